This design comes from an exercise in tuning for small area and a short achievable clock period on the open sky130 flow, not from production work.
Where RTL was checked, it was by simulation tests only, not by an equivalence proof against the original.
Order is by start time. A run may have started before the one above it ended, and the first run may already hold edits.
Not every run is shown, and edits may drop behaviour that the tests do not exercise.
No functional check of the RTL was part of run 9.
Power is estimated from default activity; no workload was simulated. The clock port is modelled as an ideal driver; clocking choices that lean on that would not hold on a real chip.

### design/flow/config.mk
export PLATFORM = sky130hd
export DESIGN_NAME = rf_top
export DESIGN_NICKNAME = rf_top
export VERILOG_FILES = /design/flow/design.v
export SDC_FILE = /design/flow/constraint.sdc
export NUM_CORES = 4
export LEC_CHECK = 0
export CAP_MARGIN = 30
export CORE_MARGIN = 2
export CORE_UTILIZATION = 40
export SLEW_MARGIN = 30
### design/flow/constraint.sdc
create_clock -name core_clock -period 15.0 [get_ports {clk_i}]
set_input_delay 3.0000 -clock core_clock [delete_from_list [all_inputs] [get_ports {clk_i}]]
set_output_delay 3.0000 -clock core_clock [all_outputs]
set_load 0.01 [all_outputs]
### design/flow/design.v
package rf_pkg;
  localparam int unsigned DataWidth = 32;
  localparam int unsigned IntgWidth = 7;
  localparam int unsigned WordWidth = DataWidth + IntgWidth;
  localparam int unsigned AddrWidth = 5;
  localparam logic [IntgWidth*DataWidth-1:0] IntgMask = {
    32'h0810_2040,   
    32'h0408_1020,
    32'h0204_0810,
    32'h8102_0408,
    32'h4081_0204,
    32'h2040_8102,
    32'h1020_4081    
  };
endpackage
module rf_intg_check (
  input  logic [rf_pkg::WordWidth-1:0] word_i,
  output logic                         err_o
);
  logic [rf_pkg::DataWidth-1:0] data;
  logic [rf_pkg::IntgWidth-1:0] intg;
  logic [rf_pkg::IntgWidth-1:0] intg_calc;
  assign data = word_i[rf_pkg::DataWidth-1:0];
  assign intg = word_i[rf_pkg::WordWidth-1:rf_pkg::DataWidth];
  always_comb begin
    for (int k = 0; k < rf_pkg::IntgWidth; k++) begin
      intg_calc[k] = ^(data & rf_pkg::IntgMask[32*k +: 32]);
    end
  end
  assign err_o = (intg_calc != intg);
endmodule
module rf_regs #(
  parameter int unsigned NumRegs = 32
) (
  input  logic                         clk_i,
  input  logic                         rst_ni,
  input  logic                         we_i,
  input  logic [rf_pkg::AddrWidth-1:0] waddr_i,
  input  logic [rf_pkg::WordWidth-1:0] wdata_i,
  input  logic                         re_i,
  input  logic [rf_pkg::AddrWidth-1:0] raddr_i,
  output logic [rf_pkg::WordWidth-1:0] rdata_o
);
  logic [rf_pkg::WordWidth-1:0] regs_q [1:NumRegs-1];
  logic [NumRegs-1:1]           valid_q;
  logic [NumRegs-1:1]           we_dec;
  logic [NumRegs-1:1]           re_dec;
  for (genvar i = 1; i < NumRegs; i++) begin : gen_regs
    assign we_dec[i] = we_i & (waddr_i == rf_pkg::AddrWidth'(i));
    always_ff @(posedge clk_i or negedge rst_ni) begin
      if (!rst_ni) begin
        valid_q[i] <= 1'b0;
      end else if (we_dec[i]) begin
        valid_q[i] <= 1'b1;
      end
    end
    always_ff @(posedge clk_i) begin
      if (we_dec[i]) begin
        regs_q[i] <= wdata_i;
      end
    end
  end
  always_comb begin
    rdata_o = '0;
    for (int i = 1; i < NumRegs; i++) begin
      re_dec[i] = re_i & valid_q[i] & (raddr_i == rf_pkg::AddrWidth'(i));
      rdata_o   = rdata_o | ({rf_pkg::WordWidth{re_dec[i]}} & regs_q[i]);
    end
  end
endmodule
module rf_ctrl (
  input  logic                         clk_i,
  input  logic                         rst_ni,
  input  logic                         acc_req_i,
  input  logic                         acc_we_i,
  output logic                         acc_gnt_o,
  output logic                         acc_rvalid_o,
  output logic [rf_pkg::DataWidth-1:0] acc_rdata_o,
  output logic                         acc_err_o,
  output logic                         core_sleep_o,
  output logic                         alert_major_o,
  output logic                         rf_we_o,
  output logic                         rf_re_o,
  input  logic [rf_pkg::WordWidth-1:0] rf_rdata_i
);
  logic                         gnt;
  logic                         rvalid_q;
  logic [rf_pkg::WordWidth-1:0] rword_q;
  logic                         intg_err;
  logic                         alert_q;
  assign gnt       = acc_req_i & ~rvalid_q;
  assign acc_gnt_o = gnt;
  assign rf_we_o = gnt & acc_we_i;
  assign rf_re_o = gnt & ~acc_we_i;
  always_ff @(posedge clk_i or negedge rst_ni) begin
    if (!rst_ni) begin
      rvalid_q <= 1'b0;
      rword_q  <= '0;
    end else begin
      rvalid_q <= gnt;
      rword_q  <= rf_rdata_i;
    end
  end
  rf_intg_check u_intg_check (
    .word_i(rword_q),
    .err_o (intg_err)
  );
  assign acc_rvalid_o = rvalid_q;
  assign acc_rdata_o  = rword_q[rf_pkg::DataWidth-1:0];
  assign acc_err_o    = intg_err;
  always_ff @(posedge clk_i or negedge rst_ni) begin
    if (!rst_ni) begin
      alert_q <= 1'b0;
    end else begin
      alert_q <= alert_q | intg_err;
    end
  end
  assign alert_major_o = alert_q;
  assign core_sleep_o  = ~acc_req_i & ~rvalid_q;
endmodule
module rf_top #(
  parameter int unsigned NumRegs = 32
) (
  input  logic                         clk_i,
  input  logic                         rst_ni,
  input  logic                         acc_req_i,
  output logic                         acc_gnt_o,
  input  logic                         acc_we_i,
  input  logic [rf_pkg::AddrWidth-1:0] acc_addr_i,
  input  logic [rf_pkg::DataWidth-1:0] acc_wdata_i,
  input  logic [rf_pkg::IntgWidth-1:0] acc_wintg_i,
  output logic                         acc_rvalid_o,
  output logic [rf_pkg::DataWidth-1:0] acc_rdata_o,
  output logic                         acc_err_o,
  output logic                         core_sleep_o,
  output logic                         alert_major_o
);
  logic                         rf_we;
  logic                         rf_re;
  logic [rf_pkg::WordWidth-1:0] rf_rdata;
  rf_ctrl u_ctrl (
    .clk_i        (clk_i),
    .rst_ni       (rst_ni),
    .acc_req_i    (acc_req_i),
    .acc_we_i     (acc_we_i),
    .acc_gnt_o    (acc_gnt_o),
    .acc_rvalid_o (acc_rvalid_o),
    .acc_rdata_o  (acc_rdata_o),
    .acc_err_o    (acc_err_o),
    .core_sleep_o (core_sleep_o),
    .alert_major_o(alert_major_o),
    .rf_we_o      (rf_we),
    .rf_re_o      (rf_re),
    .rf_rdata_i   (rf_rdata)
  );
  rf_regs #(
    .NumRegs(NumRegs)
  ) u_regs (
    .clk_i  (clk_i),
    .rst_ni (rst_ni),
    .we_i   (rf_we),
    .waddr_i(acc_addr_i),
    .wdata_i({acc_wintg_i, acc_wdata_i}),
    .re_i   (rf_re),
    .raddr_i(acc_addr_i),
    .rdata_o(rf_rdata)
  );
endmodule
### design/flow/run.sh
#!/bin/bash
# synth_recipe.tcl (not shown) runs the flow's synth.tcl, then flattens the netlist and writes it again
# the make line also repeats each setting of config.mk as NAME=value (left out here)
make -C /OpenROAD-flow-scripts/flow DESIGN_CONFIG=/design/flow/config.mk WORK_HOME=/design/flow/orfs CLKGATE_MAP_FILE= SYNTH_SCRIPT=/design/flow/synth_recipe.tcl finish
==> reports/results.txt, run 1 <==
Status = no timing/DRC/antenna violations
Drc violations = 0
Initial antenna violation count = 13
CTS-repair resized insts = 0
IO buf count = 84
Area growth syn-to-layout = 14.4%
Post-synth EDFFs = 1,209
CTS root buffer = clkbuf_16
Most common cell after layout, fill and taps aside = edfxtp_1
#FFs+latches synth = 1,281
Setup CP Type = in -> out
Post-synth ARST share = 5.62%
Sequential-to-total area share from yosys stat = 80.7%
Design Area, Final = 54,000 µm²
Share of layout cells above drive strength 1 = 14.1%
CP required = 12,000 ps
GR Layer Usage met3 = 5.55%
Nets = 2,866
Die X = 348 µm
Setup TNS = 0 ps
CTS max path bufs = 3
Met1 Track Usage GR = 33.5%
Worst Path Max Fanout = 4
Final worst-path cycle share = 48.9%
Gate power share = 3.5%
Synth Flop Type = edfxtp_1
Hold Buf Count CTS = 0
Average wire per standard cell = 34.5 µm
First-pass GRT wire length = 211 mm
Max-cap viol count = 0
Worst Tran Pin Value = 1050 ps
Critical Path Source Type = input port
CTS tree = done
Syn Nets = 2,758
Gpl congestion = 0.856
Num CTS Buffers = 131
Commonest cells after routing, fill and taps aside = edfxtp_1 (1,209), a22oi_1 (422), nand2_1 (133)
CTS sink cnt = 1,281
Number of global-route vias before repair = 26,900
Area share of the largest cell type after synthesis = 76.8%
Main area contributors after synthesis = edfxtp_1 (77%), a22oi_1 (6.7%), dfrtp_1 (3.8%), nand2_1 (1.1%), a22o_1 (1.0%)
Distinct cells, synth = 59
Die Ht = 348 µm
Final setup viols = 0
Crit path arrival time = 4330 ps
GRT busiest layer = met2
Pin count of the biggest net entering global routing = 80
Worst VDD drop = 0.0781 mV
Cell count after synthesis = 2,710
Setup WS pre-CTS = 7670 ps
Fmax = 136 MHz
Power density cells = 137 nW/µm²
Cell area after synthesis = 47,200 µm²
Fin. Hold Viols = 0
Initial Util = 40.2%
Core ar. = 118,000 µm²
Final min period = 7330 ps
Top Ports = 85
Clock latency on the worst-skew pair = 740 ps
Syn Area/Cell = 17.4 µm²
Post-CTS Setup Bufs = 0
YS warnings = 4
Rel. slew slack = 29.3%
Crit end category = output pin
Gr ovfl total = 0
Final WS setup = 7670 ps
Internal power = 5.82 mW
Detailed-route wire length = 154 mm
Die area = 121,000 µm²
Initial DRC Count = 4,451
Number of H-tree levels = 4
RSZ-0062 raised after global routing = false
HP Class = reg -> reg
Pre-antenna DRT Iters = 6
Synth area leader = edfxtp_1
Switching Power = 1.56 mW
Final antenna-violating net count = 0
GRT Util Overall = 25.0%
Met2 usage in global routing = 39.6%
Setup skew after layout = 31.8 ps
Leak = 17.3 nW
Via Count = 28,200
Area after DPL = 49,900 µm²
Via/cell ratio = 6.32
Reg clk slew, reported paths = 50 ps
Clk pwr share = 42.8%
Sequential power share = 53.7%
Post-DP HPWL = 84.3 mm
Max-slew violation count = 0
Site row count = 126
Tot Pwr = 7.38 mW
Switching Share = 21.1%
## worst max-delay path, cell delays in order
cell and delay [ps]:
clkdlybuf4s50_1 500, nor2b_1 240, clkdlybuf4s50_1 590
## layout make-up
type                    count  area (µm²)
diodes                      7        17.5
clock buffers             172        3470
clock inverters            62         637
fillers                  9838       63600
inverters                   3        11.3
multi-input cells        1231        8480
flip-flops and latches   1281       38100
well taps                1536        1920
repair buffers            170        1380
## power by group through the flow
| stage | clock (mW) | sequential (mW) | combinational [mW] |
|---|---|---|---|
| 2_1_floorplan | 0 | 4.02 | 0.111 |
| 3_3_place_gp | 0 | 4.03 | 0.250 |
| 3_5_place_dp | 0 | 4.03 | 0.255 |
| 4_1_cts | 3.18 | 3.96 | 0.256 |
| 5_1_grt | 3.32 | 3.96 | 0.269 |
| 6_report | 3.16 | 3.96 | 0.259 |
## kinds of logic after synthesis
logic type	count (synthesis)	synth area share, %
AOI/OAI and AO/OA	776	12.1
xor gates and xnor gates	32	0.593
buffers and inverters	198	2.07
DFF	1281	80.7
and+or+nand+nor	423	4.55
## flip-flops by register name, summed over array words and instances, names as in the netlist
register	cells
u_ctrl.alert_q	1
u_ctrl.rvalid_q	1
u_ctrl.rword_q	39
u_regs.regs_q	1209
u_regs.valid_q	31
## cells in the mapped netlist, types with 6 or more instances
cell type,number
o21ai_0,59
nor2_1,65
nand4_1,22
o211ai_1,9
nor2b_1,12
nand2_1,134
o22ai_1,18
buf_2,54
dfrtp_1,72
a22oi_1,422
or2_2,30
o31ai_1,11
nor3_1,11
edfxtp_1,1209
a221oi_1,47
a22o_1,56
a32oi_1,15
a2111oi_0,8
a21oi_1,64
clkbuf_1,75
a32o_1,10
and3_1,32
xnor2_1,29
and2_1,29
a31oi_1,19
a31o_2,6
and4_1,6
buf_1,25
buf_4,38
nand3_1,52
a222oi_1,10
## metal layers
layer / part of all wire, % / vias to the layer above / wire (µm)
met4: 4.4 / 12 / 6830
met3: 11 / 372 / 17500
met2: 46 / 1970 / 71500
li1: - / 11300 / -
met5: 0.049 / - / 76
met1: 38 / 14600 / 58100
## path summary, 6_finish.rpt
| kind | startpoint | end | slack (ps) | depth (start not counted) |
|---|---|---|---|---|
| worst max-delay path | acc_req_i | acc_gnt_o | 7670 | 3 |
| worst min-delay path | u_regs.valid_q[9]$_DFFE_PN0P_ | u_regs.valid_q[9]$_DFFE_PN0P_ | 460 | 1 |
| worst max register to register | u_ctrl.rvalid_q$_DFF_PN0_ | u_regs.regs_q[11][29]$_DFFE_PP_ | 11690 | 6 |
| worst min register to register | u_regs.valid_q[9]$_DFFE_PN0P_ | u_regs.valid_q[9]$_DFFE_PN0P_ | 460 | 1 |
| max in group asynchronous | rst_ni | u_ctrl.rword_q[4]$_DFF_PN0_ | 11460 | 2 |
| min in group asynchronous | rst_ni | u_ctrl.rvalid_q$_DFF_PN0_ | 2320 | 1 |
## per-stage QoR
step / utilization (%) / instances / hold slack [ps]
2_1_floorplan: - / 2710 / 430
5_1_grt: 45.9 / 4456 / 484
3_5_place_dp: 42.5 / 4220 / 447
4_1_cts: 46.0 / 4454 / 462
6_report: 45.9 / 4462 / 460
3_3_place_gp: 42.5 / 4216 / 445
==> run 2, diff against run 1 <==
==> design/flow/flow/run.sh (new file) <==
#!/bin/bash
# Standard layout, with the port buffers made plain buffers and the timing
# repair aimed at a slack margin so it works below the 15 ns constraint.
set -euo pipefail
bash standard.sh \
  SETUP_SLACK_MARGIN=8.5 \
  "BUFFER_PORTS_ARGS=-buffer_cell sky130_fd_sc_hd__buf_2" \
  finish > standard.log 2>&1
==> design/flow/standard.sh (new file) <==
#!/bin/bash
# synth_recipe.tcl (not shown) runs the flow's synth.tcl, then flattens the netlist and writes it again
# the make line also repeats each setting of config.mk as NAME=value (left out here)
make -C /OpenROAD-flow-scripts/flow DESIGN_CONFIG=/design/flow/config.mk WORK_HOME=/design/flow/orfs CLKGATE_MAP_FILE= SYNTH_SCRIPT=/design/flow/synth_recipe.tcl "${@:-finish}"
removed: design/flow/run.sh
==> run 2 against run 1 <==
Critical path depth did not move; clock skew fell by 6.2 ps; critical path type unchanged; power rose by 0.24%; area after synthesis did not move; non-clock buffer count fell by 11; sequential power barely moved; synthesized cell count did not move; register-to-register slack got worse by 250 ps; largest power group unchanged; clock power barely moved; flip-flop and latch count did not move.
==> reports/results.txt, run 2 <==
Switching Power = 1.57 mW
Initial DRC Count = 4,553
Biggest register = u_regs.regs_q
Final setup viols = 0
Sequential power share = 53.6%
Number of H-tree levels = 4
Filler Cell Count = 9,948
Clk pwr share = 43.0%
Die X = 348 µm
Setup skew after layout = 25.6 ps
CTS sink cnt = 1,281
First-pass GRT wire length = 211 mm
CTS root buffer = clkbuf_16
Drc violations = 0
Top Ports = 85
Syn Area/Cell = 17.4 µm²
HP Class = reg -> reg
Distinct cells, synth = 59
Fmax = 155 MHz
Pin count of the biggest net entering global routing = 82
Max-cap viol count = 0
Reg clk slew, reported paths = 60 ps
Rel. slew slack = 33.3%
CP required = 12,000 ps
Synth area leader = edfxtp_1
Worst VDD drop = 0.0864 mV
Switching Share = 21.3%
Pre-antenna DRT Iters = 6
Site row count = 126
Cell count after synthesis = 2,710
CTS-repair resized insts = 1
YS warnings = 4
Syn Nets = 2,758
Hold path start = u_regs.valid_q[18]$_DFFE_PN0P_
Final worst-path cycle share = 42.9%
Fin cells = 4,451
Internal power = 5.82 mW
Max-slew violation count = 0
Post-synth ARST share = 5.62%
Post-DP HPWL = 84.7 mm
IO buf count = 84
Sequential-to-total area share from yosys stat = 80.7%
Hold path depth = 1
Critical Path Source Type = input port
Crit end category = output pin
Via/cell ratio = 6.32
Worst Tran Pin Value = 998 ps
Share of layout cells above drive strength 1 = 15.5%
Average wire per standard cell = 34.4 µm
Synth Flop Type = edfxtp_1
Worst R2R Path Depth = 6
Die area = 121,000 µm²
Nets = 2,854
CTS tree = done
Via Count = 28,100
Number of global-route vias before repair = 27,300
Hold Buf Count CTS = 0
Final min period = 6440 ps
#FFs+latches synth = 1,281
Num CTS Buffers = 130
Core ar. = 118,000 µm²
Count leader, synth = edfxtp_1
Gpl congestion = 0.858
Status = no timing/DRC/antenna violations
Worst R2R End = u_regs.regs_q[15][22]$_DFFE_PP_
Crit path arrival time = 3440 ps
Detailed-route wire length = 153 mm
GRT Util Overall = 25.0%
Cell area after synthesis = 47,200 µm²
RSZ-0062 raised after global routing = false
Area share of the largest cell type after synthesis = 76.8%
CTS max path bufs = 3
Number of instances in the placed design = 4,209
Synth cell count leaders = edfxtp_1 (1,209), a22oi_1 (422), nand2_1 (134)
Setup TNS = 0 ps
Area growth syn-to-layout = 13.6%
Clock latency on the worst-skew pair = 750 ps
Reg2reg start = u_ctrl.rvalid_q$_DFF_PN0_
Final core utilization = 45.6%
Most common cell after layout, fill and taps aside = edfxtp_1
Power density cells = 138 nW/µm²
Max reg flops = 1,209
Die Ht = 348 µm
Register-to-register setup slack = 11,440 ps
Gr ovfl total = 0
Initial antenna violation count = 17
Final antenna-violating net count = 0
WHS Endpoint = u_regs.valid_q[18]$_DFFE_PN0P_
Setup CP Type = in -> out
Fin. Hold Viols = 0
Post-synth EDFFs = 1,209
Initial Util = 40.2%
Main area contributors after synthesis = edfxtp_1 (77%), a22oi_1 (6.7%), dfrtp_1 (3.8%), nand2_1 (1.1%), a22o_1 (1.0%)
Largest registers = u_regs.regs_q: 1209 flops, u_ctrl.rword_q: 39 flops, u_regs.valid_q: 31 flops
Hold slack = 465 ps
Leak = 17.3 nW
Post-CTS Setup Bufs = 0
Gate power share = 3.4%
Commonest cells after routing, fill and taps aside = edfxtp_1 (1,209), a22oi_1 (422), clkbuf_16 (135)
Worst Path Max Fanout = 4
==> run 2: cell type report <==
type | instances | area (µm²) | area share, %
diodes | 5 | 12.5 | 0.0233
clock buffers | 176 | 3580 | 6.67
clock inverters | 60 | 579 | 1.08
inverters | 3 | 11.3 | 0.0210
multi-input cells | 1231 | 8470 | 15.8
flip-flops and latches | 1281 | 38100 | 71.0
well taps | 1536 | 1920 | 3.58
repair buffers | 159 | 1000 | 1.86
==> run 2: cells by family after synthesis <==
family	synth area share, %
buf+inv	2.07
xor+xnor	0.593
compound gates	12.1
simple gates	4.55
flops	80.7
==> run 2: power by group through the flow <==
| stage | sequential (mW) | clock [mW] | combinational (mW) |
|---|---|---|---|
| 6_report | 3.96 | 3.18 | 0.251 |
| 4_1_cts | 3.96 | 3.21 | 0.247 |
| 5_1_grt | 3.96 | 3.34 | 0.264 |
| 3_3_place_gp | 4.03 | 0 | 0.240 |
| 3_5_place_dp | 4.03 | 0 | 0.247 |
| 2_1_floorplan | 4.02 | 0 | 0.111 |
==> run 2: critical path: stages <==
cell and delay (ps):
buf_2 90, nor2b_2 180, buf_2 160
==> run 2: metal layers <==
layer	up-vias	GRT usage, %	part of all wire [%]
met4	4	12.2	4.8
met5	-	0	0.016
met1	14600	33.0	38
li1	11300	-	-
met2	1934	39.0	46
met3	350	5.77	11
==> run 2: worst max path at each step <==
stage                  startpoint                        endpoint  slack, ps  cells past startpoint
finish                  acc_req_i                       acc_gnt_o       8560                      3
global route            acc_req_i                       acc_gnt_o       8520                      3
CTS                     acc_req_i                       acc_gnt_o       8560                      3
detailed placement  acc_addr_i[3]  u_regs.regs_q[15][0]$_DFFE_PP_       8440                      5
global placement        acc_req_i                       acc_gnt_o       8500                      3
floorplan               acc_req_i                       acc_gnt_o       8720                      1
==> run 2: metrics by stage <==
step	area (µm²)	power [mW]	setup slack, ps
after global placement	49500	4.27	8500
after CTS	53600	7.42	8560
after detailed placement	49500	4.28	8440
after floorplan	47200	4.13	8720
final	53700	7.39	8560
after global routing	53700	7.57	8520
==> run 3, diff against run 2 <==
--- a/design/flow/config.mk
+++ b/design/flow/config.mk
@@ -10,2 +10,3 @@
 export CORE_UTILIZATION = 40
+export CTS_BUF_LIST = sky130_fd_sc_hd__clkbuf_4 sky130_fd_sc_hd__clkbuf_8
 export SLEW_MARGIN = 30
==> run 3 against run 2 <==
Still clean; sequential share of layout area about the same; global-route usage up 0.19 points; first-iteration DRC count down 6.3%; wire length up 0.83%; clock skew up 19 ps; critical path depth unchanged; sequential power about the same; final area about the same; register-to-register slack worse by 40 ps; via count up 1.1%; largest power group unchanged.
==> reports/results.txt, run 3 <==
Tot Pwr = 7.22 mW
CTS max path bufs = 3
Max-slew violation count = 0
Sequential-to-total area share from yosys stat = 80.7%
Worst VDD drop = 0.0668 mV
WL met1 = 58.0 mm
Average wire per standard cell = 33.7 µm
Gpl congestion = 0.858
Worst R2R Path Depth = 6
Max-cap viol count = 0
Area growth syn-to-layout = 13.6%
Num CTS Buffers = 197
Number of H-tree levels = 4
Syn Nets = 2,758
Initial antenna violation count = 17
Setup skew after layout = 44.8 ps
Commonest cells after routing, fill and taps aside = edfxtp_1 (1,209), a22oi_1 (422), clkbuf_8 (214)
CP startpoint = acc_req_i
Post-DP HPWL = 84.7 mm
Max reg flops = 1,209
Register-to-register setup slack = 11,400 ps
Main area contributors after synthesis = edfxtp_1 (77%), a22oi_1 (6.7%), dfrtp_1 (3.8%), nand2_1 (1.1%), a22o_1 (1.0%)
Site row count = 126
#FFs+latches synth = 1,281
Biggest register = u_regs.regs_q
DR WL met3 = 17.1 mm
Reg2reg start = u_ctrl.rvalid_q$_DFF_PN0_
Worst Path Max Fanout = 4
Count leader, synth = edfxtp_1
Final core utilization = 45.6%
Cell count after synthesis = 2,710
IO buf count = 84
Number of global-route vias before repair = 27,800
Fin cells = 4,584
Via/cell ratio = 6.21
Wire length on met2 = 72.2 mm
GRT Util Overall = 25.1%
Share of layout cells above drive strength 1 = 19.7%
Syn Area/Cell = 17.4 µm²
Crit end category = output pin
Pin count of the biggest net entering global routing = 82
RSZ-0062 raised after global routing = false
Most common cell after layout, fill and taps aside = edfxtp_1
First-pass GRT wire length = 213 mm
Gr ovfl total = 0
Number of instances in the placed design = 4,209
Worst setup endpoint = acc_gnt_o
Final antenna-violating net count = 0
Uppermost routed layer = met5
YS warnings = 4
Worst Tran Pin Value = 1110 ps
Fin. Hold Viols = 0
Power density cells = 135 nW/µm²
Final setup viols = 0
Cell area after synthesis = 47,200 µm²
CTS tree = done
CTS root buffer = clkbuf_8
Leak = 17.5 nW
Hold Buf Count CTS = 0
Largest registers = u_regs.regs_q: 1209 flops, u_ctrl.rword_q: 39 flops, u_regs.valid_q: 31 flops
Pre-antenna DRT Iters = 6
Synth area leader = edfxtp_1
CP required = 12,000 ps
Top Ports = 85
Core ar. = 118,000 µm²
Crit path arrival time = 3440 ps
Die area = 121,000 µm²
Reg clk slew, reported paths = 60 ps
Final min period = 6440 ps
Fmax = 155 MHz
Post-synth ARST share = 5.62%
Filler Cell Count = 10,000
Via Count = 28,500
Clock latency on the worst-skew pair = 870 ps
Rel. slew slack = 25.3%
Post-synth EDFFs = 1,209
Initial DRC Count = 4,264
Nets = 2,922
Detailed-route wire length = 154 mm
Drc violations = 0
FF+latch area = 38,100 µm²
Area share of the largest cell type after synthesis = 76.8%
Critical Path Source Type = input port
Die Ht = 348 µm
Synth cell count leaders = edfxtp_1 (1,209), a22oi_1 (422), nand2_1 (134)
Setup TNS = 0 ps
Distinct cells, synth = 59
Worst R2R End = u_regs.regs_q[7][30]$_DFFE_PP_
Status = no timing/DRC/antenna violations
Die X = 348 µm
Setup CP Type = in -> out
Final worst-path cycle share = 42.9%
Multi-input gate area = 8470 µm²
Initial Util = 40.2%
Synth Flop Type = edfxtp_1
CTS sink cnt = 1,281
HP Class = reg -> reg
-- run 3: kinds of logic after synthesis --
group / Yosys count / synth area share, %
AND/OR/NAND/NOR: 423 / 4.55
XOR/XNOR: 32 / 0.593
buffers and inverters: 198 / 2.07
AO/OA/AOI/OAI: 776 / 12.1
flip-flops: 1281 / 80.7
-- run 3: worst min-delay path by stage --
stage                                        start                              to  slack [ps]  cells after the start
CTS                 u_regs.valid_q[18]$_DFFE_PN0P_  u_regs.valid_q[18]$_DFFE_PN0P_         460                      1
floorplan           u_regs.valid_q[26]$_DFFE_PN0P_  u_regs.valid_q[26]$_DFFE_PN0P_         430                      1
detailed placement  u_regs.valid_q[18]$_DFFE_PN0P_  u_regs.valid_q[18]$_DFFE_PN0P_         450                      1
global placement    u_regs.valid_q[18]$_DFFE_PN0P_  u_regs.valid_q[18]$_DFFE_PN0P_         440                      1
global route        u_regs.valid_q[19]$_DFFE_PN0P_  u_regs.valid_q[19]$_DFFE_PN0P_         480                      1
finish              u_regs.valid_q[18]$_DFFE_PN0P_  u_regs.valid_q[18]$_DFFE_PN0P_         460                      1
-- run 3: per-layer routing --
layer / vias up / global-route usage (%)
met4: 6 / 12.1
met3: 371 / 5.85
met5: - / 0
met2: 2016 / 39.6
met1: 14600 / 33.0
li1: 11400 / -
-- run 3: layout make-up --
type                       instances  area share (%)
sequential                      1281            71.0
multi-input combinational       1231            15.8
clock buffer                     281            6.43
tap                             1536            3.58
timing repair buffer             160            1.88
clock inverter                    85            1.26
antenna                            7          0.0326
inverter                           3          0.0210
-- run 3: metrics by stage --
stage	worst slack, ps	instance area [µm²]	hold WS, ps
2_1_floorplan	8720	47200	430
3_3_place_gp	8500	49500	443
3_5_place_dp	8440	49500	448
4_1_cts	8510	53600	462
5_1_grt	8520	53600	477
6_report	8560	53700	462
-- run 3: report_power, final --
group	switching [mW]	internal [mW]	total [mW]
Sequential	0.0229	3.94	3.96
Combinational	0.189	0.0628	0.252
Clock	1.37	1.64	3.01
-- run 3: repair_timing --
item                                    CTS  global route
resized for setup                         1             0
cloned                                    0             0
setup buffers                             0             1
endpoints found under the setup margin    1             1
pin swaps                                 0             1
-- run 3: critical path: stages --
cell,delay (ps)
buf_2,90
nor2b_2,190
buf_2,160
==> run 4, diff against run 3 <==
--- a/design/flow/config.mk
+++ b/design/flow/config.mk
@@ -10,3 +10,5 @@
 export CORE_UTILIZATION = 40
-export CTS_BUF_LIST = sky130_fd_sc_hd__clkbuf_4 sky130_fd_sc_hd__clkbuf_8
+export CTS_BUF_LIST = sky130_fd_sc_hd__clkbuf_16
+export CTS_CLUSTER_DIAMETER = 80
+export CTS_CLUSTER_SIZE = 30
 export SLEW_MARGIN = 30
==> run 4 against run 3 <==
Sequential power about the same; non-clock buffer count decreased by 1; via count decreased by 3.6%; largest power group unchanged; highest routed layer unchanged.
==> reports/results.txt, run 4 <==
Status = no timing/DRC/antenna violations
Post-synthesis adder-cell area fraction = 0%
Distinct cells, synth = 59
Drc violations = 0
Num CTS Buffers = 51
Commonest cells after routing, fill and taps aside = edfxtp_1 (1,209), a22oi_1 (422), nand2_1 (133)
Hold Buf Count CTS = 0
Die X = 348 µm
Max-slew violation count = 0
Post-synth ARST share = 5.62%
Largest registers = u_regs.regs_q: 1209 flops, u_ctrl.rword_q: 39 flops, u_regs.valid_q: 31 flops
Synth cell count leaders = edfxtp_1 (1,209), a22oi_1 (422), nand2_1 (134)
Top Ports = 85
Fin. Hold Viols = 0
Synth Flop Type = edfxtp_1
Setup TNS = 0 ps
Worst VDD drop = 0.0848 mV
Cell count after synthesis = 2,710
Number of global-route vias before repair = 26,400
Hold path start = u_regs.valid_q[18]$_DFFE_PN0P_
IO buf count = 84
Gr ovfl total = 0
First-pass GRT wire length = 208 mm
Pin count of the biggest net entering global routing = 82
Setup skew after layout = 27.1 ps
Rel. slew slack = 29.6%
Pre-antenna DRT Iters = 7
Synth area leader = edfxtp_1
Nets = 2,775
Number of H-tree levels = 2
HP Class = reg -> reg
FF+latch area = 38,100 µm²
Worst Tran Pin Value = 1050 ps
Clock latency on the worst-skew pair = 680 ps
Syn Area/Cell = 17.4 µm²
CTS tree = done
Cell area after synthesis = 47,200 µm²
Final antenna-violating net count = 0
Sequential-to-total area share from yosys stat = 80.7%
Initial antenna violation count = 17
Reg clk slew, reported paths = 110 ps
Average wire per standard cell = 35.1 µm
Biggest register = u_regs.regs_q
Final min period = 6440 ps
CP startpoint = acc_req_i
Main area contributors after synthesis = edfxtp_1 (77%), a22oi_1 (6.7%), dfrtp_1 (3.8%), nand2_1 (1.1%), a22o_1 (1.0%)
Die area = 121,000 µm²
Crit path arrival time = 3440 ps
Count leader, synth = edfxtp_1
Area share of the largest cell type after synthesis = 76.8%
Fmax = 155 MHz
Post-synthesis xor/xnor area fraction = 0.593%
Power density cells = 117 nW/µm²
CTS-repair resized insts = 1
Gpl congestion = 0.858
Area growth syn-to-layout = 8.21%
Die Ht = 348 µm
Worst Path Max Fanout = 4
Fin cells = 4,305
Crit end category = output pin
Critical Path Source Type = input port
YS warnings = 4
#FFs+latches synth = 1,281
Initial DRC Count = 4,496
CTS sink cnt = 1,281
Area share of and/or/nand/nor cells after synthesis = 4.55%
Share of layout cells above drive strength 1 = 12.0%
RSZ-0062 raised after global routing = false
GRT Util Overall = 24.4%
Via Count = 27,400
Mux cell area share after synthesis = 0%
CP required = 12,000 ps
Post-CTS Setup Bufs = 0
Core ar. = 118,000 µm²
Post-synth EDFFs = 1,209
Max-cap viol count = 0
Site row count = 126
Final setup viols = 0
Detailed-route wire length = 151 mm
Largest family of logic cells by synthesized area = compound AO/OA/AOI/OAI gates
Reg2reg start = u_ctrl.rvalid_q$_DFF_PN0_
Leak = 16.1 nW
Post-DP HPWL = 84.7 mm
Max reg flops = 1,209
Initial Util = 40.2%
Compound-cell area share of the yosys netlist = 12.1%
Final worst-path cycle share = 42.9%
Filler Cell Count = 10,200
CTS max path bufs = 3
Via/cell ratio = 6.38
Number of instances in the placed design = 4,209
Most common cell after layout, fill and taps aside = edfxtp_1
Syn Nets = 2,758
Multi-input gate area = 8470 µm²
CTS root buffer = clkbuf_16
Setup CP Type = in -> out
-- run 4: cell types whose count changed in the layout (fill, tap and decap cells not counted), sizes merged, moves of 4 or more --
| cell | change |
|---|---|
| inv | +25 |
| bufinv | -7 |
| clkinv | -59 |
| diode | -5 |
| clkinvlp | -4 |
| clkbuf | -228 |
-- run 4: worst paths after layout --
| path | to | slack, ps | cells after the start |
|---|---|---|---|
| max in group asynchronous | u_ctrl.rword_q[9]$_DFF_PN0_ | 11440 | 2 |
| hold / removal | u_regs.valid_q[18]$_DFFE_PN0P_ | 480 | 1 |
| setup reg to reg | u_regs.regs_q[15][2]$_DFFE_PP_ | 11410 | 6 |
| min in group asynchronous | u_ctrl.rvalid_q$_DFF_PN0_ | 2310 | 1 |
| hold reg to reg | u_regs.valid_q[18]$_DFFE_PN0P_ | 480 | 1 |
| setup / recovery | acc_gnt_o | 8560 | 3 |
-- run 4: layout make-up --
cell class	count	area share, %
multi-input combinational	1231	16.6
tap	1536	3.76
clock buffer	53	2.59
inverter	3	0.0220
antenna	2	0.00979
timing repair buffer	159	1.96
sequential	1281	74.5
clock inverter	40	0.548
-- run 4: report_power, final --
part	total, mW	switching (mW)	internal [mW]
combinational	0.250	0.189	0.0612
sequential	3.95	0.0230	3.93
clock	1.77	1.08	0.696
total	5.98	1.29	4.69
-- run 4: metrics by stage --
| stage | utilization [%] | power (mW) | area, µm² | setup WS (ps) | hold WS [ps] |
|---|---|---|---|---|---|
| 2_1_floorplan | - | 4.13 | 47200 | 8720 | 430 |
| 3_3_place_gp | 42.1 | 4.27 | 49500 | 8500 | 443 |
| 3_5_place_dp | 42.1 | 4.28 | 49500 | 8440 | 448 |
| 4_1_cts | 43.4 | 5.99 | 51100 | 8560 | 475 |
| 5_1_grt | 43.5 | 6.12 | 51100 | 8520 | 491 |
| 6_report | 43.5 | 5.98 | 51100 | 8560 | 476 |
-- run 4: critical path, stage by stage --
cell and delay [ps]:
buf_2 90, nor2b_2 190, buf_2 160
-- run 4: kinds of logic after synthesis --
group                     Yosys count
DFF                              1281
xor gates and xnor gates           32
buffers and inverters             198
AOI/OAI and AO/OA                 776
and+or+nand+nor                   423
-- run 4: per-layer routing --
| metal | routed length (µm) | vias to the layer above | global-route usage, % |
|---|---|---|---|
| li1 | - | 11000 | - |
| met1 | 57800 | 14300 | 32.9 |
| met2 | 70700 | 1792 | 39.0 |
| met3 | 16000 | 300 | 4.80 |
| met4 | 6690 | 10 | 10.1 |
| met5 | 69 | - | 0 |
==> run 5, diff against run 4 <==
--- a/design/flow/config.mk
+++ b/design/flow/config.mk
@@ -10,5 +10,5 @@
 export CORE_UTILIZATION = 40
-export CTS_BUF_LIST = sky130_fd_sc_hd__clkbuf_16
-export CTS_CLUSTER_DIAMETER = 80
-export CTS_CLUSTER_SIZE = 30
+export CTS_BUF_LIST = sky130_fd_sc_hd__clkbuf_8
+export CTS_CLUSTER_DIAMETER = 60
+export CTS_CLUSTER_SIZE = 16
 export SLEW_MARGIN = 30
==> run 5 against run 4 <==
Still clean; final cell count is 2.0% higher; utilization up 0.35 points; first-iteration DRC count fell by 4.7%; flip-flop and latch count unchanged; non-clock buffer count up 1; synthesized cell count unchanged; worst hold slack worse by 5.1 ps; die area is the same; count of clock-buffer cells in the layout up 53; register-to-register slack barely moved; power up 2.8%; sequential power barely moved; largest power group unchanged.
==> reports/results.txt, run 5 <==
Hold path start = u_regs.valid_q[7]$_DFFE_PN0P_
Distinct cells, synth = 59
Leak = 16.4 nW
Post-synthesis xor/xnor area fraction = 0.593%
Mux cell area share after synthesis = 0%
Final worst-path cycle share = 42.9%
Reg2reg start = u_ctrl.rvalid_q$_DFF_PN0_
Multi-input gate area = 8470 µm²
Internal power = 4.78 mW
Slowest-stage cell, CP = nor2b_2
HP Class = reg -> reg
#FFs+latches synth = 1,281
Final setup viols = 0
Crit path arrival time = 3440 ps
Power density cells = 119 nW/µm²
Drc violations = 0
Critical Path Source Type = input port
Commonest cells after routing, fill and taps aside = edfxtp_1 (1,209), a22oi_1 (422), nand2_1 (133)
Worst Path Max Fanout = 4
Initial DRC Count = 4,284
Hold Buf Count CTS = 0
Average wire per standard cell = 34.5 µm
Largest family of logic cells by synthesized area = compound AO/OA/AOI/OAI gates
Status = no timing/DRC/antenna violations
Max-slew violation count = 0
Synth Flop Type = edfxtp_1
CTS sink cnt = 1,281
Count leader, synth = edfxtp_1
Worst R2R End = u_regs.regs_q[7][21]$_DFFE_PP_
Initial antenna violation count = 17
Setup WS pre-CTS = 8440 ps
Synth cell count leaders = edfxtp_1 (1,209), a22oi_1 (422), nand2_1 (134)
Initial Util = 40.2%
Clk pwr share = 31.6%
Die X = 348 µm
Max reg flops = 1,209
Area share of and/or/nand/nor cells after synthesis = 4.55%
CTS max path bufs = 3
First-pass GRT wire length = 209 mm
Register-to-register setup slack = 11,420 ps
Biggest register = u_regs.regs_q
YS warnings = 4
Hold path depth = 1
Sequential-to-total area share from yosys stat = 80.7%
Final WS setup = 8560 ps
Synth area leader = edfxtp_1
CP required = 12,000 ps
Setup TNS = 0 ps
Top Ports = 85
Worst VDD drop = 0.0654 mV
Largest stage delay on the critical path = 190 ps
IO buf count = 84
Reg clk slew, reported paths = 100 ps
Setup CP Type = in -> out
Largest registers = u_regs.regs_q: 1209 flops, u_ctrl.rword_q: 39 flops, u_regs.valid_q: 31 flops
Syn Nets = 2,758
Core ar. = 118,000 µm²
WL met1 = 56.6 mm
Site row count = 126
Post-synth EDFFs = 1,209
Area share of the largest cell type after synthesis = 76.8%
Post-synthesis adder-cell area fraction = 0%
Crit end category = output pin
DR WL met3 = 17.6 mm
Detailed-route wire length = 152 mm
Final min period = 6440 ps
Main area contributors after synthesis = edfxtp_1 (77%), a22oi_1 (6.7%), dfrtp_1 (3.8%), nand2_1 (1.1%), a22o_1 (1.0%)
Crit path max-delay family = buffers and inverters
Die Ht = 348 µm
Syn Area/Cell = 17.4 µm²
Worst Tran Pin Value = 1070 ps
Clock latency on the worst-skew pair = 790 ps
Gate power share = 4.1%
Area growth syn-to-layout = 9.08%
Filler Cell Count = 10,200
Number of H-tree levels = 3
Rel. slew slack = 28.2%
Gpl congestion = 0.858
Uppermost routed layer = met5
FF+latch area = 38,100 µm²
Post-DP HPWL = 84.7 mm
Number of global-route vias before repair = 27,100
CTS tree = done
Max-cap viol count = 0
WP buf/inv = 2
Cell count after synthesis = 2,710
Die area = 121,000 µm²
Via/cell ratio = 6.33
RSZ-0062 raised after global routing = false
Setup skew after layout = 56.0 ps
Pre-antenna DRT Iters = 10
Cell area after synthesis = 47,200 µm²
Most common cell after layout, fill and taps aside = edfxtp_1
CTS root buffer = clkbuf_8
Gr ovfl total = 0
Fmax = 155 MHz
Num CTS Buffers = 98
Post-synth ARST share = 5.62%
Wire length on met2 = 70.2 mm
Switching Power = 1.36 mW
Compound-cell area share of the yosys netlist = 12.1%
Most common cell on crit path = buf_2
Worst R2R Path Depth = 6
WHS Endpoint = u_regs.valid_q[7]$_DFFE_PN0P_
Nets = 2,823
Pin count of the biggest net entering global routing = 82
Via Count = 27,800
Share of layout cells above drive strength 1 = 14.1%
GRT Util Overall = 24.7%
Fin. Hold Viols = 0
Final antenna-violating net count = 0
CP Cell Sequence = buf_2 > nor2b_2 > buf_2
Switching Share = 22.2%
Sequential power share = 64.3%
==> run 5: through the flow <==
step / power (mW) / hold WS [ps] / instance area, µm² / util, % / std cells
after CTS: 6.17 / 472 / 51500 / 43.8 / 4385
after detailed placement: 4.28 / 448 / 49500 / 42.1 / 4209
after floorplan: 4.13 / 430 / 47200 / - / 2710
after global placement: 4.27 / 443 / 49500 / 42.1 / 4209
final: 6.15 / 471 / 51500 / 43.8 / 4393
after global routing: 6.31 / 489 / 51500 / 43.8 / 4389
==> run 5: layout make-up <==
cell class	count	share of cell area (%)
repair buffers	160	1.96
flip-flops and latches	1281	73.9
well taps	1536	3.73
multi-input cells	1231	16.4
diodes	6	0.0291
clock buffers	106	2.83
clock inverters	70	1.05
inverters	3	0.0219
==> run 5: per-layer routing <==
layer | up-vias | GRT usage [%]
met1 | 14400 | 32.6
met4 | 8 | 11.2
met2 | 1934 | 39.0
li1 | 11100 | -
met3 | 326 | 5.59
met5 | - | 0
==> run 5: cell families (layout without fill, tap and decap cells) <==
logic type | count (synthesis) | in the layout
buffers and inverters | 198 | 339
flip-flops | 1281 | 1281
other | 0 | 6
XOR/XNOR | 32 | 32
AND/OR/NAND/NOR | 423 | 423
AO/OA/AOI/OAI | 776 | 776
==> run 5: power groups by stage <==
stage          Combinational [mW]  Sequential, mW  Clock [mW]
4_1_cts                     0.247            3.95        1.97
2_1_floorplan               0.111            4.02           0
6_report                    0.252            3.95        1.94
3_3_place_gp                0.240            4.03           0
3_5_place_dp                0.247            4.03           0
5_1_grt                     0.265            3.96        2.09
==> run 5: worst max path at each step <==
stage                   from  cells after the start                              to  slack (ps)
2_1_floorplan      acc_req_i                      1                       acc_gnt_o        8720
5_1_grt            acc_req_i                      3                       acc_gnt_o        8520
4_1_cts            acc_req_i                      3                       acc_gnt_o        8560
6_report           acc_req_i                      3                       acc_gnt_o        8560
3_5_place_dp   acc_addr_i[3]                      5  u_regs.regs_q[15][0]$_DFFE_PP_        8440
3_3_place_gp       acc_req_i                      3                       acc_gnt_o        8500
==> run 5: timing repair <==
item,4_1_cts,5_1_grt
pin swaps,0,1
setup buffers,0,1
endpoints found under the setup margin,1,1
hold endpoints to repair,0,0
gates resized for setup,1,0
==> run 6, diff against run 5 <==
==> design/flow/flow/run.sh (replaced) <==
#!/bin/bash
# Standard layout, with
# - the final ABC mapping of synthesis aimed at area (flow/synth_area.tcl),
# - the port buffers made plain buffers,
# - the timing repair aimed at a slack margin so it works below the 15 ns
#   constraint.
# All tool output goes to standard.log here and ORFS's logs under orfs/logs.
set -euo pipefail
export AREA_ABC=$(pwd)/flow/area.abc
bash standard.sh \
  SYNTH_SCRIPT=$(pwd)/flow/synth_area.tcl \
  SETUP_SLACK_MARGIN=8.75 \
  "BUFFER_PORTS_ARGS=-buffer_cell sky130_fd_sc_hd__buf_2" \
  finish > standard.log 2>&1
==> design/flow/flow/area.abc (new file) <==
&get -n
&st
&dc2
&syn3
&dch -f
&nf -a -R 1000
&put
==> design/flow/flow/synth_area.tcl (new file) <==
# The standard synthesis (synth_recipe.tcl), except that the final ABC
# mapping uses an area-oriented script (area.abc, named by AREA_ABC)
proc synth {args} { yosys synth -nofsm -noshare {*}$args }
proc abc {args} {
  set i [lsearch -exact $args -script]
  if { $i >= 0 } {
    lset args [expr { $i + 1 }] $::env(AREA_ABC)
  }
  yosys abc {*}$args
}
source $::env(SCRIPTS_DIR)/synth.tcl
# left out here: clear keep_hierarchy, flatten, clean up, hide names made inside functions, write 1_2_yosys.v
--- a/design/flow/config.mk
+++ b/design/flow/config.mk
@@ -10,5 +10,5 @@
 export CORE_UTILIZATION = 40
-export CTS_BUF_LIST = sky130_fd_sc_hd__clkbuf_8
-export CTS_CLUSTER_DIAMETER = 60
-export CTS_CLUSTER_SIZE = 16
+export CTS_BUF_LIST = sky130_fd_sc_hd__clkbuf_16
+export CTS_CLUSTER_DIAMETER = 80
+export CTS_CLUSTER_SIZE = 30
 export SLEW_MARGIN = 30
==> run 6 against run 5 <==
Still clean on timing, DRC and antenna; highest routed layer unchanged; maximum frequency grew 1.5%; critical path type unchanged; largest power group unchanged; critical endpoint unchanged; clock skew is 26 ps lower; non-clock buffer count fell by 4.
==> reports/results.txt, run 6 <==
Syn Area/Cell = 20.3 µm²
Worst Tran Pin Value = 1090 ps
Final antenna-violating net count = 0
Max-slew violation count = 0
Syn Nets = 2,274
CP required = 12,000 ps
Commonest cells after routing, fill and taps aside = edfxtp_1 (1,209), a22oi_1 (312), nand4_1 (120)
Crit path arrival time = 3340 ps
Final min period = 6340 ps
Number of H-tree levels = 2
Worst Path Max Fanout = 2
Area after DPL = 48,100 µm²
Crit end category = output pin
Status = no timing/DRC/antenna violations
CP startpoint = acc_req_i
GRT Util Overall = 25.4%
Setup TNS = 0 ps
Setup CP Type = in -> out
Hold Buf Count CTS = 0
Design Area, Final = 49,700 µm²
Clock latency on the worst-skew pair = 670 ps
Rel. slew slack = 27.2%
Cell count after synthesis = 2,226
Average wire per standard cell = 38.1 µm
Setup WS pre-CTS = 8510 ps
Final worst-path cycle share = 42.3%
Gpl congestion = 0.795
Fin. Hold Viols = 0
Worst setup endpoint = acc_gnt_o
Detailed-route wire length = 150 mm
Power density cells = 117 nW/µm²
Reg2reg start = u_ctrl.rvalid_q$_DFF_PN0_
Max reg flops = 1,209
RSZ-0062 raised after global routing = true
Reg clk slew, reported paths = 100 ps
HP Class = reg -> reg
Count leader, synth = edfxtp_1
Distinct cells, synth = 22
Via/cell ratio = 6.58
CTS root buffer = clkbuf_16
Core ar. = 112,000 µm²
Initial antenna violation count = 10
Die X = 340 µm
Initial DRC Count = 4,580
CTS sink cnt = 1,281
Via Count = 26,000
CTS max path bufs = 3
Worst R2R Path Depth = 11
Worst VDD drop = 0.0966 mV
Worst R2R End = u_ctrl.rword_q[32]$_DFF_PN0_
Register-to-register setup slack = 11,280 ps
Final core utilization = 44.3%
Critical Path Source Type = input port
First-pass GRT wire length = 204 mm
Num CTS Buffers = 51
Post-DP HPWL = 68.9 mm
Gr ovfl total = 0
Setup skew after layout = 30.0 ps
Main area contributors after synthesis = edfxtp_1 (80%), a22oi_1 (5.2%), dfrtp_1 (4.0%), a221oi_1 (2.3%), a22o_1 (2.3%)
Area share of the largest cell type after synthesis = 80.4%
Synth area leader = edfxtp_1
Max-cap viol count = 0
Final setup viols = 0
YS warnings = 4
Post-synth ARST share = 5.62%
IO buf count = 84
Share of layout cells above drive strength 1 = 11.6%
Pin count of the biggest net entering global routing = 54
Synth cell count leaders = edfxtp_1 (1,209), a22oi_1 (312), nand4_1 (120)
Drc violations = 0
#FFs+latches synth = 1,281
Site row count = 123
Cell area after synthesis = 45,100 µm²
Top Ports = 85
Initial Util = 40.2%
Area growth syn-to-layout = 10.2%
Post-synth EDFFs = 1,209
Final WS setup = 8660 ps
Pre-antenna DRT Iters = 6
Synth Flop Type = edfxtp_1
Die Ht = 340 µm
Number of global-route vias before repair = 24,600
Die area = 116,000 µm²
Most common cell after layout, fill and taps aside = edfxtp_1
Fmax = 158 MHz
CTS tree = done
Largest registers = u_regs.regs_q: 1209 flops, u_ctrl.rword_q: 39 flops, u_regs.valid_q: 31 flops
Nets = 2,451
Biggest register = u_regs.regs_q
Sequential-to-total area share from yosys stat = 84.4%
Leak = 15.6 nW
run 6: cell types whose count changed in the layout (fill, tap and decap cells not counted), sizes merged, moves of 59 or more:
| cell | before | now |
|---|---|---|
| nand2 | 134 | 8 |
| o21ai | 59 | 0 |
| nand4 | 22 | 120 |
| a21oi | 64 | 0 |
| a22oi | 422 | 312 |
| a221oi | 49 | 117 |
| a22o | 56 | 117 |
run 6: timing repair:
item	CTS	global route
gates resized for setup	3	0
endpoints found under the setup margin	2	2
setup buffers	2	0
run 6: layout make-up:
class | count | area (µm²)
fillers | 9512 | 62500
repair buffers | 156 | 1070
well taps | 1500 | 1880
multi-input cells | 912 | 7050
flip-flops and latches | 1281 | 38100
diodes | 5 | 12.5
inverters | 1 | 3.75
clock buffers | 54 | 1350
clock inverters | 41 | 250
run 6: cells by family after synthesis:
family | synth area share [%]
AOI/OAI and AO/OA | 10.6
buffers and inverters | 0.541
and+or+nand+nor | 3.81
xor gates and xnor gates | 0.621
DFF | 84.4
run 6: through the flow:
stage / hold WS, ps / cells / total power, mW
global route: 493 / 3949 / 5.97
floorplan: 435 / 2226 / 4.06
global placement: 450 / 3844 / 4.14
CTS: 484 / 3945 / 5.84
detailed placement: 457 / 3848 / 4.15
finish: 478 / 3950 / 5.84
run 6: report_power, final:
| part | switching [mW] | internal [mW] |
|---|---|---|
| Sequential | 0.0132 | 3.93 |
| Combinational | 0.0998 | 0.0269 |
| Clock | 1.07 | 0.692 |
| Total | 1.18 | 4.65 |
run 6: how the worst min path moves through the flow:
stage | slack (ps) | endpoint | depth (start not counted) | from
floorplan | 430 | u_regs.valid_q[10]$_DFFE_PN0P_ | 1 | u_regs.valid_q[10]$_DFFE_PN0P_
global placement | 450 | u_regs.valid_q[16]$_DFFE_PN0P_ | 1 | u_regs.valid_q[16]$_DFFE_PN0P_
detailed placement | 460 | u_regs.valid_q[16]$_DFFE_PN0P_ | 1 | u_regs.valid_q[16]$_DFFE_PN0P_
CTS | 480 | u_regs.valid_q[30]$_DFFE_PN0P_ | 1 | u_regs.valid_q[30]$_DFFE_PN0P_
global route | 490 | u_regs.valid_q[24]$_DFFE_PN0P_ | 1 | u_regs.valid_q[24]$_DFFE_PN0P_
finish | 480 | u_ctrl.alert_q$_DFF_PN0_ | 1 | u_ctrl.alert_q$_DFF_PN0_
run 6: critical path: stages:
cell,delay [ps]
buf_6,80
nor2b_4,150
buf_6,110
run 6: layer usage:
layer / wire [µm] / share of wire, % / GRT usage, %
met1: 55500 / 37 / 34.4
met4: 4900 / 3.3 / 7.45
met5: 33 / 0.022 / 0
met3: 16900 / 11 / 3.99
met2: 73000 / 49 / 42.4
==> run 7, diff against run 6 <==
--- a/design/flow/flow/run.sh
+++ b/design/flow/flow/run.sh
@@ -11,3 +11,3 @@
   SYNTH_SCRIPT=$(pwd)/flow/synth_area.tcl \
-  SETUP_SLACK_MARGIN=8.75 \
+  SETUP_SLACK_MARGIN=8.5 \
   "BUFFER_PORTS_ARGS=-buffer_cell sky130_fd_sc_hd__buf_2" \
==> run 7 against run 6 <==
Via count is 1.6% lower; area after synthesis stayed put; register-to-register slack better by 110 ps; count of clock-buffer cells in the layout stayed put; flip-flop and latch count stayed put; sequential share of layout area hardly changed; highest routed layer unchanged; still clean on timing, DRC and antenna; critical endpoint unchanged; utilization hardly changed.
==> reports/results.txt, run 7 <==
Number of global-route vias before repair = 24,800
Power density cells = 117 nW/µm²
Initial antenna violation count = 12
Final worst-path cycle share = 42.4%
Num CTS Buffers = 51
Setup TNS = 0 ps
Nets = 2,455
GRT Util Overall = 25.1%
Leak = 15.6 nW
Share of layout cells above drive strength 1 = 11.7%
Die area = 116,000 µm²
First-pass GRT wire length = 200 mm
Register-to-register setup slack = 11,390 ps
Final setup viols = 0
Core ar. = 112,000 µm²
Area growth syn-to-layout = 10.2%
Top Ports = 85
Die Ht = 340 µm
IO buf count = 84
Number of instances in the placed design = 3,852
Pre-antenna DRT Iters = 6
CTS sink cnt = 1,281
Largest registers = u_regs.regs_q: 1209 flops, u_ctrl.rword_q: 39 flops, u_regs.valid_q: 31 flops
Critical Path Source Type = input port
CTS root buffer = clkbuf_16
Worst Path Max Fanout = 2
Final core utilization = 44.3%
Syn Area/Cell = 20.3 µm²
Via Count = 25,600
Cell count after synthesis = 2,226
Fin. Hold Viols = 0
Cell area after synthesis = 45,100 µm²
Biggest register = u_regs.regs_q
Status = no timing/DRC/antenna violations
Final min period = 6360 ps
Initial Util = 40.2%
Setup skew after layout = 28.6 ps
Distinct cells, synth = 22
Hold path depth = 1
Synth cell count leaders = edfxtp_1 (1,209), a22oi_1 (312), nand4_1 (120)
Max reg flops = 1,209
Worst Tran Pin Value = 1090 ps
CP startpoint = acc_req_i
Crit end category = output pin
Hold path start = u_regs.valid_q[19]$_DFFE_PN0P_
Initial DRC Count = 4,319
Fin cells = 3,948
Synth Flop Type = edfxtp_1
Number of H-tree levels = 2
Count leader, synth = edfxtp_1
CP required = 12,000 ps
Most common cell after layout, fill and taps aside = edfxtp_1
Site row count = 123
Post-synth ARST share = 5.62%
Final antenna-violating net count = 0
Main area contributors after synthesis = edfxtp_1 (80%), a22oi_1 (5.2%), dfrtp_1 (4.0%), a221oi_1 (2.3%), a22o_1 (2.3%)
Post-DP HPWL = 69.2 mm
Setup CP Type = in -> out
Max-cap viol count = 0
Die X = 340 µm
CTS max path bufs = 3
Reg clk slew, reported paths = 100 ps
Area share of the largest cell type after synthesis = 80.4%
Fmax = 157 MHz
#FFs+latches synth = 1,281
Max-slew violation count = 0
Sequential-to-total area share from yosys stat = 84.4%
Reg2reg start = u_ctrl.rvalid_q$_DFF_PN0_
Clock latency on the worst-skew pair = 670 ps
Crit path arrival time = 3360 ps
CTS tree = done
YS warnings = 4
Synth area leader = edfxtp_1
Syn Nets = 2,274
Worst R2R Path Depth = 9
Gpl congestion = 0.775
Average wire per standard cell = 37.8 µm
Hold slack = 484 ps
Commonest cells after routing, fill and taps aside = edfxtp_1 (1,209), a22oi_1 (312), nand4_1 (120)
Detailed-route wire length = 149 mm
Gr ovfl total = 0
Post-synth EDFFs = 1,209
HP Class = reg -> reg
Pin count of the biggest net entering global routing = 42
Via/cell ratio = 6.48
RSZ-0062 raised after global routing = false
Worst VDD drop = 0.0970 mV
Rel. slew slack = 27.2%
Drc violations = 0
[run 7: layout make-up]
class                   count  area (µm²)
multi-input cells         912        7050
clock buffers              54        1350
fillers                  9480       62500
repair buffers            160        1100
diodes                      1        2.50
flip-flops and latches   1281       38100
well taps                1500        1880
clock inverters            39         233
inverters                   1        3.75
[run 7: cell families (layout without fill, tap and decap cells)]
logic type             count (synthesis)  in the layout  synth area share [%]
AO/OA/AOI/OAI                        585            585                  10.6
XOR/XNOR                              32             32                 0.621
buffers and inverters                 33            254                 0.541
flip-flops                          1281           1281                  84.4
other                                  0              1                     0
AND/OR/NAND/NOR                      295            295                  3.81
[run 7: what timing repair did]
item / 4_1_cts / 5_1_grt
hold buffers: 0 / 0
resized for setup: 2 / 0
setup endpoints to repair: 1 / 1
setup buffers: 0 / 1
[run 7: power by group]
group | internal, mW | switching [mW]
clock network | 0.690 | 1.06
registers | 3.93 | 0.0132
logic | 0.0264 | 0.0982
total | 4.65 | 1.17
[run 7: stage by stage]
step           total power, mW  worst slack, ps  area (µm²)
4_1_cts                   5.83             8530       49700
6_report                  5.82             8640       49700
5_1_grt                   5.95             8610       49700
2_1_floorplan             4.06             7980       45100
3_5_place_dp              4.15             8300       48100
3_3_place_gp              4.14             8310       48000
[run 7: final timing paths]
path,to
setup / recovery,acc_gnt_o
hold / removal,u_regs.valid_q[19]$_DFFE_PN0P_
setup reg to reg,u_ctrl.rword_q[22]$_DFF_PN0_
hold reg to reg,u_regs.valid_q[19]$_DFFE_PN0P_
max in group asynchronous,u_ctrl.rword_q[24]$_DFF_PN0_
min in group asynchronous,u_ctrl.rword_q[2]$_DFF_PN0_
[run 7: critical path: stages]
cell,delay (ps)
buf_2,110
nor2b_4,120
buf_2,130
[run 7: metal layers]
metal  wire length [µm]  global-route usage (%)
met5                 43                       0
met3              16700                    5.32
met4               6060                    9.09
met2              71800                    41.7
met1              54500                    32.7
==> run 8, diff against run 7 <==
--- a/design/flow/config.mk
+++ b/design/flow/config.mk
@@ -7,5 +7,5 @@
 export LEC_CHECK = 0
-export CAP_MARGIN = 30
+export CAP_MARGIN = 10
 export CORE_MARGIN = 2
-export CORE_UTILIZATION = 40
+export CORE_UTILIZATION = 55
 export CTS_BUF_LIST = sky130_fd_sc_hd__clkbuf_16
@@ -13,2 +13,2 @@
 export CTS_CLUSTER_SIZE = 30
-export SLEW_MARGIN = 30
+export SLEW_MARGIN = 10
==> run 8 against run 7 <==
Still clean; clock skew increased by 7.2 ps; final area decreased by 1.4%; power decreased by 0.47%; utilization increased by 16 points; first-iteration DRC count increased by 0.83%; maximum frequency decreased by 1.2%; critical path depth unchanged; synthesized cell count unchanged; wire length decreased by 1.7%; combinational power about the same; via count increased by 0.91%; largest cell class unchanged; largest power group unchanged.
==> reports/results.txt, run 8 <==
Largest registers = u_regs.regs_q: 1209 flops, u_ctrl.rword_q: 39 flops, u_regs.valid_q: 31 flops
Clock latency on the worst-skew pair = 670 ps
CP required = 12,000 ps
Critical Path Source Type = input port
CTS tree = done
Fmax = 155 MHz
Synth area leader = edfxtp_1
Worst Path Max Fanout = 7
Main area contributors after synthesis = edfxtp_1 (80%), a22oi_1 (5.2%), dfrtp_1 (4.0%), a221oi_1 (2.3%), a22o_1 (2.3%)
Top Ports = 85
Biggest register = u_regs.regs_q
Die X = 290 µm
Final worst-path cycle share = 42.9%
Reg clk slew, reported paths = 120 ps
Post-synth EDFFs = 1,209
Syn Area/Cell = 20.3 µm²
Area share of the largest cell type after synthesis = 80.4%
Via Count = 25,800
Rel. slew slack = 21.2%
Worst VDD drop = 0.108 mV
Final min period = 6430 ps
Core ar. = 81,700 µm²
Crit path arrival time = 3430 ps
Cell area after synthesis = 45,100 µm²
Fin. Hold Viols = 0
Post-DP HPWL = 69.1 mm
Leak = 15.6 nW
Synth cell count leaders = edfxtp_1 (1,209), a22oi_1 (312), nand4_1 (120)
Commonest cells after routing, fill and taps aside = edfxtp_1 (1,209), a22oi_1 (312), nand4_1 (120)
Distinct cells, synth = 22
Die Ht = 290 µm
Initial Util = 55.2%
Design Area, Final = 49,000 µm²
Crit end category = output pin
Drc violations = 0
Hold Buf Count CTS = 0
CTS-repair resized insts = 2
Syn Nets = 2,274
First-pass GRT wire length = 201 mm
Final antenna-violating net count = 0
Synth Flop Type = edfxtp_1
Status = no timing/DRC/antenna violations
Max-slew violation count = 0
Sequential-to-total area share from yosys stat = 84.4%
YS warnings = 4
Cell count after synthesis = 2,226
RSZ-0062 raised after global routing = false
Setup CP Type = in -> out
Power density cells = 118 nW/µm²
Share of layout cells above drive strength 1 = 11.5%
Initial DRC Count = 4,355
Pre-antenna DRT Iters = 6
Pin count of the biggest net entering global routing = 54
IO buf count = 84
Site row count = 105
Final setup viols = 0
CTS sink cnt = 1,281
Number of global-route vias before repair = 25,100
Initial antenna violation count = 6
HP Class = reg -> reg
CTS root buffer = clkbuf_16
Max-cap viol count = 0
Area growth syn-to-layout = 8.58%
Via/cell ratio = 7.34
Max reg flops = 1,209
Post-synth ARST share = 5.62%
Gpl congestion = 0.792
GRT Util Overall = 34.6%
Worst Tran Pin Value = 1180 ps
CTS max path bufs = 3
Setup skew after layout = 35.8 ps
Average wire per standard cell = 41.7 µm
Count leader, synth = edfxtp_1
Area after DPL = 47,400 µm²
Setup TNS = 0 ps
Die area = 84,400 µm²
Gr ovfl total = 0
Most common cell after layout, fill and taps aside = edfxtp_1
Post-CTS Setup Bufs = 0
Number of H-tree levels = 2
Detailed-route wire length = 147 mm
Num CTS Buffers = 50
#FFs+latches synth = 1,281
Nets = 2,449
## run 8: cell counts after synthesis
Identical to the previous run, type by type.
## run 8: area by class of cell
type / count / area (µm²)
timing repair buffer: 155 / 956
clock inverter: 40 / 195
sequential: 1281 / 38100
fill: 5920 / 32700
multi-input combinational: 912 / 7040
tap: 1070 / 1340
inverter: 1 / 3.75
clock buffer: 54 / 1350
antenna: 5 / 12.5
## run 8: final timing paths
path	cells past startpoint	from	slack, ps	to
worst max-delay path	3	acc_req_i	8570	acc_gnt_o
worst min-delay path	1	u_regs.valid_q[9]$_DFFE_PN0P_	490	u_regs.valid_q[9]$_DFFE_PN0P_
worst max register to register	9	u_ctrl.rvalid_q$_DFF_PN0_	11400	u_ctrl.rword_q[13]$_DFF_PN0_
worst min register to register	1	u_regs.valid_q[9]$_DFFE_PN0P_	490	u_regs.valid_q[9]$_DFFE_PN0P_
max in group asynchronous	2	rst_ni	11310	u_ctrl.rword_q[37]$_DFF_PN0_
min in group asynchronous	1	rst_ni	2240	u_regs.valid_q[12]$_DFFE_PN0P_
## run 8: per-stage QoR
stage          total power [mW]  hold WS (ps)  util, %  setup WS [ps]  std cells
6_report                   5.80           487     60.0           8570       3518
5_1_grt                    5.93           490     60.0           8530       3515
4_1_cts                    5.80           483     60.0           8570       3513
3_5_place_dp               4.15           456     58.1           8370       3419
3_3_place_gp               4.14           451     58.1           8350       3419
2_1_floorplan              4.06           435        -           7980       2226
## run 8: logic make-up (layout without fill, tap and decap cells)
kind of cell	count (synthesis)	in the layout	share of synthesized area (%)
DFF	1281	1281	84.4
xor gates and xnor gates	32	32	0.621
buffers and inverters	33	250	0.541
and+or+nand+nor	295	295	3.81
AOI/OAI and AO/OA	585	585	10.6
other	0	5	0
## run 8: critical path, cell delays in order
cell	delay, ps
buf_2	90
nor2b_4	190
buf_2	160
## run 8: power breakdown
group          switching [mW]  total, mW  internal, mW
Sequential             0.0124       3.94          3.93
Combinational          0.0966      0.122        0.0259
Clock                    1.06       1.73         0.667
Total                    1.17       5.80          4.62
## run 8: layer usage
| layer | routed length [µm] | track usage (%) | share of wire (%) |
|---|---|---|---|
| met1 | 54400 | 47.5 | 37 |
| met2 | 71200 | 56.9 | 49 |
| met3 | 15700 | 6.52 | 11 |
| met4 | 5320 | 11.2 | 3.6 |
| met5 | 26 | 0 | 0.018 |
==> run 9, diff against run 8 <==
--- a/design/flow/design.v
+++ b/design/flow/design.v
@@ -87,4 +87,5 @@
   logic                         rvalid_q;
-  logic [rf_pkg::WordWidth-1:0] rword_q;
+  logic [rf_pkg::DataWidth-1:0] rdata_q;
   logic                         intg_err;
+  logic                         err_q;
   logic                         alert_q;
@@ -94,2 +95,6 @@
   assign rf_re_o = gnt & ~acc_we_i;
+  rf_intg_check u_intg_check (
+    .word_i(rf_rdata_i),
+    .err_o (intg_err)
+  );
   always_ff @(posedge clk_i or negedge rst_ni) begin
@@ -97,15 +102,13 @@
       rvalid_q <= 1'b0;
-      rword_q  <= '0;
+      rdata_q  <= '0;
+      err_q    <= 1'b0;
     end else begin
       rvalid_q <= gnt;
-      rword_q  <= rf_rdata_i;
+      rdata_q  <= rf_rdata_i[rf_pkg::DataWidth-1:0];
+      err_q    <= intg_err;
     end
   end
-  rf_intg_check u_intg_check (
-    .word_i(rword_q),
-    .err_o (intg_err)
-  );
   assign acc_rvalid_o = rvalid_q;
-  assign acc_rdata_o  = rword_q[rf_pkg::DataWidth-1:0];
-  assign acc_err_o    = intg_err;
+  assign acc_rdata_o  = rdata_q;
+  assign acc_err_o    = err_q;
   always_ff @(posedge clk_i or negedge rst_ni) begin
@@ -114,3 +117,3 @@
     end else begin
-      alert_q <= alert_q | intg_err;
+      alert_q <= alert_q | err_q;
     end
--- a/design/flow/config.mk
+++ b/design/flow/config.mk
@@ -7,5 +7,5 @@
 export LEC_CHECK = 0
-export CAP_MARGIN = 10
+export CAP_MARGIN = 30
 export CORE_MARGIN = 2
-export CORE_UTILIZATION = 55
+export CORE_UTILIZATION = 40
 export CTS_BUF_LIST = sky130_fd_sc_hd__clkbuf_16
@@ -13,2 +13,2 @@
 export CTS_CLUSTER_SIZE = 30
-export SLEW_MARGIN = 10
+export SLEW_MARGIN = 30
==> run 9 against run 8 <==
Register-to-register slack got worse by 790 ps; worst setup slack worse by 57 ps; sequential share of layout area decreased by 1.2 points; critical path depth rose by 13; final cell count is 12% higher; non-clock buffer count up 5; clock power up 3%; area after synthesis shrank 1.3%; clock skew grew 1.0 ps; via count is 1.3% lower; highest routed layer unchanged; critical endpoint is now u_ctrl.err_q$_DFF_PN0_; flip-flop and latch count is 6 lower.
==> reports/results.txt, run 9 <==
Most common cell after layout, fill and taps aside = edfxtp_1
Leak = 15.6 nW
Final WS setup = 8510 ps
Core ar. = 111,000 µm²
YS warnings = 4
Max reg flops = 1,209
Worst Path Max Fanout = 29
Max-slew violation count = 0
Number of instances in the placed design = 3,846
Worst Tran Pin Value = 1080 ps
Area growth syn-to-layout = 11.3%
Syn Area/Cell = 20.2 µm²
Pre-antenna DRT Iters = 9
CP required = 15,550 ps
Average wire per standard cell = 36.2 µm
Setup CP Type = in -> reg
Switching Share = 20.4%
Via/cell ratio = 6.46
Die X = 338 µm
Post-synth EDFFs = 1,209
Switching Power = 1.19 mW
Fmax = 154 MHz
Synth area leader = edfxtp_1
Final core utilization = 44.9%
Setup skew after layout = 36.8 ps
Rel. slew slack = 27.8%
Detailed-route wire length = 143 mm
Number of global-route vias before repair = 24,700
Sequential-to-total area share from yosys stat = 85.2%
Area after DPL = 47,600 µm²
Worst VDD drop = 0.0976 mV
Post-synth ARST share = 5.18%
Setup WS pre-CTS = 6900 ps
Fin. Hold Viols = 0
Power density cells = 118 nW/µm²
Internal power = 4.65 mW
Initial antenna violation count = 4
RSZ-0062 raised after global routing = false
Clock latency on the worst-skew pair = 680 ps
Final setup viols = 0
Tot Pwr = 5.84 mW
Synth cell count leaders = edfxtp_1 (1,209), a22oi_1 (217), a222oi_1 (144)
Design Area, Final = 49,600 µm²
CTS root buffer = clkbuf_16
Largest registers = u_regs.regs_q: 1209 flops, u_ctrl.rdata_q: 32 flops, u_regs.valid_q: 31 flops
Top Ports = 85
Cell count after synthesis = 2,205
Share of layout cells above drive strength 1 = 12.3%
Count leader, synth = edfxtp_1
Final worst-path cycle share = 43.3%
Synth Flop Type = edfxtp_1
Site row count = 122
Status = no timing/DRC/antenna violations
CTS sink cnt = 1,275
Initial DRC Count = 4,817
IO buf count = 84
Initial Util = 40.3%
Hold slack = 482 ps
Pin count of the biggest net entering global routing = 47
Final min period = 6490 ps
Reg clk slew, reported paths = 110 ps
Cell area after synthesis = 44,600 µm²
Max-cap viol count = 0
Crit end category = flip-flop
Distinct cells, synth = 23
Crit path arrival time = 7040 ps
Setup TNS = 0 ps
Gr ovfl total = 0
HP Class = reg -> reg
GRT Util Overall = 24.7%
Final antenna-violating net count = 0
Number of H-tree levels = 2
CTS tree = done
Num CTS Buffers = 52
Nets = 2,468
Sequential power share = 67.3%
Fin cells = 3,945
Gate power share = 2.2%
Clk pwr share = 30.5%
Post-DP HPWL = 71.2 mm
#FFs+latches synth = 1,275
Syn Nets = 2,253
Die area = 114,000 µm²
Main area contributors after synthesis = edfxtp_1 (81%), dfrtp_1 (3.7%), a22oi_1 (3.7%), a222oi_1 (3.2%), a221oi_1 (1.5%)
Commonest cells after routing, fill and taps aside = edfxtp_1 (1,209), a22oi_1 (217), a222oi_1 (144)
Critical Path Source Type = input port
Die Ht = 338 µm
Biggest register = u_regs.regs_q
Gpl congestion = 0.811
Register-to-register setup slack = 10,610 ps
Area share of the largest cell type after synthesis = 81.5%
Drc violations = 0
First-pass GRT wire length = 196 mm
Via Count = 25,500
CTS max path bufs = 3
-- run 9: cell count changes after synthesis, sizes merged, moves of 5 or more --
cell and change:
nand2 +110, a222oi +105, a22oi -95, a22o -58, a221oi -40, nand4 -33, buf -32, nand3 +27
or3 -19, nor2 +7, dfrtp -6, and3 +5, xnor2 +5, xor2 -5
-- run 9: power groups by stage --
stage          combinational (mW)  clock, mW  sequential, mW
3_5_place_dp                0.124          0            4.01
2_1_floorplan              0.0325          0            4.01
4_1_cts                     0.128       1.80            3.93
5_1_grt                     0.138       1.91            3.93
6_report                    0.129       1.78            3.93
3_3_place_gp                0.118          0            4.01
-- run 9: routing by layer --
layer,share of wire (%),track usage [%]
met4,2.7,7.09
met1,37,33.0
met2,49,41.5
met5,0.015,0
met3,11,4.70
-- run 9: final cells by class --
type	count	area [µm²]
multi-input combinational	931	7010
clock buffer	53	1330
timing repair buffer	160	1120
sequential	1275	38000
clock inverter	36	295
tap	1488	1860
fill	9417	60900
antenna	2	5.00
-- run 9: timing repair --
item	CTS	global route
gates cloned	0	1
pin swaps	0	8
gates resized for setup	25	38
endpoints found under the setup margin	2	1
hold buffers	0	0
setup buffers	0	7
-- run 9: logic make-up (layout without fill, tap and decap cells) --
family | Yosys count | count (layout) | synth area share (%)
AOI/OAI and AO/OA | 503 | 503 | 9.66
xor gates and xnor gates | 32 | 32 | 0.629
buffers and inverters | 0 | 249 | 0
DFF | 1275 | 1275 | 85.2
other | 0 | 2 | 0
and+or+nand+nor | 395 | 396 | 4.54
-- run 9: worst max-delay path, cell delays in order --
cell and delay [ps]:
buf_2 100, nor2b_2 160, nor2b_1 170, nand2b_1 140
nor2_1 110, and3_2 380, buf_8 310, a22o_1 230
a221oi_1 290, nand4_1 200, or3_4 490, xor2_1 210
xnor2_2 350, xnor2_1 250, nor4_4 460, nand4_1 160
-- run 9: final timing paths --
path / from / to / cells after the start
max: acc_req_i / u_ctrl.err_q$_DFF_PN0_ / 16
max reg2reg: u_ctrl.rvalid_q$_DFF_PN0_ / u_ctrl.err_q$_DFF_PN0_ / 15
min: u_regs.valid_q[12]$_DFFE_PN0P_ / u_regs.valid_q[12]$_DFFE_PN0P_ / 1
min reg2reg: u_regs.valid_q[12]$_DFFE_PN0P_ / u_regs.valid_q[12]$_DFFE_PN0P_ / 1
min in group asynchronous: rst_ni / u_ctrl.err_q$_DFF_PN0_ / 1
max in group asynchronous: rst_ni / u_ctrl.rdata_q[8]$_DFF_PN0_ / 2
==> run 10, diff against run 9 <==
--- a/design/flow/design.v
+++ b/design/flow/design.v
@@ -87,5 +87,4 @@
   logic                         rvalid_q;
-  logic [rf_pkg::DataWidth-1:0] rdata_q;
+  logic [rf_pkg::WordWidth-1:0] rword_q;
   logic                         intg_err;
-  logic                         err_q;
   logic                         alert_q;
@@ -95,6 +94,2 @@
   assign rf_re_o = gnt & ~acc_we_i;
-  rf_intg_check u_intg_check (
-    .word_i(rf_rdata_i),
-    .err_o (intg_err)
-  );
   always_ff @(posedge clk_i or negedge rst_ni) begin
@@ -102,13 +97,15 @@
       rvalid_q <= 1'b0;
-      rdata_q  <= '0;
-      err_q    <= 1'b0;
+      rword_q  <= '0;
     end else begin
       rvalid_q <= gnt;
-      rdata_q  <= rf_rdata_i[rf_pkg::DataWidth-1:0];
-      err_q    <= intg_err;
+      rword_q  <= rf_rdata_i;
     end
   end
+  rf_intg_check u_intg_check (
+    .word_i(rword_q),
+    .err_o (intg_err)
+  );
   assign acc_rvalid_o = rvalid_q;
-  assign acc_rdata_o  = rdata_q;
-  assign acc_err_o    = err_q;
+  assign acc_rdata_o  = rword_q[rf_pkg::DataWidth-1:0];
+  assign acc_err_o    = intg_err;
   always_ff @(posedge clk_i or negedge rst_ni) begin
@@ -117,3 +114,3 @@
     end else begin
-      alert_q <= alert_q | err_q;
+      alert_q <= alert_q | intg_err;
     end
--- a/design/flow/flow/run.sh
+++ b/design/flow/flow/run.sh
@@ -11,3 +11,3 @@
   SYNTH_SCRIPT=$(pwd)/flow/synth_area.tcl \
-  SETUP_SLACK_MARGIN=8.5 \
+  SETUP_SLACK_MARGIN=8.8 \
   "BUFFER_PORTS_ARGS=-buffer_cell sky130_fd_sc_hd__buf_2" \
--- a/design/flow/config.mk
+++ b/design/flow/config.mk
@@ -7,5 +7,5 @@
 export LEC_CHECK = 0
-export CAP_MARGIN = 30
+export CAP_MARGIN = 10
 export CORE_MARGIN = 2
-export CORE_UTILIZATION = 40
+export CORE_UTILIZATION = 55
 export CTS_BUF_LIST = sky130_fd_sc_hd__clkbuf_16
@@ -13,2 +13,2 @@
 export CTS_CLUSTER_SIZE = 30
-export SLEW_MARGIN = 30
+export SLEW_MARGIN = 10
==> run 10 against run 9 <==
Still clean; sequential share of layout area is 1.0 points higher; power grew 0.75%; flip-flop and latch count increased by 6; clock power rose by 2%; utilization grew 15 points; worst hold slack about the same; count of clock-buffer cells in the layout unchanged; final cell count decreased by 11%; global-route usage grew 9.7 points; worst setup slack improved by 160 ps; sequential power barely moved; critical endpoint is now acc_gnt_o.
==> reports/results.txt, run 10 <==
Status = no timing/DRC/antenna violations
Initial DRC Count = 4,353
Crit end category = output pin
CTS max path bufs = 3
Sequential-to-total area share from yosys stat = 84.4%
Slowest-stage cell, CP = nor2b_4
Cell area after synthesis = 45,100 µm²
Filler Cell Count = 5,939
YS warnings = 4
Initial Util = 55.2%
FF+latch area = 38,100 µm²
Worst VDD drop = 0.115 mV
Nets = 2,448
Drc violations = 0
CP required = 12,000 ps
Via/cell ratio = 7.33
Clock latency on the worst-skew pair = 660 ps
Number of global-route vias before repair = 24,800
Final antenna-violating net count = 0
Reg2reg start = u_ctrl.rvalid_q$_DFF_PN0_
Power density cells = 120 nW/µm²
Pin count of the biggest net entering global routing = 48
Pre-antenna DRT Iters = 6
CP Cell Sequence = buf_6 > nor2b_4 > buf_6
CTS tree = done
Site row count = 105
Crit path arrival time = 3330 ps
Die X = 290 µm
Num CTS Buffers = 52
Area after DPL = 47,400 µm²
Die Ht = 290 µm
Distinct cells, synth = 22
Post-DP HPWL = 67.4 mm
Largest registers = u_regs.regs_q: 1209 flops, u_ctrl.rword_q: 39 flops, u_regs.valid_q: 31 flops
Gpl congestion = 0.797
First-pass GRT wire length = 199 mm
Commonest cells after routing, fill and taps aside = edfxtp_1 (1,209), a22oi_1 (312), nand4_1 (120)
Largest stage delay on the critical path = 120 ps
Die area = 84,400 µm²
Max reg flops = 1,209
Post-synth ARST share = 5.62%
Max-slew violation count = 0
Synth area leader = edfxtp_1
Average wire per standard cell = 41.3 µm
Critical Path Source Type = input port
Multi-input gate area = 7040 µm²
Area share of the largest cell type after synthesis = 80.4%
Synth cell count leaders = edfxtp_1 (1,209), a22oi_1 (312), nand4_1 (120)
CP startpoint = acc_req_i
#FFs+latches synth = 1,281
CTS root buffer = clkbuf_16
Tot Pwr = 5.89 mW
Most common cell after layout, fill and taps aside = edfxtp_1
Setup CP Type = in -> out
Cell count after synthesis = 2,226
Setup skew after layout = 37.9 ps
Share of layout cells above drive strength 1 = 11.6%
Fmax = 158 MHz
Leak = 15.6 nW
Worst Path Max Fanout = 2
Final worst-path cycle share = 42.2%
Area growth syn-to-layout = 8.85%
Count leader, synth = edfxtp_1
Synth Flop Type = edfxtp_1
Syn Area/Cell = 20.3 µm²
Rel. slew slack = 22.6%
Gr ovfl total = 0
Number of H-tree levels = 2
Main area contributors after synthesis = edfxtp_1 (80%), a22oi_1 (5.2%), dfrtp_1 (4.0%), a221oi_1 (2.3%), a22o_1 (2.3%)
Initial antenna violation count = 7
Final setup viols = 0
GRT Util Overall = 34.4%
Hold slack = 482 ps
Design Area, Final = 49,100 µm²
Top Ports = 85
WP buf/inv = 2
Final min period = 6330 ps
Biggest register = u_regs.regs_q
Crit path max-delay family = buffers and inverters
IO buf count = 84
Reg clk slew, reported paths = 100 ps
Post-synth EDFFs = 1,209
Most common cell on crit path = buf_6
Hold path start = u_regs.valid_q[27]$_DFFE_PN0P_
Core ar. = 81,700 µm²
RSZ-0062 raised after global routing = true
Detailed-route wire length = 145 mm
Setup TNS = 0 ps
Fin. Hold Viols = 0
Via Count = 25,800
Syn Nets = 2,274
Max-cap viol count = 0
Worst Tran Pin Value = 1160 ps
CTS sink cnt = 1,281
HP Class = reg -> reg
==> run 10: changes by cell type in the layout (fill, tap and decap cells not counted), sizes merged, moves of 7 or more <==
| cell | before | now |
|---|---|---|
| nor2 | 41 | 34 |
| a22o | 59 | 117 |
| nand3 | 30 | 3 |
| a221oi | 77 | 117 |
| a22oi | 217 | 312 |
| nand2 | 118 | 8 |
| nand4 | 87 | 120 |
| or3 | 20 | 39 |
| a222oi | 144 | 39 |
==> run 10: final timing paths <==
| kind | cells after the start | endpoint | slack, ps |
|---|---|---|---|
| min in group asynchronous | 1 | u_regs.valid_q[28]$_DFFE_PN0P_ | 2310 |
| worst min-delay path | 1 | u_regs.valid_q[27]$_DFFE_PN0P_ | 480 |
| worst max-delay path | 3 | acc_gnt_o | 8670 |
| worst max register to register | 5 | u_regs.regs_q[1][32]$_DFFE_PP_ | 11290 |
| worst min register to register | 1 | u_regs.valid_q[27]$_DFFE_PN0P_ | 480 |
| max in group asynchronous | 2 | u_ctrl.rword_q[14]$_DFF_PN0_ | 11230 |
==> run 10: layout make-up <==
type | instances | area share (%)
repair buffers | 152 | 1.93
multi-input cells | 912 | 14.3
flip-flops and latches | 1281 | 77.6
inverters | 1 | 0.00764
well taps | 1070 | 2.73
diodes | 4 | 0.0204
clock inverters | 43 | 0.723
clock buffers | 53 | 2.70
==> run 10: logic make-up after synthesis <==
group	after synthesis	synth area share [%]
DFF	1281	84.4
buffers and inverters	33	0.541
and+or+nand+nor	295	3.81
xor gates and xnor gates	32	0.621
AOI/OAI and AO/OA	585	10.6
==> run 10: power by group <==
part | switching [mW] | internal (mW) | total (mW)
Clock | 1.08 | 0.736 | 1.82
Combinational | 0.0985 | 0.0263 | 0.125
Sequential | 0.0127 | 3.93 | 3.95
Total | 1.19 | 4.70 | 5.89
==> run 10: repair_timing <==
| action | CTS | global route |
|---|---|---|
| pin swaps | 1 | 1 |
| endpoints found under the setup margin | 2 | 2 |
| setup buffers | 1 | 0 |
| resized for setup | 2 | 0 |
| hold buffers | 0 | 0 |
| gates cloned | 0 | 0 |
==> run 10: metal layers <==
layer,vias up,wire length (µm),GRT usage (%)
met4,0,4600,9.68
met1,13700,54700,48.6
met3,264,15200,4.77
met2,1784,70900,57.0
met5,-,0,0
li1,9996,-,-
==> run 10: stage by stage <==
stage | setup slack, ps | cells | utilization (%)
after floorplan | 8250 | 2226 | -
after global placement | 8550 | 3415 | 58.0
after detailed placement | 8550 | 3415 | 58.0
after CTS | 8670 | 3512 | 60.1
after global routing | 8660 | 3514 | 60.1
final | 8670 | 3516 | 60.1
==> run 11, diff against run 10 <==
--- a/design/flow/flow/run.sh
+++ b/design/flow/flow/run.sh
@@ -4,2 +4,3 @@
 # - the port buffers made plain buffers,
+# - clock tree synthesis without dummy loads,
 # - the timing repair aimed at a slack margin so it works below the 15 ns
@@ -12,2 +13,3 @@
   SETUP_SLACK_MARGIN=8.8 \
+  "CTS_ARGS=-sink_clustering_enable -repair_clock_nets -dont_use_dummy_load -sink_clustering_size 30 -sink_clustering_max_diameter 80 -buf_list sky130_fd_sc_hd__clkbuf_16" \
   "BUFFER_PORTS_ARGS=-buffer_cell sky130_fd_sc_hd__buf_2" \
--- a/design/flow/config.mk
+++ b/design/flow/config.mk
@@ -9,3 +9,3 @@
 export CORE_MARGIN = 2
-export CORE_UTILIZATION = 55
+export CORE_UTILIZATION = 65
 export CTS_BUF_LIST = sky130_fd_sc_hd__clkbuf_16
@@ -13,2 +13,3 @@
 export CTS_CLUSTER_SIZE = 30
+export PLACE_DENSITY = 0.75
 export SLEW_MARGIN = 10
==> run 11 against run 10 <==
Final area decreased by 1.2%; power decreased by 3.8%; non-clock buffer count unchanged; first-iteration DRC count increased by 29%; clock power decreased by 13%; worst setup slack got worse by 5.3 ps; combinational power about the same; critical path type unchanged; largest cell class unchanged; highest routed layer is now met5.
==> reports/results.txt, run 11 <==
Initial DRC Count = 5,624
Initial antenna violation count = 5
Final setup viols = 0
Rel. slew slack = 16.7%
Post-synth ARST share = 5.62%
Post-DP HPWL = 64.6 mm
Max-slew violation count = 0
Gpl congestion = 0.833
Number of global-route vias before repair = 25,000
Average wire per standard cell = 41.2 µm
Internal power = 4.57 mW
Reg clk slew, reported paths = 100 ps
Final antenna-violating net count = 0
CTS tree = done
Fmax = 158 MHz
Area after DPL = 47,200 µm²
Distinct cells, synth = 22
Number of instances in the placed design = 3,275
Setup skew after layout = 47.2 ps
Crit end category = output pin
IO buf count = 84
Sequential-to-total area share from yosys stat = 84.4%
Final worst-path cycle share = 42.2%
Leak = 15.3 nW
Cell area after synthesis = 45,100 µm²
Clock latency on the worst-skew pair = 660 ps
Commonest cells after routing, fill and taps aside = edfxtp_1 (1,209), a22oi_1 (312), nand4_1 (120)
CTS root buffer = clkbuf_16
Initial Util = 65.7%
Switching Share = 19.3%
Setup TNS = 0 ps
First-pass GRT wire length = 189 mm
Multi-input gate area = 7040 µm²
Gate power share = 2.2%
Post-synth EDFFs = 1,209
Clk pwr share = 28.2%
Sequential power share = 69.7%
YS warnings = 4
Synth area leader = edfxtp_1
Syn Area/Cell = 20.3 µm²
Crit path arrival time = 3330 ps
Tot Pwr = 5.66 mW
Pre-antenna DRT Iters = 8
Fin cells = 3,331
#FFs+latches synth = 1,281
Share of layout cells above drive strength 1 = 11.1%
Die area = 71,600 µm²
Synth cell count leaders = edfxtp_1 (1,209), a22oi_1 (312), nand4_1 (120)
Gr ovfl total = 0
Final WS setup = 8670 ps
Nets = 2,447
Setup WS pre-CTS = 8530 ps
Switching Power = 1.09 mW
Design Area, Final = 48,500 µm²
Top Ports = 85
CTS sink cnt = 1,281
Syn Nets = 2,274
Site row count = 96
Main area contributors after synthesis = edfxtp_1 (80%), a22oi_1 (5.2%), dfrtp_1 (4.0%), a221oi_1 (2.3%), a22o_1 (2.3%)
Via/cell ratio = 7.84
Count leader, synth = edfxtp_1
Fin. Hold Viols = 0
Num CTS Buffers = 51
Synth Flop Type = edfxtp_1
CTS max path bufs = 3
Worst VDD drop = 0.104 mV
Power density cells = 117 nW/µm²
Die X = 268 µm
Drc violations = 0
RSZ-0062 raised after global routing = true
FF+latch area = 38,100 µm²
Cell count after synthesis = 2,226
Worst Path Max Fanout = 2
Setup CP Type = in -> out
Biggest register = u_regs.regs_q
Max reg flops = 1,209
Register-to-register setup slack = 11,350 ps
Area share of the largest cell type after synthesis = 80.4%
HP Class = reg -> reg
Filler Cell Count = 4,169
Critical Path Source Type = input port
Via Count = 26,100
Area growth syn-to-layout = 7.56%
Most common cell after layout, fill and taps aside = edfxtp_1
Core ar. = 68,700 µm²
Detailed-route wire length = 137 mm
Number of H-tree levels = 2
Pin count of the biggest net entering global routing = 50
Final min period = 6330 ps
Worst Tran Pin Value = 1240 ps
CP required = 12,000 ps
Max-cap viol count = 0
Die Ht = 268 µm
GRT Util Overall = 38.8%
Status = no timing/DRC/antenna violations
Largest registers = u_regs.regs_q: 1209 flops, u_ctrl.rword_q: 39 flops, u_regs.valid_q: 31 flops
-- run 11: cell count changes in the layout (fill, tap and decap cells not counted), sizes merged --
cell,change
diode,-1
bufinv,-4
clkinvlp,-2
inv,-29
clkbuf,-2
clkinv,-8
-- run 11: worst paths after layout --
path	startpoint	cells after the start	end
worst min register to register	u_regs.valid_q[11]$_DFFE_PN0P_	1	u_regs.valid_q[11]$_DFFE_PN0P_
max in group asynchronous	rst_ni	2	u_ctrl.rword_q[37]$_DFF_PN0_
worst max register to register	u_ctrl.rvalid_q$_DFF_PN0_	11	u_ctrl.rword_q[10]$_DFF_PN0_
min in group asynchronous	rst_ni	1	u_ctrl.rword_q[15]$_DFF_PN0_
worst max-delay path	acc_req_i	3	acc_gnt_o
worst min-delay path	u_regs.valid_q[11]$_DFFE_PN0P_	1	u_regs.valid_q[11]$_DFFE_PN0P_
-- run 11: cells by family (layout without fill, tap and decap cells) --
kind of cell    count (synthesis)  count (layout)  synth area share (%)
compound gates                585             585                  10.6
simple gates                  295             295                  3.81
buf+inv                        33             204                 0.541
xor+xnor                       32              32                 0.621
flops                        1281            1281                  84.4
other cells                     0               3                     0
-- run 11: timing repair --
action | 4_1_cts | 5_1_grt
setup buffers | 1 | 1
hold buffers | 0 | 0
gates resized for setup | 2 | 0
gates cloned | 0 | 0
endpoints found under the setup margin | 2 | 2
-- run 11: layout make-up --
type	count	share of cell area, %
antenna	3	0.0155
sequential	1281	78.5
inverter	1	0.00773
timing repair buffer	152	1.95
clock buffer	51	2.63
multi-input combinational	912	14.5
tap	931	2.40
-- run 11: stage by stage --
step	utilization, %	hold WS (ps)
3_5_place_dp	68.7	458
5_1_grt	70.7	484
3_3_place_gp	68.7	451
2_1_floorplan	-	435
6_report	70.7	481
4_1_cts	70.6	479
-- run 11: power groups by stage --
stage | Clock (mW) | Combinational (mW) | Sequential, mW
4_1_cts | 1.59 | 0.120 | 3.94
2_1_floorplan | 0 | 0.0382 | 4.02
3_3_place_gp | 0 | 0.112 | 4.02
5_1_grt | 1.69 | 0.131 | 3.95
6_report | 1.59 | 0.123 | 3.95
3_5_place_dp | 0 | 0.118 | 4.03
-- run 11: metal layers --
layer	part of all wire [%]	wire length (µm)	global-route usage, %	up-vias
li1	-	-	-	9940
met1	32	44500	52.8	13100
met2	47	64700	61.9	2606
met3	16	21700	8.76	415
met4	4.7	6400	16.0	2
met5	0.010	14	0	-
-- run 11: worst max-delay path: stages --
cell and delay (ps):
buf_6 90, nor2b_4 120, buf_6 120
==> run 12, diff against run 11 <==
--- a/design/flow/config.mk
+++ b/design/flow/config.mk
@@ -9,3 +9,3 @@
 export CORE_MARGIN = 2
-export CORE_UTILIZATION = 65
+export CORE_UTILIZATION = 55
 export CTS_BUF_LIST = sky130_fd_sc_hd__clkbuf_16
@@ -13,3 +13,2 @@
 export CTS_CLUSTER_SIZE = 30
-export PLACE_DENSITY = 0.75
 export SLEW_MARGIN = 10
==> run 12 against run 11 <==
Final area up 0.41%; sequential share of layout area down 0.32 points; worst hold slack worse by 7.5 ps; still clean on timing, DRC and antenna; first-iteration DRC count down 19%; via count down 2.0%; power up 0.74%; sequential power about the same; maximum frequency about the same; non-clock buffer count unchanged; count of clock-buffer cells in the layout up 1.
==> reports/results.txt, run 12 <==
Status = no timing/DRC/antenna violations
Distinct cells, synth = 22
Filler Cell Count = 5,956
Pin count of the biggest net entering global routing = 48
Power density cells = 117 nW/µm²
GRT Util Overall = 34.4%
Post-synth EDFFs = 1,209
Top Ports = 85
Core ar. = 81,700 µm²
Max-slew violation count = 0
Detailed-route wire length = 145 mm
Post-synthesis xor/xnor area fraction = 0.621%
Initial antenna violation count = 7
Max reg flops = 1,209
Most common cell on crit path = buf_6
Rel. slew slack = 24.0%
CTS max path bufs = 3
Commonest cells after routing, fill and taps aside = edfxtp_1 (1,209), a22oi_1 (312), nand4_1 (120)
Register-to-register setup slack = 11,360 ps
Reg2reg start = u_ctrl.rvalid_q$_DFF_PN0_
Largest registers = u_regs.regs_q: 1209 flops, u_ctrl.rword_q: 39 flops, u_regs.valid_q: 31 flops
WP buf/inv = 2
Worst R2R Path Depth = 5
Syn Area/Cell = 20.3 µm²
Clock latency on the worst-skew pair = 650 ps
Crit path max-delay family = buffers and inverters
Post-synthesis adder-cell area fraction = 0%
Die X = 290 µm
Final antenna-violating net count = 0
Crit end category = output pin
CP Cell Sequence = buf_6 > nor2b_4 > buf_6
Mux cell area share after synthesis = 0%
Share of layout cells above drive strength 1 = 11.1%
Setup TNS = 0 ps
Final min period = 6330 ps
Num CTS Buffers = 52
WHS Endpoint = u_regs.valid_q[27]$_DFFE_PN0P_
Cell count after synthesis = 2,226
Critical Path Source Type = input port
Post-synth ARST share = 5.62%
RSZ-0062 raised after global routing = true
Area share of the largest cell type after synthesis = 80.4%
Average wire per standard cell = 41.8 µm
CTS root buffer = clkbuf_16
Final worst-path cycle share = 42.2%
First-pass GRT wire length = 199 mm
#FFs+latches synth = 1,281
Site row count = 105
Worst Path Max Fanout = 2
Number of global-route vias before repair = 24,700
Gr ovfl total = 0
Pre-antenna DRT Iters = 6
Multi-input gate area = 7040 µm²
Synth cell count leaders = edfxtp_1 (1,209), a22oi_1 (312), nand4_1 (120)
Hold path depth = 1
Fmax = 158 MHz
Gpl congestion = 0.797
Reg clk slew, reported paths = 80 ps
Count leader, synth = edfxtp_1
Worst Tran Pin Value = 1140 ps
Setup skew after layout = 69.7 ps
FF+latch area = 38,100 µm²
Via Count = 25,600
CTS sink cnt = 1,281
Tot Pwr = 5.70 mW
Cell area after synthesis = 45,100 µm²
YS warnings = 4
Final setup viols = 0
Main area contributors after synthesis = edfxtp_1 (80%), a22oi_1 (5.2%), dfrtp_1 (4.0%), a221oi_1 (2.3%), a22o_1 (2.3%)
Slowest-stage cell, CP = nor2b_4
Max-cap viol count = 0
Setup CP Type = in -> out
Die Ht = 290 µm
Area growth syn-to-layout = 8.00%
Worst R2R End = u_regs.regs_q[1][10]$_DFFE_PP_
Fin. Hold Viols = 0
Compound-cell area share of the yosys netlist = 10.6%
Most common cell after layout, fill and taps aside = edfxtp_1
CTS tree = done
Sequential-to-total area share from yosys stat = 84.4%
Drc violations = 0
Die area = 84,400 µm²
HP Class = reg -> reg
IO buf count = 84
Leak = 15.3 nW
Synth area leader = edfxtp_1
CP required = 12,000 ps
Largest stage delay on the critical path = 120 ps
Nets = 2,448
Via/cell ratio = 7.37
Area share of and/or/nand/nor cells after synthesis = 3.81%
Post-DP HPWL = 67.4 mm
Syn Nets = 2,274
Largest family of logic cells by synthesized area = compound AO/OA/AOI/OAI gates
Crit path arrival time = 3330 ps
Synth Flop Type = edfxtp_1
Worst VDD drop = 0.107 mV
Biggest register = u_regs.regs_q
Hold path start = u_regs.valid_q[27]$_DFFE_PN0P_
Number of H-tree levels = 2
Initial Util = 55.2%
Initial DRC Count = 4,529
==> run 12: kinds of logic (layout without fill, tap and decap cells) <==
kind of cell | Yosys count | in the layout
xor gates and xnor gates | 32 | 32
buffers and inverters | 33 | 205
other | 0 | 3
DFF | 1281 | 1281
and+or+nand+nor | 295 | 295
AOI/OAI and AO/OA | 585 | 585
==> run 12: area by class of cell <==
| cell class | count | area share, % |
|---|---|---|
| clock buffers | 52 | 2.67 |
| diodes | 3 | 0.0154 |
| well taps | 1070 | 2.75 |
| repair buffers | 152 | 1.94 |
| inverters | 1 | 0.00770 |
| flip-flops and latches | 1281 | 78.2 |
| multi-input cells | 912 | 14.4 |
==> run 12: repair_timing <==
action,CTS,global route
setup endpoints to repair,2,2
hold buffers,0,0
endpoints found under the hold margin,0,0
pin swaps,1,1
gates resized for setup,2,0
setup buffers,1,0
==> run 12: per-layer routing <==
layer / GRT usage [%] / share of wire, % / up-vias / wire [µm]
li1: - / - / 9945 / -
met5: 0 / 0 / - / 0
met3: 4.86 / 11 / 245 / 15400
met4: 9.62 / 2.9 / 0 / 4250
met2: 56.9 / 49 / 1807 / 71000
met1: 48.5 / 38 / 13600 / 54700
==> run 12: power by group <==
part,internal (mW),switching (mW),leakage (nW),total [mW]
combinational,0.0263,0.0986,2.85,0.125
sequential,3.93,0.0126,11.8,3.95
clock,0.623,1.01,0.641,1.63
total,4.58,1.12,15.3,5.70
==> run 12: worst max-delay path by stage <==
stage / start / end / slack (ps) / cells after the start
finish: acc_req_i / acc_gnt_o / 8670 / 3
global route: acc_req_i / acc_gnt_o / 8660 / 3
CTS: acc_req_i / acc_gnt_o / 8670 / 3
detailed placement: acc_req_i / acc_gnt_o / 8550 / 3
global placement: acc_req_i / acc_gnt_o / 8550 / 3
floorplan: acc_req_i / u_regs.regs_q[23][0]$_DFFE_PP_ / 8250 / 3
==> run 12: through the flow <==
stage	utilization [%]	worst slack, ps	hold WS, ps	area, µm²	cells
2_1_floorplan	-	8250	435	45100	2226
3_3_place_gp	58.0	8550	449	47400	3415
3_5_place_dp	58.0	8550	455	47400	3415
4_1_cts	59.6	8670	476	48700	3468
5_1_grt	59.6	8660	491	48700	3471
6_report	59.6	8670	474	48700	3471
==> run 13, diff against run 12 <==
--- a/design/flow/flow/run.sh
+++ b/design/flow/flow/run.sh
@@ -13,3 +13,3 @@
   SETUP_SLACK_MARGIN=8.8 \
-  "CTS_ARGS=-sink_clustering_enable -repair_clock_nets -dont_use_dummy_load -sink_clustering_size 30 -sink_clustering_max_diameter 80 -buf_list sky130_fd_sc_hd__clkbuf_16" \
+  "CTS_ARGS=-sink_clustering_enable -repair_clock_nets -dont_use_dummy_load -sink_clustering_size 32 -sink_clustering_max_diameter 80 -buf_list sky130_fd_sc_hd__clkbuf_16" \
   "BUFFER_PORTS_ARGS=-buffer_cell sky130_fd_sc_hd__buf_2" \
--- a/design/flow/config.mk
+++ b/design/flow/config.mk
@@ -12,3 +12,3 @@
 export CTS_CLUSTER_DIAMETER = 80
-export CTS_CLUSTER_SIZE = 30
+export CTS_CLUSTER_SIZE = 32
 export SLEW_MARGIN = 10
==> run 13 against run 12 <==
Clock power about the same; wire length about the same; sequential share of layout area is 0.080 points higher; worst hold slack got worse by 1.3 ps; clock skew decreased by 7.9 ps; critical path type unchanged.
==> reports/results.txt, run 13 <==
Status = no timing/DRC/antenna violations
Fin. Hold Viols = 0
Worst Tran Pin Value = 1170 ps
Syn Area/Cell = 20.3 µm²
Worst Path Max Fanout = 2
Final antenna-violating net count = 0
Drc violations = 0
Power density cells = 117 nW/µm²
Largest registers = u_regs.regs_q: 1209 flops, u_ctrl.rword_q: 39 flops, u_regs.valid_q: 31 flops
Area share of the largest cell type after synthesis = 80.4%
Largest family of logic cells by synthesized area = compound AO/OA/AOI/OAI gates
Crit path arrival time = 3330 ps
Sequential-to-total area share from yosys stat = 84.4%
CTS tree = done
Critical Path Source Type = input port
Average wire per standard cell = 41.8 µm
Detailed-route wire length = 145 mm
Crit end category = output pin
Number of global-route vias before repair = 24,600
Gpl congestion = 0.797
Share of layout cells above drive strength 1 = 11.1%
HP Class = reg -> reg
Top Ports = 85
Max reg flops = 1,209
Initial antenna violation count = 7
Internal power = 4.56 mW
RSZ-0062 raised after global routing = true
Sequential power share = 69.5%
Die Ht = 290 µm
Number of H-tree levels = 2
Die X = 290 µm
Tot Pwr = 5.68 mW
Reg clk slew, reported paths = 70 ps
CTS sink cnt = 1,281
Final core utilization = 59.6%
Synth area leader = edfxtp_1
Setup skew after layout = 61.8 ps
Setup WS pre-CTS = 8550 ps
Filler Cell Count = 5,964
Max-slew violation count = 0
Final worst-path cycle share = 42.2%
Post-synth EDFFs = 1,209
Final WS setup = 8670 ps
Commonest cells after routing, fill and taps aside = edfxtp_1 (1,209), a22oi_1 (312), nand4_1 (120)
#FFs+latches synth = 1,281
IO buf count = 84
CTS root buffer = clkbuf_16
Post-synth ARST share = 5.62%
Mux cell area share after synthesis = 0%
Area growth syn-to-layout = 7.89%
Gate power share = 2.2%
Worst VDD drop = 0.131 mV
Final min period = 6330 ps
Clk pwr share = 28.3%
Die area = 84,400 µm²
Fmax = 158 MHz
Hold Buf Count CTS = 0
Rel. slew slack = 22.1%
Synth Flop Type = edfxtp_1
Fin cells = 3,469
Initial DRC Count = 4,572
Area after DPL = 47,400 µm²
Gr ovfl total = 0
GRT Util Overall = 34.3%
Site row count = 105
Cell count after synthesis = 2,226
Setup TNS = 0 ps
Initial Util = 55.2%
Hold slack = 472 ps
Via/cell ratio = 7.34
Post-DP HPWL = 67.4 mm
Number of instances in the placed design = 3,415
CTS max path bufs = 3
Setup CP Type = in -> out
Max-cap viol count = 0
Via Count = 25,500
Nets = 2,446
Area share of and/or/nand/nor cells after synthesis = 3.81%
Pre-antenna DRT Iters = 8
Switching Power = 1.12 mW
Switching Share = 19.7%
First-pass GRT wire length = 199 mm
Design Area, Final = 48,700 µm²
Clock latency on the worst-skew pair = 670 ps
Main area contributors after synthesis = edfxtp_1 (80%), a22oi_1 (5.2%), dfrtp_1 (4.0%), a221oi_1 (2.3%), a22o_1 (2.3%)
Synth cell count leaders = edfxtp_1 (1,209), a22oi_1 (312), nand4_1 (120)
Post-synthesis xor/xnor area fraction = 0.621%
Num CTS Buffers = 50
Most common cell after layout, fill and taps aside = edfxtp_1
Syn Nets = 2,274
YS warnings = 4
Compound-cell area share of the yosys netlist = 10.6%
CP required = 12,000 ps
Post-synthesis adder-cell area fraction = 0%
Core ar. = 81,700 µm²
Biggest register = u_regs.regs_q
Final setup viols = 0
Cell area after synthesis = 45,100 µm²
Leak = 15.3 nW
Count leader, synth = edfxtp_1
Distinct cells, synth = 22
Pin count of the biggest net entering global routing = 48
[run 13: worst paths after layout]
| check | start | endpoint | slack (ps) | cells past startpoint |
|---|---|---|---|---|
| min reg2reg | u_regs.valid_q[22]$_DFFE_PN0P_ | u_regs.valid_q[22]$_DFFE_PN0P_ | 470 | 1 |
| max in group asynchronous | rst_ni | u_ctrl.rword_q[28]$_DFF_PN0_ | 11200 | 2 |
| min in group asynchronous | rst_ni | u_regs.valid_q[2]$_DFFE_PN0P_ | 2290 | 1 |
| max reg2reg | u_ctrl.rvalid_q$_DFF_PN0_ | u_regs.regs_q[1][31]$_DFFE_PP_ | 11330 | 5 |
| min | u_regs.valid_q[22]$_DFFE_PN0P_ | u_regs.valid_q[22]$_DFFE_PN0P_ | 470 | 1 |
| max | acc_req_i | acc_gnt_o | 8670 | 3 |
[run 13: kinds of logic after synthesis]
group	Yosys count
simple gates	295
compound gates	585
buf+inv	33
xor+xnor	32
flops	1281
[run 13: worst max-delay path, cell delays in order]
cell and delay [ps]:
buf_6 90, nor2b_4 120, buf_6 120
[run 13: layout make-up]
cell class,instances,area [µm²],area share (%)
Antenna cell,3,7.51,0.0154
Inverter,1,3.75,0.00771
Clock buffer,50,1250,2.57
Timing Repair Buffer,152,946,1.94
Multi-Input combinational cell,912,7040,14.5
Tap cell,1070,1340,2.75
Sequential cell,1281,38100,78.3
[run 13: power by group through the flow]
| stage | registers, mW | logic (mW) | clock network (mW) |
|---|---|---|---|
| after floorplan | 4.02 | 0.0382 | 0 |
| after global placement | 4.02 | 0.118 | 0 |
| after detailed placement | 4.03 | 0.123 | 0 |
| after CTS | 3.94 | 0.124 | 1.61 |
| after global routing | 3.95 | 0.134 | 1.73 |
| final | 3.95 | 0.125 | 1.61 |
[run 13: metal layers]
layer  vias to the layer above  GRT usage [%]  part of all wire (%)
li1                       9939              -                     -
met1                     13500           48.3                    37
met2                      1798           56.6                    49
met3                       239           5.24                    11
met4                         0           9.79                   3.0
met5                         -              0                     0
[run 13: timing repair]
| item | in CTS | in global routing |
|---|---|---|
| endpoints found under the setup margin | 2 | 2 |
| resized for setup | 2 | 0 |
| setup buffers | 1 | 0 |
| pin swaps | 1 | 1 |
==> run 14, diff against run 13 <==
--- a/design/flow/flow/run.sh
+++ b/design/flow/flow/run.sh
@@ -13,3 +13,3 @@
   SETUP_SLACK_MARGIN=8.8 \
-  "CTS_ARGS=-sink_clustering_enable -repair_clock_nets -dont_use_dummy_load -sink_clustering_size 32 -sink_clustering_max_diameter 80 -buf_list sky130_fd_sc_hd__clkbuf_16" \
+  "CTS_ARGS=-sink_clustering_enable -repair_clock_nets -dont_use_dummy_load -sink_clustering_size 30 -sink_clustering_max_diameter 80 -buf_list sky130_fd_sc_hd__clkbuf_16" \
   "BUFFER_PORTS_ARGS=-buffer_cell sky130_fd_sc_hd__buf_2" \
==> design/flow/flow/area.abc (replaced) <==
&get -n
&st
&dc2
&syn3
&dc2
&syn3
&dch -f
&nf -a -R 1000
&put
--- a/design/flow/config.mk
+++ b/design/flow/config.mk
@@ -12,3 +12,3 @@
 export CTS_CLUSTER_DIAMETER = 80
-export CTS_CLUSTER_SIZE = 32
+export CTS_CLUSTER_SIZE = 30
 export SLEW_MARGIN = 10
==> run 14 against run 13 <==
Still clean on timing, DRC and antenna; first-iteration DRC count increased by 4.7%; sequential power about the same; via count is 1.2% higher; largest power group unchanged.
==> reports/results.txt, run 14 <==
Status = no timing/DRC/antenna violations
Sequential-to-total area share from yosys stat = 84.7%
Core ar. = 80,800 µm²
Final setup viols = 0
GRT Util Overall = 34.3%
Worst R2R Path Depth = 6
Setup CP Type = in -> out
Detailed-route wire length = 145 mm
Count leader, synth = edfxtp_1
WHS Endpoint = u_regs.valid_q[23]$_DFFE_PN0P_
Post-synth ARST share = 5.62%
Share of layout cells above drive strength 1 = 11.2%
Fin. Hold Viols = 0
Cell area after synthesis = 45,000 µm²
Worst R2R End = u_regs.regs_q[18][4]$_DFFE_PP_
Hold Buf Count CTS = 0
FF+latch area = 38,100 µm²
Setup TNS = 0 ps
Reg clk slew, reported paths = 70 ps
YS warnings = 4
Synth Flop Type = edfxtp_1
#FFs+latches synth = 1,281
Drc violations = 0
Top Ports = 85
Nets = 2,462
Crit path arrival time = 3330 ps
Gr ovfl total = 0
CTS root buffer = clkbuf_16
Number of H-tree levels = 2
Final antenna-violating net count = 0
Synth area leader = edfxtp_1
Gpl congestion = 0.815
Max reg flops = 1,209
Pre-antenna DRT Iters = 8
Post-synth EDFFs = 1,209
Initial Util = 55.7%
Area growth syn-to-layout = 8.01%
Reg2reg start = u_ctrl.rvalid_q$_DFF_PN0_
IO buf count = 84
Syn Area/Cell = 20.1 µm²
Power density cells = 117 nW/µm²
Worst VDD drop = 0.133 mV
Rel. slew slack = 14.8%
Crit end category = output pin
Fmax = 158 MHz
Critical Path Source Type = input port
Worst Tran Pin Value = 1270 ps
Most common cell after layout, fill and taps aside = edfxtp_1
Syn Nets = 2,285
First-pass GRT wire length = 199 mm
Clock latency on the worst-skew pair = 670 ps
CTS tree = done
Pin count of the biggest net entering global routing = 51
Average wire per standard cell = 41.9 µm
Cell count after synthesis = 2,237
Via Count = 25,800
Die area = 84,100 µm²
Largest registers = u_regs.regs_q: 1209 flops, u_ctrl.rword_q: 39 flops, u_regs.valid_q: 31 flops
Distinct cells, synth = 26
Die X = 290 µm
HP Class = reg -> reg
Setup skew after layout = 54.8 ps
Hold path start = u_regs.valid_q[23]$_DFFE_PN0P_
Initial DRC Count = 4,789
CP required = 12,000 ps
Final worst-path cycle share = 42.2%
Num CTS Buffers = 51
Post-DP HPWL = 67.3 mm
Worst Path Max Fanout = 2
Tot Pwr = 5.68 mW
Biggest register = u_regs.regs_q
Site row count = 104
Initial antenna violation count = 5
Via/cell ratio = 7.42
Hold path depth = 1
Final min period = 6330 ps
Number of global-route vias before repair = 24,600
CTS sink cnt = 1,281
RSZ-0062 raised after global routing = true
Register-to-register setup slack = 11,250 ps
Area share of the largest cell type after synthesis = 80.7%
Multi-input gate area = 6890 µm²
Filler Cell Count = 5,785
Synth cell count leaders = edfxtp_1 (1,209), a22oi_1 (258), a222oi_1 (143)
Main area contributors after synthesis = edfxtp_1 (81%), a22oi_1 (4.3%), dfrtp_1 (4.0%), a222oi_1 (3.2%), a221oi_1 (1.2%)
Commonest cells after routing, fill and taps aside = edfxtp_1 (1,209), a22oi_1 (258), a222oi_1 (143)
Die Ht = 290 µm
Max-cap viol count = 0
Leak = 15.5 nW
CTS max path bufs = 3
Max-slew violation count = 0
[run 14: cell families after synthesis]
logic type | count (synthesis) | synth area share, %
AO/OA/AOI/OAI | 507 | 9.55
buffers and inverters | 32 | 0.534
XOR/XNOR | 32 | 0.623
flip-flops | 1281 | 84.7
AND/OR/NAND/NOR | 385 | 4.57
[run 14: where the power goes]
group          switching [mW]  internal [mW]
Combinational          0.0957         0.0265
Sequential             0.0132           3.93
Clock                   0.998          0.612
Total                    1.11           4.57
[run 14: per-layer routing]
layer / global-route usage (%) / part of all wire (%) / up-vias
li1: - / - / 9965
met1: 48.8 / 37 / 13600
met2: 55.5 / 48 / 1930
met3: 5.68 / 12 / 250
met4: 10.2 / 3.2 / 4
met5: 0 / 0.018 / -
[run 14: repair_timing]
action                                  CTS  global route
pin swaps                                 0             1
endpoints found under the setup margin    2             2
setup buffers                             1             1
cloned                                    0             0
resized for setup                         2             0
[run 14: area by class of cell]
class,count,share of cell area (%)
Multi-Input combinational cell,924,14.2
Tap cell,1060,2.73
Antenna cell,2,0.0103
Sequential cell,1281,78.4
Timing Repair Buffer,156,2.01
Clock buffer,51,2.63
[run 14: how the worst max path moves through the flow]
stage | cells past startpoint | slack, ps | to | from
CTS | 3 | 8670 | acc_gnt_o | acc_req_i
global placement | 3 | 8570 | acc_gnt_o | acc_req_i
finish | 3 | 8670 | acc_gnt_o | acc_req_i
global route | 3 | 8660 | acc_gnt_o | acc_req_i
floorplan | 3 | 8250 | u_regs.regs_q[7][0]$_DFFE_PP_ | acc_req_i
detailed placement | 3 | 8550 | acc_gnt_o | acc_req_i
[run 14: metrics by stage]
step | setup WS (ps) | util [%] | hold WS (ps) | area [µm²] | std cells
after floorplan | 8250 | - | 435 | 45000 | 2237
after global placement | 8570 | 58.5 | 449 | 47300 | 3419
after detailed placement | 8550 | 58.5 | 458 | 47300 | 3419
after CTS | 8670 | 60.1 | 475 | 48600 | 3471
after global routing | 8660 | 60.1 | 500 | 48600 | 3473
final | 8670 | 60.1 | 475 | 48600 | 3474
[run 14: critical path, stage by stage]
cell,delay [ps]
buf_6,90
nor2b_4,120
buf_6,120
==> run 15, diff against run 14 <==
--- a/design/flow/config.mk
+++ b/design/flow/config.mk
@@ -7,3 +7,3 @@
 export LEC_CHECK = 0
-export CAP_MARGIN = 10
+export CAP_MARGIN = 0
 export CORE_MARGIN = 2
@@ -13,2 +13,2 @@
 export CTS_CLUSTER_SIZE = 30
-export SLEW_MARGIN = 10
+export SLEW_MARGIN = 0
==> run 15 against run 14 <==
First-iteration DRC count unchanged; count of clock-buffer cells in the layout unchanged; sequential share of layout area unchanged; global-route usage unchanged; final cell count unchanged; wire length unchanged; sequential power about the same; area after synthesis unchanged; synthesized cell count unchanged; largest cell class unchanged.
==> reports/results.txt, run 15 <==
Die area = 84,100 µm²
Area after DPL = 47,300 µm²
Power density cells = 117 nW/µm²
IO buf count = 84
Cell count after synthesis = 2,237
Most common cell after layout, fill and taps aside = edfxtp_1
Pin count of the biggest net entering global routing = 51
CTS max path bufs = 3
Biggest register = u_regs.regs_q
Crit path max-delay family = buffers and inverters
Max-cap viol count = 0
Synth area leader = edfxtp_1
Sequential-to-total area share from yosys stat = 84.7%
Gr ovfl total = 0
Detailed-route wire length = 145 mm
Worst Path Max Fanout = 2
Multi-input gate area = 6890 µm²
Setup skew after layout = 54.8 ps
Area share of the largest cell type after synthesis = 80.7%
Initial antenna violation count = 5
Site row count = 104
Post-synthesis adder-cell area fraction = 0%
WP buf/inv = 2
CTS root buffer = clkbuf_16
Number of H-tree levels = 2
Distinct cells, synth = 26
Worst Tran Pin Value = 1270 ps
Pre-antenna DRT Iters = 8
Hold Buf Count CTS = 0
Fmax = 158 MHz
WHS Endpoint = u_regs.valid_q[23]$_DFFE_PN0P_
Final setup viols = 0
Hold path depth = 1
Die Ht = 290 µm
Reg clk slew, reported paths = 70 ps
Critical Path Source Type = input port
FF+latch area = 38,100 µm²
Max reg flops = 1,209
RSZ-0062 raised after global routing = true
Hold path start = u_regs.valid_q[23]$_DFFE_PN0P_
Post-DP HPWL = 67.3 mm
Main area contributors after synthesis = edfxtp_1 (81%), a22oi_1 (4.3%), dfrtp_1 (4.0%), a222oi_1 (3.2%), a221oi_1 (1.2%)
Via Count = 25,800
Via/cell ratio = 7.42
Slowest-stage cell, CP = nor2b_4
Gpl congestion = 0.815
Commonest cells after routing, fill and taps aside = edfxtp_1 (1,209), a22oi_1 (258), a222oi_1 (143)
Max-slew violation count = 0
Compound-cell area share of the yosys netlist = 9.55%
Top Ports = 85
Post-synthesis xor/xnor area fraction = 0.623%
Average wire per standard cell = 41.9 µm
First-pass GRT wire length = 199 mm
Largest registers = u_regs.regs_q: 1209 flops, u_ctrl.rword_q: 39 flops, u_regs.valid_q: 31 flops
Status = no timing/DRC/antenna violations
Setup CP Type = in -> out
GRT Util Overall = 34.3%
Setup TNS = 0 ps
Largest stage delay on the critical path = 120 ps
Reg2reg start = u_ctrl.rvalid_q$_DFF_PN0_
Worst R2R End = u_regs.regs_q[18][4]$_DFFE_PP_
CTS tree = done
Crit path arrival time = 3330 ps
Fin. Hold Viols = 0
Core ar. = 80,800 µm²
#FFs+latches synth = 1,281
Worst R2R Path Depth = 6
Initial DRC Count = 4,789
Register-to-register setup slack = 11,250 ps
Syn Nets = 2,285
Number of global-route vias before repair = 24,600
Filler Cell Count = 5,785
Hold slack = 475 ps
Area share of and/or/nand/nor cells after synthesis = 4.57%
Worst VDD drop = 0.133 mV
Final worst-path cycle share = 42.2%
Nets = 2,462
CP Cell Sequence = buf_6 > nor2b_4 > buf_6
Largest family of logic cells by synthesized area = compound AO/OA/AOI/OAI gates
Initial Util = 55.7%
HP Class = reg -> reg
Crit end category = output pin
CTS sink cnt = 1,281
Area growth syn-to-layout = 8.01%
Post-synth EDFFs = 1,209
Clock latency on the worst-skew pair = 670 ps
Num CTS Buffers = 51
Drc violations = 0
Cell area after synthesis = 45,000 µm²
Synth Flop Type = edfxtp_1
YS warnings = 4
Die X = 290 µm
Syn Area/Cell = 20.1 µm²
Leak = 15.5 nW
Rel. slew slack = 14.8%
Count leader, synth = edfxtp_1
Final min period = 6330 ps
CP required = 12,000 ps
Final antenna-violating net count = 0
Mux cell area share after synthesis = 0%
Most common cell on crit path = buf_6
Post-synth ARST share = 5.62%
Synth cell count leaders = edfxtp_1 (1,209), a22oi_1 (258), a222oi_1 (143)
Share of layout cells above drive strength 1 = 11.2%
Design Area, Final = 48,600 µm²
==> run 15: how the worst max path moves through the flow <==
stage,cells past startpoint,endpoint,slack (ps),from
after CTS,3,acc_gnt_o,8670,acc_req_i
after global routing,3,acc_gnt_o,8660,acc_req_i
after detailed placement,3,acc_gnt_o,8550,acc_req_i
after global placement,3,acc_gnt_o,8570,acc_req_i
after floorplan,3,u_regs.regs_q[7][0]$_DFFE_PP_,8250,acc_req_i
final,3,acc_gnt_o,8670,acc_req_i
==> run 15: area by class of cell <==
class | instances | share of cell area (%)
repair buffers | 156 | 2.01
clock buffers | 51 | 2.63
diodes | 2 | 0.0103
multi-input cells | 924 | 14.2
well taps | 1060 | 2.73
flip-flops and latches | 1281 | 78.4
==> run 15: cell families after synthesis <==
family / after synthesis
flip-flops: 1281
AO/OA/AOI/OAI: 507
AND/OR/NAND/NOR: 385
XOR/XNOR: 32
buffers and inverters: 32
==> run 15: routing by layer <==
metal / part of all wire [%] / global-route usage (%) / routed length [µm] / vias up
li1: - / - / - / 9965
met1: 37 / 48.8 / 54500 / 13600
met2: 48 / 55.5 / 69300 / 1930
met3: 12 / 5.68 / 17100 / 250
met4: 3.2 / 10.2 / 4630 / 4
met5: 0.018 / 0 / 26 / -
==> run 15: stage by stage <==
stage                     util [%]  power (mW)  cells  setup slack [ps]
after global placement        58.5        4.14   3419              8570
after global routing          60.1        5.81   3473              8660
final                         60.1        5.68   3474              8670
after floorplan                  -        4.06   2237              8250
after detailed placement      58.5        4.15   3419              8550
after CTS                     60.1        5.68   3471              8670
==> run 15: worst reg2reg max path, cell delays in order, from the launching register on <==
cell     delay [ps]
dfrtp_1         420
nor2b_4         150
buf_4           110
buf_4           120
nand3_1         700
nor2_4         1270
buf_4           620
==> run 15: what timing repair did <==
item	in CTS	in global routing
endpoints found under the setup margin	2	2
gates resized for setup	2	0
pin swaps	0	1
setup buffers	1	1
==> run 15: report_power, final <==
| part | total [mW] | leakage (nW) | internal, mW | switching, mW |
|---|---|---|---|---|
| clock network | 1.61 | 0.628 | 0.612 | 0.998 |
| registers | 3.95 | 11.8 | 3.93 | 0.0132 |
| logic | 0.122 | 3.02 | 0.0265 | 0.0957 |
| total | 5.68 | 15.5 | 4.57 | 1.11 |
==> run 16, diff against run 15 <==
--- a/design/flow/config.mk
+++ b/design/flow/config.mk
@@ -7,3 +7,3 @@
 export LEC_CHECK = 0
-export CAP_MARGIN = 0
+export CAP_MARGIN = 10
 export CORE_MARGIN = 2
@@ -13,2 +13,3 @@
 export CTS_CLUSTER_SIZE = 30
-export SLEW_MARGIN = 0
+export GPL_TIMING_DRIVEN = 0
+export SLEW_MARGIN = 10
==> run 16 against run 15 <==
Still clean on timing, DRC and antenna; sequential power hardly changed; synthesized cell count is the same; wire length rose by 0.92%; final area rose by 5.4%; first-iteration DRC count increased by 6.2%; largest power group unchanged; highest routed layer unchanged.
==> reports/results.txt, run 16 <==
Status = no timing/DRC/antenna violations
Post-synth EDFFs = 1,209
Initial antenna violation count = 5
Area share of the largest cell type after synthesis = 80.7%
Setup skew after layout = 55.9 ps
Setup CP Type = in -> out
Commonest cells after routing, fill and taps aside = edfxtp_1 (1,209), a22oi_1 (258), a222oi_1 (143)
Via/cell ratio = 7.26
Final worst-path cycle share = 42.2%
Die X = 290 µm
Reg clk slew, reported paths = 100 ps
Fin. Hold Viols = 0
Gpl congestion = 0.752
Biggest register = u_regs.regs_q
Final min period = 6340 ps
Rel. slew slack = 23.9%
Design Area, Final = 51,200 µm²
Mux cell area share after synthesis = 0%
Clock latency on the worst-skew pair = 660 ps
Initial Util = 55.7%
Synth area leader = edfxtp_1
Syn Nets = 2,285
CP required = 12,000 ps
Detailed-route wire length = 147 mm
CTS tree = done
Crit path arrival time = 3340 ps
Cell area after synthesis = 45,000 µm²
Distinct cells, synth = 26
Area growth syn-to-layout = 13.8%
Max-cap viol count = 0
Hold slack = 478 ps
Average wire per standard cell = 40.8 µm
Site row count = 104
Power density cells = 111 nW/µm²
Area share of and/or/nand/nor cells after synthesis = 4.57%
CTS root buffer = clkbuf_16
Number of H-tree levels = 2
Fmax = 158 MHz
Final core utilization = 63.4%
Most common cell after layout, fill and taps aside = edfxtp_1
Core ar. = 80,800 µm²
Worst Path Max Fanout = 2
Max reg flops = 1,209
Tot Pwr = 5.70 mW
Post-DP HPWL = 88.1 mm
Worst Tran Pin Value = 1140 ps
Number of global-route vias before repair = 25,200
Hold Buf Count CTS = 0
RSZ-0062 raised after global routing = true
CTS sink cnt = 1,281
Crit end category = output pin
Main area contributors after synthesis = edfxtp_1 (81%), a22oi_1 (4.3%), dfrtp_1 (4.0%), a222oi_1 (3.2%), a221oi_1 (1.2%)
Register-to-register setup slack = 11,150 ps
Leak = 16.5 nW
Pre-antenna DRT Iters = 8
Compound-cell area share of the yosys netlist = 9.55%
Critical Path Source Type = input port
YS warnings = 4
Gr ovfl total = 0
Worst VDD drop = 0.0947 mV
Synth Flop Type = edfxtp_1
Final antenna-violating net count = 0
HP Class = reg -> reg
Pin count of the biggest net entering global routing = 50
Share of layout cells above drive strength 1 = 15.6%
Max-slew violation count = 0
Final setup viols = 0
Sequential-to-total area share from yosys stat = 84.7%
Num CTS Buffers = 51
Post-synthesis adder-cell area fraction = 0%
Top Ports = 85
Cell count after synthesis = 2,237
CTS max path bufs = 3
Die Ht = 290 µm
#FFs+latches synth = 1,281
Nets = 2,586
GRT Util Overall = 34.7%
Via Count = 26,100
Die area = 84,100 µm²
Largest registers = u_regs.regs_q: 1209 flops, u_ctrl.rword_q: 39 flops, u_regs.valid_q: 31 flops
Drc violations = 0
Initial DRC Count = 5,088
Setup TNS = 0 ps
IO buf count = 84
Largest family of logic cells by synthesized area = compound AO/OA/AOI/OAI gates
Filler Cell Count = 5,456
Post-synthesis xor/xnor area fraction = 0.623%
Post-synth ARST share = 5.62%
Synth cell count leaders = edfxtp_1 (1,209), a22oi_1 (258), a222oi_1 (143)
Area after DPL = 49,900 µm²
First-pass GRT wire length = 201 mm
Syn Area/Cell = 20.1 µm²
Count leader, synth = edfxtp_1
==> run 16: timing repair <==
action / 4_1_cts / 5_1_grt
endpoints found under the setup margin: 2 / 2
setup buffers: 1 / 0
hold endpoints to repair: 0 / 0
resized for setup: 2 / 0
==> run 16: stage by stage <==
step                worst slack [ps]  std cells
floorplan                       8250       2237
global placement                2180       3381
detailed placement              8560       3544
CTS                             8670       3596
global route                    8640       3597
finish                          8660       3598
==> run 16: final timing paths <==
path	start	to	cells after the start
max	acc_req_i	acc_gnt_o	3
min	u_ctrl.alert_q$_DFF_PN0_	u_ctrl.alert_q$_DFF_PN0_	1
max reg2reg	u_ctrl.rvalid_q$_DFF_PN0_	u_regs.regs_q[15][36]$_DFFE_PP_	8
min reg2reg	u_ctrl.alert_q$_DFF_PN0_	u_ctrl.alert_q$_DFF_PN0_	1
max in group asynchronous	rst_ni	u_ctrl.rword_q[18]$_DFF_PN0_	2
min in group asynchronous	rst_ni	u_regs.valid_q[15]$_DFFE_PN0P_	1
==> run 16: where the power goes <==
group          switching [mW]  internal (mW)  leakage, nW  total (mW)
registers              0.0146           3.93         11.8        3.95
clock network            1.01          0.613        0.628        1.62
logic                  0.0988         0.0342         4.07       0.133
total                    1.12           4.58         16.5        5.70
==> run 16: per-layer routing <==
metal / up-vias / GRT usage, % / part of all wire, %
met3: 298 / 6.23 / 12
met1: 13700 / 46.7 / 36
met5: - / 0 / 0.016
met2: 1841 / 58.4 / 49
li1: 10200 / - / -
met4: 4 / 10.3 / 3.3
==> run 16: critical path: stages <==
cell and delay [ps]:
buf_6 100, nor2b_4 120, buf_6 120
==> run 16: area by class of cell <==
type	count	area, µm²	area share, %
multi-input cells	924	7010	13.7
diodes	2	5.00	0.00977
plain buffers	32	240	0.469
well taps	1060	1330	2.59
clock buffers	51	1280	2.49
repair buffers	248	3240	6.33
flip-flops and latches	1281	38100	74.4
==> run 16: cells by family (layout without fill, tap and decap cells) <==
kind of cell	Yosys count	count (layout)
buf+inv	32	331
other cells	0	2
xor+xnor	32	32
simple gates	385	385
flops	1281	1281
compound gates	507	507

what the ideal ports hide:
The flow's constraints put no driver on any port. The routed layouts listed below were extracted and timed again, unchanged, in two steps. Step 1 assumes that a clkbuf_16 drives the clock port and a buf_2 every other input. Step 2 adds t to the input delays and takes it off the output delays; t is the mean of the earliest and latest rising clock arrival at the registers after step 1. Input paths then give back, and output paths get back, about the clock's delay inside the block. Slacks: no drivers / after step 1 / after step 2; pairs: no drivers / after step 1.
run	t (ns)	setup WS [ns]	worst setup path at the end	worst data-port slew with drivers (ns)	pins driven straight from the clock port
run 1	0.794	7.670 / 7.643 / 7.643	input to output	0.20	1
run 2	0.801	8.565 / 8.539 / 8.298	input to register	0.23	1
run 3	0.917	8.562 / 8.538 / 8.285	input to register	0.21	1
run 4	0.739	8.558 / 8.535 / 8.348	input to register	0.21	1
run 5	0.833	8.561 / 8.537 / 8.317	input to register	0.20	1
run 6	0.728	8.656 / 8.607 / 8.607	input to output	0.15	1
run 7	0.724	8.643 / 8.621 / 8.621	input to output	0.13	1
run 8	0.723	8.566 / 8.540 / 8.540	input to output	0.13	1
run 9	0.724	8.509 / 8.534 / 7.827	input to register	0.14	1
run 10	0.705	8.673 / 8.640 / 8.611	input to register	0.15	1
run 11	0.700	8.667 / 8.624 / 8.624	input to output	0.13	1
run 12	0.693	8.673 / 8.640 / 8.640	input to output	0.15	1
run 13	0.712	8.673 / 8.640 / 8.638	input to register	0.14	1
run 14	0.713	8.668 / 8.629 / 8.545	input to register	0.13	1
run 15	0.713	8.668 / 8.629 / 8.545	input to register	0.13	1
run 16	0.709	8.663 / 8.610 / 8.490	input to register	0.11	1
After both steps setup and hold are still met in every run listed. For run 9, which loses most, drivers alone change the setup slack by +0.025 ns; drivers and shift together by -0.682 ns.
